Context: an optimization exercise on an open-source flow, tuned for small area, a short achievable clock period and few clock cycles per item. The choices shown serve that exercise and are no tape-out recipe. RTL that was checked went through simulation tests only; none was proved equivalent to the original. The runs stand in the order in which they began. Some may have run side by side, so a run need not build on the results above it, and the first need not be the original design. Not every run is shown, and edits may drop behaviour that the tests do not exercise. Only the layout flow was run in run 2; the RTL was not checked for function there. No activity file was given, so power comes from the tool's default toggle rates.

[run.sh]
#!/bin/bash
# synth_recipe.tcl (not shown) runs the flow's synth.tcl, then flattens the netlist and writes it again
# the make line also repeats each setting of config.mk as NAME=value (left out here)
make -C /OpenROAD-flow-scripts/flow DESIGN_CONFIG=/design/flow/config.mk WORK_HOME=/design/flow/orfs CLKGATE_MAP_FILE= SYNTH_SCRIPT=/design/flow/synth_recipe.tcl finish
[config.mk]
export PLATFORM = sky130hd
export DESIGN_NAME = unique_value_list_table_unit
export DESIGN_NICKNAME = unique_value_list_table_unit
export VERILOG_FILES = /design/flow/design.v
export SDC_FILE = /design/flow/constraint.sdc
export NUM_CORES = 4
export LEC_CHECK = 0
export CAP_MARGIN = 20
export CORE_MARGIN = 2
export CORE_UTILIZATION = 40
export SLEW_MARGIN = 20
[constraint.sdc]
create_clock -name core_clock -period 5.0 [get_ports {clk}]
set_input_delay 1.0000 -clock core_clock [delete_from_list [all_inputs] [get_ports {clk}]]
set_output_delay 1.0000 -clock core_clock [all_outputs]
set_load 0.01 [all_outputs]
[design.v]
`timescale 1ns / 1ps
package uvlt_pkg;
  localparam logic [2:0] FUNC_CLEAR  = 3'd0;
  localparam logic [2:0] FUNC_COUNT  = 3'd1;
  localparam logic [2:0] FUNC_SEARCH = 3'd2;
  localparam logic [2:0] FUNC_INSERT = 3'd3;
  localparam logic [2:0] FUNC_DELETE = 3'd4;
  localparam logic [1:0] ST_OK      = 2'd0;
  localparam logic [1:0] ST_PRESENT = 2'd1;
  localparam logic [1:0] ST_MISSING = 2'd2;
  localparam logic [1:0] ST_FULL    = 2'd3;
  typedef struct packed {
    logic        [2:0]  func;
    logic signed [31:0] value;
  } req_t;
  typedef struct packed {
    logic [1:0] status;
    logic [5:0] position;
    logic [6:0] count;
  } rsp_t;
endpackage
`timescale 1ns / 1ps
module uvlt_ctrl #(
  parameter int CAPACITY = 64
) (
  input  logic                clk,
  input  logic                rst,
  input  logic                start,
  input  logic [2:0]          func,
  input  logic [CAPACITY-1:0] eq,
  output logic [CAPACITY-1:0] valid_next,
  output logic [CAPACITY-1:0] shift,
  output logic                busy,
  output logic                done,
  output uvlt_pkg::rsp_t      rsp
);
  localparam int IW = $clog2(CAPACITY);
  localparam int CW = $clog2(CAPACITY + 1);
  logic [CW-1:0]       count;
  logic [CAPACITY-1:0] valid;
  logic [2:0]          func_q;
  logic [CAPACITY-1:0] match;
  logic                acc;
  logic                is_clear, is_search, is_insert, is_delete;
  logic                hit, full, append, remove;
  logic [IW-1:0]       pos;
  logic [CAPACITY-1:0] below;    
  logic [CW-1:0]       count_next;
  assign busy = 1'b0;
  assign acc  = start && !rst;
  assign is_clear  = done && (func_q == uvlt_pkg::FUNC_CLEAR);
  assign is_search = (func_q == uvlt_pkg::FUNC_SEARCH);
  assign is_insert = (func_q == uvlt_pkg::FUNC_INSERT);
  assign is_delete = (func_q == uvlt_pkg::FUNC_DELETE);
  assign hit    = |match;
  assign full   = valid[CAPACITY-1];
  assign append = done && is_insert && !hit && !full;
  assign remove = done && is_delete && hit;
  always_comb begin
    pos = '0;
    for (int i = 0; i < CAPACITY; i++) begin
      if (match[i]) pos = pos | IW'(i);
    end
  end
  always_comb begin
    logic [CAPACITY-1:0] p;
    p = match;
    for (int d = 1; d < CAPACITY; d = d * 2) begin
      p = p | (p << d);
    end
    below = p;
  end
  assign shift = (done && is_delete) ? below : '0;
  always_comb begin
    count_next = count;
    valid_next = valid;
    if (is_clear) begin
      count_next = '0;
      valid_next = '0;
    end else if (append) begin
      count_next = count + CW'(1);
      valid_next = {valid[CAPACITY-2:0], 1'b1};
    end else if (remove) begin
      count_next = count - CW'(1);
      valid_next = {1'b0, valid[CAPACITY-1:1]};
    end
  end
  always_ff @(posedge clk) begin
    if (rst) begin
      count <= '0;
      valid <= '0;
    end else begin
      count <= count_next;
      valid <= valid_next;
    end
  end
  always_ff @(posedge clk) begin
    for (int i = 0; i < CAPACITY; i++) begin
      if (shift[i]) match[i] <= valid_next[i] && ((i + 1 < CAPACITY) ? eq[(i + 1) % CAPACITY] : 1'b0);
      else          match[i] <= valid_next[i] && eq[i];
    end
    func_q <= func;
  end
  always_ff @(posedge clk) begin
    if (rst) begin
      done <= 1'b0;
    end else begin
      done <= acc;
    end
  end
  always_comb begin
    rsp.status   = uvlt_pkg::ST_OK;
    rsp.position = '0;
    rsp.count    = 7'(count_next);
    if (is_search) begin
      if (hit) rsp.position = 6'(pos);
      else     rsp.status   = uvlt_pkg::ST_MISSING;
    end else if (is_insert) begin
      if (hit) begin
        rsp.status   = uvlt_pkg::ST_PRESENT;
        rsp.position = 6'(pos);
      end else if (full) begin
        rsp.status   = uvlt_pkg::ST_FULL;
      end else begin
        rsp.position = 6'(count);
      end
    end else if (is_delete) begin
      if (hit) rsp.position = 6'(pos);
      else     rsp.status   = uvlt_pkg::ST_MISSING;
    end
  end
endmodule
`timescale 1ns / 1ps
module uvlt_datapath #(
  parameter int CAPACITY = 64
) (
  input  logic                clk,
  input  logic [31:0]         value,
  input  logic [CAPACITY-1:0] valid_next,
  input  logic [CAPACITY-1:0] shift,
  output logic [CAPACITY-1:0] eq
);
  logic [31:0] mem [CAPACITY];
  for (genvar i = 0; i < CAPACITY; i++) begin : g_ent
    assign eq[i] = (mem[i] == value);
    always_ff @(posedge clk) begin
      if (!valid_next[i]) begin
        mem[i] <= value;
      end else if (shift[i]) begin
        if (i + 1 < CAPACITY) mem[i] <= mem[(i + 1) % CAPACITY];
      end
    end
  end
endmodule
`timescale 1ns / 1ps
module unique_value_list_table_unit #(
  parameter int CAPACITY = 64
) (
  input  logic            clk,
  input  logic            rst,
  input  logic            start,
  output logic            busy,
  input  uvlt_pkg::req_t  req,
  output logic            done,
  output uvlt_pkg::rsp_t  rsp
);
  logic [CAPACITY-1:0] valid_next;
  logic [CAPACITY-1:0] shift;
  logic [CAPACITY-1:0] eq;
  uvlt_ctrl #(
    .CAPACITY (CAPACITY)
  ) u_ctrl (
    .clk        (clk),
    .rst        (rst),
    .start      (start),
    .func       (req.func),
    .eq         (eq),
    .valid_next (valid_next),
    .shift      (shift),
    .busy       (busy),
    .done       (done),
    .rsp        (rsp)
  );
  uvlt_datapath #(
    .CAPACITY (CAPACITY)
  ) u_datapath (
    .clk        (clk),
    .value      (req.value),
    .valid_next (valid_next),
    .shift      (shift),
    .eq         (eq)
  );
endmodule
==> results.toml, run 1 <==
[status]
run_status = "complete, no violations"

[finish]
multiInputGateArea_sq_um = 50400
area_delta_synth_final_pct = 13.1
ff_latch_area_sq_um = 64300
nets = 8573
drive_gt1_frac = 0.313
n_fill_cell = 26000
finalInstanceArea_sq_um = 133000

[grt]
grt_max_degree = 61
grt_pass1_vias = 72800
grt_use_total = 0.228
grt_pass1_wl_um = 509000
overflow = 0
antenna_found_initial = 11

[sta]
tightest_slew_ps = 1060
skew_ps = 63.6
max_freq_mhz = 203
finalHoldViolCount = 0
min_period_ps = 4920
hold_slack_ps = 530
final.period_utilization = 0.983
finalSetupTns_ps = 0
slew_viol_final = 0
relSlewSlack = 0.283
rsz0062_at_grt = "false"
finalSetupViolations = 0

[clock_network]
clock_latency_ps = 900
htreeDepth = 5
cts_tree = "built"
clockBufferDepth = 4
numCtsBuffers = 262
cts_num_sinks = 2187
cts_hold_buffers = 0
cts_root_buf = "clkbuf_16"
clk_transition_reported_paths_ps = 60

[synthesis]
ys_seq_area_frac = 0.548
synth_area_leaders = "edfxtp_1, mux2_2, xor2_1, nor4_1, dfxtp_1"
ys.flop_type = "edfxtp_1"
synth_cell_types = 48
ys_top_cells_by_count = "edfxtp_1, xor2_1, mux2_2, nor4_1, clkbuf_1"
synthCells = 8520
syn_nets = 8560
synth.largest_area_cell = "edfxtp_1"
syn_avg_cell_area_sq_um = 13.8
synth_top_area_share = 0.524
synthArstFlopShare = 0
synth_most_common_cell = "edfxtp_1"
synth-edff-count = 2048
netlist_area_sq_um = 117000
yosys_warnings = 3
ys_seq_elements = 2187

[pwr]
seq_power_share = 0.496
p_sw_w = 0.0121
irDropWorstVdd_uv = 304
pwr-share-clk = 0.394
p_int_w = 0.0345
powerDensity_nw_per_um2 = 351
swShare = 0.260
comb_power_share = 0.110
leakagePower_nw = 47.3
power.total_w = 0.0466

[floorplan]
die_h_um = 546
die_w_um = 546
io_pins = 55
fp-row-count = 198
start_util = 0.403
coreArea_sq_um = 291000
die_area_sq_um = 298000

[setup_path]
crit_arrival_ps = 3920
critPathMaxFanout = 5
end_kind = "output port"
start_kind = "flop"
path_class = "reg -> out"
critical_path_required_ps = 4000

[hold_path]
hold_path.class = "reg -> reg"

[placement]
io_buffers = 53
gp_congestion = 0.888
dpl_cell_area_sq_um = 124000
hpwl_um = 237000

[drt]
wirelength_um = 349000
ant_nets = 0
drc = 0
drt_first_pass_iters = 5
routedWlPerCell_um = 27.7
vias = 70900
drt_iter0_drc = 6687
via_per_inst = 5.62

[job]
drv_cap = 0
==> critical path: stages (launching register included) <==
cell,delay [ps]
dfxtp_1,390
nor4_1,490
nand2_1,380
nor4_2,780
buf_4,270
a21oi_1,80
a21o_1,180
clkdlybuf4s50_1,480
==> metal layers <==
layer  global-route usage  routed length [um]
met4               0.0794               12400
met5                    0                   0
met3               0.0272               18800
met1                0.304              150000
met2                0.381              169000
==> power groups by stage <==
stage / sequential (W) / clock [W] / combinational, W
detailed placement: 0.0235 / 0 / 0.00506
floorplan: 0.0229 / 0 / 0.00357
finish: 0.0231 / 0.0184 / 0.00511
CTS: 0.0231 / 0.0187 / 0.00511
global route: 0.0232 / 0.0193 / 0.00550
global placement: 0.0235 / 0 / 0.00501
==> timing repair <==
action	CTS	global route
setup endpoints to repair	15	4
gates resized for setup	11	5
cloned	2	0
pin swaps	2	1
setup buffers	5	0
==> registers in the layout, summed over array words and instances (netlist names) <==
name / cells
u_ctrl.done: 1
u_ctrl.valid: 64
u_datapath.mem: 2048
u_ctrl.func_q: 3
u_ctrl.match: 64
u_ctrl.count: 7
==> final cells by class <==
type                       instances  area share
inverter                           3   0.0000849
tap                             3900      0.0368
clock inverter                   116     0.00725
multi-input combinational       5611       0.380
sequential                      2187       0.484
clock buffer                     341      0.0537
timing repair buffer             468      0.0375
antenna                            6    0.000113
==> cells in the final DEF, fill, tap and decap left out, types with 5 or more instances in the layout <==
cell type | Yosys | routed
a21oi_1 | 78 | 78
buf_12 | 0 | 97
buf_4 | 20 | 317
nand2b_1 | 10 | 10
or2_2 | 5 | 5
mux2i_1 | 45 | 45
nor4_1 | 610 | 605
clkinv_8 | 0 | 9
nor3_1 | 14 | 14
a211oi_1 | 64 | 62
clkdlybuf4s50_1 | 0 | 17
clkinv_2 | 0 | 40
o31ai_1 | 10 | 10
diode_2 | 0 | 6
bufinv_16 | 0 | 6
nor3_4 | 29 | 62
clkbuf_16 | 0 | 271
and3_1 | 8 | 6
o21ai_2 | 0 | 11
nand3_1 | 26 | 25
xnor2_1 | 34 | 34
buf_6 | 0 | 17
nand2_1 | 153 | 153
mux2_1 | 182 | 182
clkinv_1 | 0 | 46
clkbuf_1 | 417 | 62
nor2b_1 | 31 | 30
nand4_1 | 145 | 145
or3_1 | 7 | 5
clkbuf_8 | 0 | 23
dfxtp_1 | 139 | 138
edfxtp_1 | 2048 | 2048
xor2_1 | 2020 | 2020
mux2_2 | 1834 | 1834
a21boi_1 | 17 | 17
o21ai_0 | 36 | 24
nor2_1 | 184 | 182
==> cells by family after synthesis <==
| family | count (synthesis) | synth area share |
|---|---|---|
| flip-flops | 2187 | 0.548 |
| multiplexers | 2061 | 0.197 |
| XOR/XNOR | 2054 | 0.153 |
| AND/OR/NAND/NOR | 1267 | 0.0637 |
| buffers and inverters | 722 | 0.0257 |
| AO/OA/AOI/OAI | 226 | 0.0121 |
| adder cells (fa/ha/maj) | 2 | 0.000213 |
| other | 1 | 0.0000319 |
==> worst paths after layout <==
check	cells after the start	slack (ps)	start	end
worst max-delay path	7	80	u_ctrl.match[19]	rsp[11]
worst min-delay path	2	530	u_ctrl.count[6]	u_ctrl.count[6]
worst max register to register	11	540	u_ctrl.func_q[1]	u_datapath.mem[62][4]
worst min register to register	2	530	u_ctrl.count[6]	u_ctrl.count[6]
==> per-stage QoR <==
stage | setup slack, ps | utilization | std cells
finish | 84.9 | 0.455 | 12600
global route | 5.35 | 0.455 | 12600
CTS | 14.8 | 0.455 | 12600
detailed placement | 454 | 0.427 | 12200
global placement | 436 | 0.427 | 12200
floorplan | 490 | - | 8520
Testbench counts, summed over its fixed seeds: cycles 12,008, ops 12,000.
==> inputs of run 2 (changes only) <==
==> design.v (replaced) <==
`timescale 1ns / 1ps
package uvlt_pkg;
  localparam logic [2:0] FUNC_CLEAR  = 3'd0;
  localparam logic [2:0] FUNC_COUNT  = 3'd1;
  localparam logic [2:0] FUNC_SEARCH = 3'd2;
  localparam logic [2:0] FUNC_INSERT = 3'd3;
  localparam logic [2:0] FUNC_DELETE = 3'd4;
  localparam logic [1:0] ST_OK      = 2'd0;
  localparam logic [1:0] ST_PRESENT = 2'd1;
  localparam logic [1:0] ST_MISSING = 2'd2;
  localparam logic [1:0] ST_FULL    = 2'd3;
  typedef struct packed {
    logic        [2:0]  func;
    logic signed [31:0] value;
  } req_t;
  typedef struct packed {
    logic [1:0] status;
    logic [5:0] position;
    logic [6:0] count;
  } rsp_t;
endpackage
`timescale 1ns / 1ps
module uvlt_ctrl #(
  parameter int CAPACITY = 64
) (
  input  logic                clk,
  input  logic                rst,
  input  logic                start,
  input  logic [2:0]          func,
  input  logic [CAPACITY-1:0] eq,
  output logic [CAPACITY-1:0] valid,
  output logic [CAPACITY-1:0] shift,
  output logic                busy,
  output logic                done,
  output uvlt_pkg::rsp_t      rsp
);
  localparam int IW = $clog2(CAPACITY);
  localparam int CW = $clog2(CAPACITY + 1);
  logic [CW-1:0]       count;
  logic [CAPACITY-1:0] below;        
  logic                acc;
  logic                is_clear, is_search, is_insert, is_delete;
  logic                hit, full;
  logic [IW-1:0]       pos;
  logic [CAPACITY-1:0] match;
  assign busy = 1'b0;
  assign acc  = start && !rst;
  assign is_clear  = (func == uvlt_pkg::FUNC_CLEAR);
  assign is_search = (func == uvlt_pkg::FUNC_SEARCH);
  assign is_insert = (func == uvlt_pkg::FUNC_INSERT);
  assign is_delete = (func == uvlt_pkg::FUNC_DELETE);
  always_comb begin
    logic [CAPACITY-1:0] p;
    p = match;
    for (int d = 1; d < CAPACITY; d = d * 2) begin
      p = p | (p << d);
    end
    below = p;
  end
  always_comb begin
    for (int i = 0; i < CAPACITY; i++) begin
      if (shift[i]) match[i] = valid[i] && ((i + 1 < CAPACITY) ? eq[(i + 1) % CAPACITY] : 1'b0);
      else          match[i] = valid[i] && eq[i];
    end
  end
  assign hit  = |match;
  assign full = valid[CAPACITY-1];
  always_comb begin
    pos = '0;
    for (int i = 0; i < CAPACITY; i++) begin
      if (match[i]) pos = pos | IW'(i);
    end
  end
  always_ff @(posedge clk) begin
    if (rst) begin
      count <= '0;
      valid <= '0;
      shift <= '0;
    end else begin
      shift <= (acc && is_delete) ? below : '0;
      if (acc) begin
        if (is_clear) begin
          count <= '0;
          valid <= '0;
        end else if (is_insert && !hit && !full) begin
          count <= count + CW'(1);
          valid <= {valid[CAPACITY-2:0], 1'b1};
        end else if (is_delete && hit) begin
          count <= count - CW'(1);
          valid <= {1'b0, valid[CAPACITY-1:1]};
        end
      end
    end
  end
  always_ff @(posedge clk) begin
    if (rst) begin
      done <= 1'b0;
    end else begin
      done <= acc;
    end
  end
  always_ff @(posedge clk) begin
    if (acc) begin
      rsp.status   <= uvlt_pkg::ST_OK;
      rsp.position <= '0;
      rsp.count    <= 7'(count);
      if (is_clear) begin
        rsp.count <= '0;
      end else if (is_search) begin
        if (hit) rsp.position <= 6'(pos);
        else     rsp.status   <= uvlt_pkg::ST_MISSING;
      end else if (is_insert) begin
        if (hit) begin
          rsp.status   <= uvlt_pkg::ST_PRESENT;
          rsp.position <= 6'(pos);
        end else if (full) begin
          rsp.status   <= uvlt_pkg::ST_FULL;
        end else begin
          rsp.position <= 6'(count);
          rsp.count    <= 7'(count + CW'(1));
        end
      end else if (is_delete) begin
        if (hit) begin
          rsp.position <= 6'(pos);
          rsp.count    <= 7'(count - CW'(1));
        end else begin
          rsp.status   <= uvlt_pkg::ST_MISSING;
        end
      end
    end
  end
endmodule
`timescale 1ns / 1ps
module uvlt_datapath #(
  parameter int CAPACITY = 64
) (
  input  logic                clk,
  input  logic [31:0]         value,
  input  logic [CAPACITY-1:0] valid,
  input  logic [CAPACITY-1:0] shift,
  output logic [CAPACITY-1:0] eq
);
  logic [31:0] mem [CAPACITY];
  for (genvar i = 0; i < CAPACITY; i++) begin : g_ent
    localparam logic [31:0] INV = (i % 2 == 1) ? '1 : '0;
    assign eq[i] = (mem[i] == (value ^ INV));
    always_ff @(posedge clk) begin
      if (!valid[i]) begin
        mem[i] <= value ^ INV;
      end else if (shift[i]) begin
        if (i + 1 < CAPACITY) mem[i] <= ~mem[(i + 1) % CAPACITY];
      end
    end
  end
endmodule
`timescale 1ns / 1ps
module unique_value_list_table_unit #(
  parameter int CAPACITY = 64
) (
  input  logic            clk,
  input  logic            rst,
  input  logic            start,
  output logic            busy,
  input  uvlt_pkg::req_t  req,
  output logic            done,
  output uvlt_pkg::rsp_t  rsp
);
  logic [CAPACITY-1:0] valid;
  logic [CAPACITY-1:0] shift;
  logic [CAPACITY-1:0] eq;
  uvlt_ctrl #(
    .CAPACITY (CAPACITY)
  ) u_ctrl (
    .clk   (clk),
    .rst   (rst),
    .start (start),
    .func  (req.func),
    .eq    (eq),
    .valid (valid),
    .shift (shift),
    .busy  (busy),
    .done  (done),
    .rsp   (rsp)
  );
  uvlt_datapath #(
    .CAPACITY (CAPACITY)
  ) u_datapath (
    .clk   (clk),
    .value (req.value),
    .valid (valid),
    .shift (shift),
    .eq    (eq)
  );
endmodule
--- a/config.mk
+++ b/config.mk
@@ -10,2 +10,3 @@
 export CORE_UTILIZATION = 40
+export SETUP_SLACK_MARGIN = 2.3
 export SLEW_MARGIN = 20
==> run 2 against run 1 <==
Count of clock-buffer cells in the layout fell by 26. Wire length rose by 17%. Setup slack improved by 1000 ps. Total power fell by 3.5%. Clock power barely moved. Worst hold slack got worse by 62 ps. Global-route usage rose by 3.7 points. Cell count rose by 12%. Final area rose by 6.2%. Area after synthesis fell by 1.4%. Largest power group unchanged. Highest routed layer is now met5.
==> results.toml, run 2 <==
[placement]
preCtsSetupSlack_ps = -458
io_buffers = 53
dpl_cell_area_sq_um = 124000
gp_congestion = 0.923
hpwl_um = 259000

[finish]
final_cell_mix = "edfxtp_1, mux2i_1, nor2_1, a21oi_1, xnor2_1"
finalInstanceArea_sq_um = 141000
nets = 10200
drive_gt1_frac = 0.199
top_regs = "u_datapath.mem (2048), u_ctrl.shift (64), u_ctrl.valid (64)"
area_delta_synth_final_pct = 21.8
largest_register_ffs = 2048
utilization = 0.490
top_register = "u_datapath.mem"
final_common_cell = "edfxtp_1"

[synthesis]
synthCells = 9617
synthArstFlopShare = 0
synth-edff-count = 2063
syn_nets = 9658
synth_area_leaders = "edfxtp_1, mux2i_1, xnor2_1, xor2_1, a21oi_1"
ys_seq_area_frac = 0.559
yosys_warnings = 3
syn_avg_cell_area_sq_um = 12.0
synth_most_common_cell = "edfxtp_1"
ys.flop_type = "edfxtp_1"
synth_top_area_share = 0.535
ys_seq_elements = 2199
synth_cell_types = 82
synth.largest_area_cell = "edfxtp_1"
ys_top_cells_by_count = "edfxtp_1, mux2i_1, nor2_1, a21oi_1, xnor2_1"
netlist_area_sq_um = 116000

[sta]
tightest_slew_ps = 1080
hold_slack_ps = 468
finalSetupViolations = 0
max_freq_mhz = 257
final.period_utilization = 0.779
slew_viol_final = 0
finalHoldViolCount = 0
min_period_ps = 3890
setup_ws_ps = 1110
rsz0062_at_grt = "true"
skew_ps = 75.2
relSlewSlack = 0.282

[drt]
via_per_inst = 5.76
routedWlPerCell_um = 28.8
drc = 0
wirelength_um = 408000
vias = 81700
drt_iter0_drc = 8733
ant_nets = 0
drt_first_pass_iters = 6

[setup_path]
crit_arrival_ps = 4730
start_kind = "input port"
crit_family = "simple AND/OR/NAND/NOR gates"
r2r_start = "u_datapath.mem[53][27]"
r2r_cells = 17
path_cells = "clkbuf_16 -> buf_12 -> buf_12 -> xnor2_1 -> nor4_1 -> nand2_1 -> buf_4 -> nor3_4 -> a31oi_1 -> and3_4 -> and4bb_4 -> nand4_1 -> buf_6 -> nor2_4 -> buf_12 -> o31ai_4 -> and2_4 -> buf_12 -> buf_12 -> buf_16 -> o2bb2ai_2"
critPathMaxStageDelay_ps = 340
path_class = "in -> reg"
critPathBufInv = 9
r2r_slack_ps = 1170
critPathMaxFanout = 18
reg2reg_to = "u_ctrl.valid[20]"
path_common_cell = "buf_12"
critPathCapture = "u_ctrl.valid[20]"
critPathLaunch = "req[0]"
path_depth = 21
cp_slowest_cell = "nor4_1"
critical_path_required_ps = 5830
end_kind = "flop"

[floorplan]
die_area_sq_um = 294000
die_h_um = 542
coreArea_sq_um = 288000
die_w_um = 542
start_util = 0.402
io_pins = 55
fp-row-count = 197

[status]
run_status = "complete, no violations"

[clock_network]
clk_transition_reported_paths_ps = 70
cts_root_buf = "clkbuf_16"
cts_hold_buffers = 0
cts_num_sinks = 2199
numCtsBuffers = 240
cts_tree = "built"
clockBufferDepth = 4
clock_latency_ps = 940
htreeDepth = 4

[grt]
antenna_found_initial = 15
grt_max_degree = 71
grt_use_total = 0.264
overflow = 0
grt_pass1_vias = 79200
grt_pass1_wl_um = 568000

[pwr]
irDropWorstVdd_uv = 335
p_int_w = 0.0337
powerDensity_nw_per_um2 = 319
swShare = 0.251
p_sw_w = 0.0113
seq_power_share = 0.487
leakagePower_nw = 49.8
pwr-share-clk = 0.405
power.total_w = 0.0450
comb_power_share = 0.109

[job]
drv_cap = 0

[hold_path]
hold_path.class = "in -> reg"
==> run 2: power groups by stage <==
stage,Combinational (W),Sequential (W),Clock (W)
after floorplan,0.00265,0.0219,0
after global placement,0.00387,0.0222,0
after detailed placement,0.00390,0.0222,0
after CTS,0.00459,0.0219,0.0183
after global routing,0.00513,0.0219,0.0190
final,0.00488,0.0219,0.0182
==> run 2: area by class of cell <==
cell class	count	area (sq um)
fillers	25000	147000
diodes	5	12.5
multi-input cells	6460	49000
clock inverters	122	1360
repair buffers	1194	14300
inverters	95	357
clock buffers	315	6430
well taps	3781	4730
flip-flops and latches	2199	64800
==> run 2: worst min-delay path by stage <==
stage                                        end              from  slack [ps]  cells after the start
after global placement          u_ctrl.valid[38]  u_ctrl.valid[38]         500                      1
after global routing      u_datapath.mem[45][10]           req[10]         450                      2
after floorplan                 u_ctrl.valid[63]  u_ctrl.valid[63]         490                      2
after CTS                  u_datapath.mem[63][2]            req[2]         480                      2
final                     u_datapath.mem[45][10]           req[10]         470                      2
after detailed placement        u_ctrl.valid[38]  u_ctrl.valid[38]         510                      1
==> run 2: metal layers <==
metal | vias up | wire, um | global-route usage | share of wire
met2 | 3821 | 195000 | 0.440 | 0.48
met5 | - | 23 | 0 | 0.000056
met4 | 4 | 21000 | 0.113 | 0.051
met1 | 41100 | 161000 | 0.341 | 0.39
met3 | 909 | 31200 | 0.0416 | 0.077
li1 | 35800 | - | - | -
==> run 2: logic make-up after synthesis <==
kind of cell             count (synthesis)  share of synthesized area
AO/OA/AOI/OAI                         1242                     0.0615
XOR/XNOR                              2049                      0.155
adder cells (fa/ha/maj)                  3                   0.000324
buffers and inverters                  958                     0.0437
flip-flops                            2199                      0.559
multiplexers                          1077                     0.0931
other                                    1                  0.0000324
AND/OR/NAND/NOR                       2088                     0.0877
==> run 2: stage by stage <==
step	cells	TNS (ps)
final	14200	0
after global routing	14200	0
after CTS	14000	0
after detailed placement	13300	-8190
after global placement	13300	-8420
after floorplan	9617	0
==> run 2: what timing repair did <==
item,4_1_cts,5_1_grt
cloned,54,18
gates resized for setup,422,229
pin swaps,94,93
setup endpoints to repair,161,146
setup buffers,240,131
==> inputs of run 3 (changes only) <==
--- a/design.v
+++ b/design.v
@@ -38,9 +38,13 @@
   localparam int CW = $clog2(CAPACITY + 1);
-  logic [CW-1:0]       count;
-  logic [CAPACITY-1:0] below;        
+  localparam int GS = 8;                   
+  localparam int NG = CAPACITY / GS;       
+  logic [CW-1:0]       count;              
   logic                acc;
   logic                is_clear, is_search, is_insert, is_delete;
-  logic                hit, full;
+  logic                full;
+  logic [CAPACITY-1:0] match;
+  logic [NG-1:0]       gmatch;             
+  logic                hit;
   logic [IW-1:0]       pos;
-  logic [CAPACITY-1:0] match;
+  logic [CAPACITY-1:0] below;              
   assign busy = 1'b0;
@@ -51,10 +55,11 @@
   assign is_delete = (func == uvlt_pkg::FUNC_DELETE);
-  always_comb begin
-    logic [CAPACITY-1:0] p;
-    p = match;
-    for (int d = 1; d < CAPACITY; d = d * 2) begin
-      p = p | (p << d);
-    end
-    below = p;
-  end
+  logic [CAPACITY-1:0] valid_q;
+  logic                app_q, rem_q, clr_q;
+  always_comb begin
+    if (clr_q)      valid = '0;
+    else if (app_q) valid = {valid_q[CAPACITY-2:0], 1'b1};
+    else if (rem_q) valid = {1'b0, valid_q[CAPACITY-1:1]};
+    else            valid = valid_q;
+  end
+  assign full = valid[CAPACITY-1];
   always_comb begin
@@ -65,8 +70,60 @@
   end
-  assign hit  = |match;
-  assign full = valid[CAPACITY-1];
+  always_comb begin
+    for (int g = 0; g < NG; g++) begin
+      gmatch[g] = |match[g*GS +: GS];
+    end
+  end
+  assign hit = |gmatch;
   always_comb begin
     pos = '0;
+    for (int g = 0; g < NG; g++) begin
+      if (gmatch[g]) pos[IW-1:$clog2(GS)] = pos[IW-1:$clog2(GS)] | ($clog2(NG))'(g);
+    end
     for (int i = 0; i < CAPACITY; i++) begin
-      if (match[i]) pos = pos | IW'(i);
+      if (match[i]) pos[$clog2(GS)-1:0] = pos[$clog2(GS)-1:0] | ($clog2(GS))'(i % GS);
+    end
+  end
+  always_comb begin
+    logic [NG-1:0] gbelow;
+    gbelow[0] = 1'b0;
+    for (int g = 1; g < NG; g++) begin
+      gbelow[g] = gbelow[g-1] | gmatch[g-1];
+    end
+    for (int i = 0; i < CAPACITY; i++) begin
+      below[i] = gbelow[i / GS] | (|(match[(i / GS) * GS +: GS] & GS'((2 << (i % GS)) - 1)));
+    end
+  end
+  logic [1:0]          st_hit, st_miss;
+  logic [IW-1:0]       pos_miss;
+  logic [CW-1:0]       cnt_hit, cnt_miss;
+  logic                uses_pos;
+  logic                hit_q;
+  logic                pos_sel_q;
+  logic [IW-1:0]       pos_q, pos_miss_q;
+  logic [1:0]          st_hit_q, st_miss_q;
+  logic [CW-1:0]       cnt_hit_q, cnt_miss_q;
+  assign uses_pos = is_search || is_insert || is_delete;
+  assign count    = hit_q ? cnt_hit_q : cnt_miss_q;
+  always_comb begin
+    st_hit     = uvlt_pkg::ST_OK;
+    st_miss    = uvlt_pkg::ST_OK;
+    pos_miss   = '0;
+    cnt_hit    = count;
+    cnt_miss   = count;
+    if (is_clear) begin
+      cnt_hit    = '0;
+      cnt_miss   = '0;
+    end else if (is_search) begin
+      st_miss = uvlt_pkg::ST_MISSING;
+    end else if (is_insert) begin
+      st_hit = uvlt_pkg::ST_PRESENT;
+      if (full) begin
+        st_miss = uvlt_pkg::ST_FULL;
+      end else begin
+        pos_miss   = count[IW-1:0];
+        cnt_miss   = count + CW'(1);
+      end
+    end else if (is_delete) begin
+      st_miss   = uvlt_pkg::ST_MISSING;
+      cnt_hit   = count - CW'(1);
     end
@@ -75,19 +132,24 @@
     if (rst) begin
-      count <= '0;
-      valid <= '0;
-      shift <= '0;
+      shift   <= '0;
+      valid_q <= '0;
+      app_q   <= 1'b0;
+      rem_q   <= 1'b0;
+      clr_q   <= 1'b0;
     end else begin
-      shift <= (acc && is_delete) ? below : '0;
-      if (acc) begin
-        if (is_clear) begin
-          count <= '0;
-          valid <= '0;
-        end else if (is_insert && !hit && !full) begin
-          count <= count + CW'(1);
-          valid <= {valid[CAPACITY-2:0], 1'b1};
-        end else if (is_delete && hit) begin
-          count <= count - CW'(1);
-          valid <= {1'b0, valid[CAPACITY-1:1]};
-        end
-      end
+      shift   <= (acc && is_delete) ? below : '0;
+      valid_q <= valid;
+      app_q   <= acc && !hit && is_insert && !full;
+      rem_q   <= acc && hit && is_delete;
+      clr_q   <= acc && is_clear;
+    end
+  end
+  always_ff @(posedge clk) begin
+    if (rst) begin
+      hit_q      <= 1'b0;
+      cnt_hit_q  <= '0;
+      cnt_miss_q <= '0;
+    end else if (acc) begin
+      hit_q      <= hit;
+      cnt_hit_q  <= cnt_hit;
+      cnt_miss_q <= cnt_miss;
     end
@@ -102,31 +164,11 @@
   always_ff @(posedge clk) begin
-    if (acc) begin
-      rsp.status   <= uvlt_pkg::ST_OK;
-      rsp.position <= '0;
-      rsp.count    <= 7'(count);
-      if (is_clear) begin
-        rsp.count <= '0;
-      end else if (is_search) begin
-        if (hit) rsp.position <= 6'(pos);
-        else     rsp.status   <= uvlt_pkg::ST_MISSING;
-      end else if (is_insert) begin
-        if (hit) begin
-          rsp.status   <= uvlt_pkg::ST_PRESENT;
-          rsp.position <= 6'(pos);
-        end else if (full) begin
-          rsp.status   <= uvlt_pkg::ST_FULL;
-        end else begin
-          rsp.position <= 6'(count);
-          rsp.count    <= 7'(count + CW'(1));
-        end
-      end else if (is_delete) begin
-        if (hit) begin
-          rsp.position <= 6'(pos);
-          rsp.count    <= 7'(count - CW'(1));
-        end else begin
-          rsp.status   <= uvlt_pkg::ST_MISSING;
-        end
-      end
-    end
-  end
+    pos_sel_q  <= hit && uses_pos;
+    pos_q      <= pos;
+    pos_miss_q <= pos_miss;
+    st_hit_q   <= st_hit;
+    st_miss_q  <= st_miss;
+  end
+  assign rsp.status   = hit_q ? st_hit_q : st_miss_q;
+  assign rsp.position = pos_sel_q ? 6'(pos_q) : (hit_q ? 6'(0) : 6'(pos_miss_q));
+  assign rsp.count    = 7'(count);
 endmodule
--- a/config.mk
+++ b/config.mk
@@ -10,3 +10,4 @@
 export CORE_UTILIZATION = 40
-export SETUP_SLACK_MARGIN = 2.3
+export SETUP_SLACK_MARGIN = 2.0
 export SLEW_MARGIN = 20
+export TNS_END_PERCENT = 5
==> run 3 against run 2 <==
Total power rose by 5.5%. Area after synthesis fell by 0.95%. Utilization fell by 2.2 points. Count of clock-buffer cells in the layout fell by 16. Cell count rose by 3.9%. Non-clock buffer count fell by 372. Fmax rose by 15%. Clock skew rose by 17 ps. Largest cell class unchanged. Highest routed layer unchanged.
==> results.toml, run 3 <==
[pwr]
powerDensity_nw_per_um2 = 356
swShare = 0.280
leakagePower_nw = 47.1
pwr-share-clk = 0.383
comb_power_share = 0.127
irDropWorstVdd_uv = 278
p_sw_w = 0.0133
p_int_w = 0.0342
seq_power_share = 0.490

[drt]
wirelength_um = 501000
routedWlPerCell_um = 34.0
drc = 0
drt_first_pass_iters = 9
ant_nets = 0
drt_iter0_drc = 16000
via_per_inst = 6.18
vias = 91000

[sta]
finalSetupViolations = 0
setup_ws_ps = 1620
skew_ps = 92.6
max_freq_mhz = 296
hold_slack_ps = 463
min_period_ps = 3380
relSlewSlack = 0.158
slew_viol_final = 0
tightest_slew_ps = 1260
rsz0062_at_grt = "true"
final.period_utilization = 0.676
finalHoldViolCount = 0

[setup_path]
path_class = "reg -> reg"
end_kind = "flop"
r2r_cells = 8
critPathMaxFanout = 65
critical_path_required_ps = 5640
r2r_start = "u_ctrl.app_q"
reg2reg_to = "u_datapath.mem[52][25]"
r2r_slack_ps = 1620
crit_arrival_ps = 4030
start_kind = "flop"

[hold_path]
hold_depth = 2
min_to = "u_datapath.mem[21][23]"
hold_path.class = "in -> reg"
hold_start = "req[23]"

[floorplan]
die_w_um = 539
io_pins = 55
fp-row-count = 196
start_util = 0.402
die_h_um = 539
coreArea_sq_um = 285000
die_area_sq_um = 291000

[finish]
largest_register_ffs = 2048
drive_gt1_frac = 0.134
top_regs = "u_datapath.mem (2048), u_ctrl.shift (64), u_ctrl.valid_q (64)"
utilization = 0.467
final_common_cell = "edfxtp_1"
area_delta_synth_final_pct = 16.2
nets = 10800
top_register = "u_datapath.mem"
final_cell_mix = "edfxtp_1, nor2_1, a21oi_1, xnor2_1, xor2_1"

[synthesis]
synthArstFlopShare = 0
syn_nets = 10600
yosys_warnings = 3
synth_cell_types = 64
syn_avg_cell_area_sq_um = 10.8
yosys.area_share.adder = 0.000218
ys.flop_type = "edfxtp_1"
synth_comb_area_leader = "XOR/XNOR gates"
synth-simple-area-share = 0.121
synthXorXnorAreaFrac = 0.157
synth_most_common_cell = "edfxtp_1"
ys_top_cells_by_count = "edfxtp_1, nor2_1, a21oi_1, xnor2_1, xor2_1"
synth.largest_area_cell = "edfxtp_1"
muxShareOfSynthArea = 0.0205
synth_area_leaders = "edfxtp_1, xnor2_1, a21oi_1, xor2_1, nor2_1"
synth_top_area_share = 0.536
ys_seq_elements = 2211
synth_compound_area_frac = 0.0915
ys_seq_area_frac = 0.565
synthCells = 10600
netlist_area_sq_um = 115000
synth-edff-count = 2048

[grt]
grt_use_total = 0.333
grt_max_degree = 67
antenna_found_initial = 30
grt_pass1_wl_um = 681000
grt_pass1_vias = 83300
overflow = 0

[clock_network]
numCtsBuffers = 244
cts_root_buf = "clkbuf_16"
htreeDepth = 4
cts_tree = "built"
cts_num_sinks = 2211
clockBufferDepth = 4
clock_latency_ps = 970
cts_hold_buffers = 0
clk_transition_reported_paths_ps = 60

[job]
drv_cap = 0

[status]
run_status = "complete, no violations"

[placement]
hpwl_um = 325000
preCtsSetupSlack_ps = -19.7
gp_congestion = 1.00
io_buffers = 53
run 3: cell types whose count changed after synthesis, sizes merged, moves of 53 or more:
| cell | delta |
|---|---|
| mux2i | -847 |
| nor4 | -53 |
| xor2 | -123 |
| nor2 | +862 |
| xnor2 | +132 |
| buf | +69 |
| a21oi | +794 |
| nand4 | +83 |
| o2bb2ai | -67 |
run 3: stage by stage:
stage	std cells	total power (W)	TNS, ps	area, sq um
finish	14700	0.0474	0	133000
global route	14700	0.0484	0	133000
CTS	14700	0.0471	0	133000
detailed placement	14100	0.0290	-19.7	122000
global placement	14100	0.0290	-19230	122000
floorplan	10600	0.0263	0	115000
run 3: worst max-delay path by stage:
stage / startpoint / end / cells after the start
floorplan: req[7] / u_ctrl.shift[55] / 12
detailed placement: req[27] / u_ctrl.hit_q / 13
finish: u_ctrl.app_q / u_datapath.mem[52][25] / 8
global placement: req[6] / u_ctrl.hit_q / 12
CTS: u_ctrl.hit_q / rsp[13] / 4
global route: u_ctrl.app_q / u_datapath.mem[52][13] / 8
run 3: critical path: stages, from the launching register on:
cell	delay [ps]
dfxtp_4	380
inv_4	260
buf_8	260
buf_4	310
nor2_1	120
nor3_2	560
buf_4	690
nand2_1	110
buf_4	300
run 3: cells by family (layout without fill, tap and decap cells):
| group | count (synthesis) | count (layout) |
|---|---|---|
| adders and majority gates | 2 | 2 |
| DFF | 2211 | 2211 |
| other | 1 | 29 |
| xor gates and xnor gates | 2058 | 2058 |
| and+or+nand+nor | 3048 | 3048 |
| buffers and inverters | 1014 | 1351 |
| AOI/OAI and AO/OA | 2032 | 2032 |
| muxes | 234 | 234 |
run 3: power groups by stage:
stage	clock (W)	sequential [W]	combinational, W
after floorplan	0	0.0228	0.00356
after global placement	0	0.0235	0.00546
after detailed placement	0	0.0235	0.00547
after CTS	0.0181	0.0231	0.00586
after global routing	0.0188	0.0232	0.00631
final	0.0182	0.0232	0.00605
run 3: routing by layer:
layer | up-vias | global-route usage | wire length [um]
met5 | - | 0 | 104
met4 | 14 | 0.206 | 35600
met3 | 1450 | 0.0783 | 67400
met2 | 7326 | 0.479 | 210000
met1 | 44600 | 0.451 | 187000
li1 | 37600 | - | -
run 3: cell type report:
cell class	count	area (sq um)
fillers	25800	152000
multi-input cells	7375	46500
flip-flops and latches	2211	64800
inverters	83	324
well taps	3762	4710
repair buffers	822	9130
clock buffers	299	6460
clock inverters	147	1240
diodes	28	70.1
run 3: repair_timing:
| item | 4_1_cts | 5_1_grt |
|---|---|---|
| setup endpoints to repair | 1105 | 672 |
| resized for setup | 368 | 14 |
| setup buffers | 136 | 8 |
| gates cloned | 25 | 1 |
| pin swaps | 30 | 3 |
Testbench counts for the RTL of run 3, summed over its fixed seeds: cycles 12,008, ops 12,000.
==> inputs of run 4 (changes only) <==
==> flow/run.sh (new file) <==
#!/bin/bash
set -euo pipefail
cd "$(dirname "${BASH_SOURCE[0]}")/.."
slow=""
for c in nor4_1 nor4_2 nor4_4 nor4b_1 nor4b_2 nor4b_4 nor4bb_1 nor4bb_2 nor4bb_4 \
         or4_1 or4_2 or4_4 or4b_1 or4b_2 or4b_4 or4bb_1 or4bb_2 or4bb_4 \
         a2111o_1 a2111o_2 a2111o_4 a2111oi_0 a2111oi_1 a2111oi_2 a2111oi_4 \
         o2111a_1 o2111a_2 o2111a_4 o2111ai_1 o2111ai_2 o2111ai_4 \
         nor3b_1 nor3b_2 nor3b_4 or3b_1 or3b_2 or3b_4; do
  slow="$slow sky130_fd_sc_hd__$c"
done
# the platform's own list, as make evaluates it
platform=$(make -s -C "$FLOW_HOME" DESIGN_CONFIG="$PWD/config.mk" WORK_HOME="$PWD/du_probe" \
  print-DONT_USE_CELLS 2> du_probe.log | sed -n 's/^DONT_USE_CELLS: //p')
rm -rf du_probe
[[ -n "$platform" ]] || { echo "no platform don't-use list" >&2; exit 1; }
export FLOW_FLOW_DONT_USE="$platform $slow"
echo "$FLOW_FLOW_DONT_USE" > dont_use.txt
# standard.sh with the don't-use list on its make command line
sed 's/^make -C /make DONT_USE_CELLS="$FLOW_FLOW_DONT_USE" -C /' standard.sh > standard_du.sh
grep -q 'DONT_USE_CELLS="$FLOW_FLOW_DONT_USE"' standard_du.sh
bash standard_du.sh > flow_make.log 2>&1
==> standard.sh (new file) <==
#!/bin/bash
# synth_recipe.tcl (not shown) runs the flow's synth.tcl, then flattens the netlist and writes it again
# the make line also repeats each setting of config.mk as NAME=value (left out here)
make -C /OpenROAD-flow-scripts/flow DESIGN_CONFIG=/design/flow/config.mk WORK_HOME=/design/flow/orfs CLKGATE_MAP_FILE= SYNTH_SCRIPT=/design/flow/synth_recipe.tcl "${@:-finish}"
removed: run.sh
==> run 4 against run 3 <==
Via count decreased by 6.2%. Setup slack improved by 22 ps. Fmax rose by 0.66%. Combinational power decreased by 24%. Flip-flop and latch count stayed put. Total power fell by 5.6%. Final area fell by 1.8%. Critical endpoint is now u_ctrl.shift[42]. Largest cell class unchanged.
==> results.toml, run 4 <==
[grt]
grt_pass1_vias = 79800
grt_use_total = 0.289
antenna_found_initial = 33
grt_max_degree = 76
grt_pass1_wl_um = 610000
overflow = 0

[sta]
finalSetupTns_ps = 0
relSlewSlack = 0.220
tightest_slew_ps = 1170
finalHoldViolCount = 0
setup_ws_ps = 1640
slew_viol_final = 0
rsz0062_at_grt = "true"
skew_ps = 60.3
finalSetupViolations = 0
final.period_utilization = 0.672
max_freq_mhz = 298
min_period_ps = 3360

[floorplan]
fp-row-count = 198
start_util = 0.402
die_h_um = 545
io_pins = 55
coreArea_sq_um = 291000
die_area_sq_um = 297000
die_w_um = 545

[finish]
drive_gt1_frac = 0.105
top_register = "u_datapath.mem"
area_delta_synth_final_pct = 11.9
nets = 10500
final_common_cell = "edfxtp_1"
top_regs = "u_datapath.mem (2048), u_ctrl.shift (64), u_ctrl.valid_q (64)"
largest_register_ffs = 2048
final_cell_mix = "edfxtp_1, nor2_1, a21oi_1, xnor2_1, xor2_1"

[synthesis]
synth_comb_area_leader = "XOR/XNOR gates"
yosys_warnings = 3
netlist_area_sq_um = 117000
yosys.area_share.adder = 0.000214
synth_compound_area_frac = 0.0859
syn_nets = 10600
synthArstFlopShare = 0
synth.largest_area_cell = "edfxtp_1"
synth_cell_types = 62
synthCells = 10600
syn_avg_cell_area_sq_um = 11.1
ys.flop_type = "edfxtp_1"
synth_area_leaders = "edfxtp_1, a21oi_1, xnor2_1, xor2_1, nor2_1"
ys_seq_elements = 2211
ys_seq_area_frac = 0.554
synth_most_common_cell = "edfxtp_1"
synth_top_area_share = 0.526
synth-edff-count = 2048
synthXorXnorAreaFrac = 0.154
synth-simple-area-share = 0.126
muxShareOfSynthArea = 0.0284
ys_top_cells_by_count = "edfxtp_1, nor2_1, a21oi_1, xnor2_1, xor2_1"

[drt]
routedWlPerCell_um = 30.2
drt_first_pass_iters = 8
drc = 0
vias = 85400
ant_nets = 0
drt_iter0_drc = 13200
via_per_inst = 5.86
wirelength_um = 441000

[pwr]
p_int_w = 0.0330
leakagePower_nw = 46.2
pwr-share-clk = 0.400
swShare = 0.263
powerDensity_nw_per_um2 = 342
irDropWorstVdd_uv = 347
comb_power_share = 0.103
seq_power_share = 0.498
p_sw_w = 0.0118

[clock_network]
htreeDepth = 4
clk_transition_reported_paths_ps = 60
cts_root_buf = "clkbuf_16"
clock_latency_ps = 920
clockBufferDepth = 3
numCtsBuffers = 240
cts_tree = "built"
cts_hold_buffers = 0
cts_num_sinks = 2211

[job]
drv_cap = 0

[setup_path]
critPathBufInv = 5
critPathMaxFanout = 37
end_kind = "flop"
crit_family = "buffers and inverters"
critPathMaxStageDelay_ps = 430
critical_path_required_ps = 5730
path_class = "in -> reg"
path_cells = "buf_6 -> buf_12 -> buf_4 -> buf_4 -> xor2_1 -> and4_1 -> nand4_1 -> nor3_1 -> o21ai_1 -> and4_4 -> nand2_4 -> nor3_4 -> buf_12 -> a41oi_1"
cp_slowest_cell = "o21ai_1"
start_kind = "input port"
crit_arrival_ps = 4090

[placement]
io_buffers = 53
gp_congestion = 1.02
preCtsSetupSlack_ps = 154
hpwl_um = 302000

[status]
run_status = "complete, no violations"

[hold_path]
hold_path.class = "reg -> reg"
run 4: cell type report:
cell class | count | area, sq um
Timing Repair Buffer | 575 | 5900
Inverter | 92 | 390
Fill cell | 26700 | 160000
Tap cell | 3900 | 4880
Clock inverter | 118 | 1160
Clock buffer | 331 | 6630
Multi-Input combinational cell | 7333 | 47000
Sequential cell | 2211 | 64800
Antenna cell | 19 | 47.5
run 4: per-layer routing:
layer / GRT usage / wire length [um] / up-vias
li1: - / - / 36900
met1: 0.394 / 175000 / 42200
met2: 0.437 / 193000 / 5276
met3: 0.0620 / 49100 / 994
met4: 0.135 / 23500 / 18
met5: 0 / 131 / -
run 4: timing repair:
item,CTS,global route
resized for setup,138,19
setup buffers,26,1
gates cloned,1,2
pin swaps,5,0
setup endpoints to repair,676,216
run 4: path summary, 6_finish.rpt:
kind / from / endpoint / slack [ps] / cells after the start
worst max-delay path: req[10] / u_ctrl.shift[42] / 1640 / 14
worst min-delay path: u_ctrl.cnt_miss_q[4] / u_ctrl.cnt_miss_q[4] / 520 / 2
worst max register to register: u_ctrl.app_q / u_ctrl.hit_q / 1700 / 10
worst min register to register: u_ctrl.cnt_miss_q[4] / u_ctrl.cnt_miss_q[4] / 520 / 2
run 4: metrics by stage:
step / cells / utilization / power (W) / area (sq um) / hold WS [ps]
final: 14600 / 0.450 / 0.0448 / 131000 / 516
after global routing: 14600 / 0.450 / 0.0459 / 131000 / 525
after CTS: 14600 / 0.449 / 0.0447 / 131000 / 509
after detailed placement: 14100 / 0.420 / 0.0270 / 122000 / 484
after global placement: 14100 / 0.420 / 0.0270 / 122000 / 454
after floorplan: 10600 / - / 0.0250 / 117000 / 445
run 4: power by group through the flow:
stage	clock network, W	registers (W)	logic [W]
finish	0.0179	0.0223	0.00459
global route	0.0187	0.0223	0.00483
CTS	0.0180	0.0222	0.00448
detailed placement	0	0.0226	0.00441
global placement	0	0.0226	0.00439
floorplan	0	0.0221	0.00291
run 4: tightest hold or removal path: stages (launching register included):
cell and delay [ps]:
dfxtp_1 330, nand2b_1 70, a21oi_1 60
run 4: cells by family after synthesis:
family	count (synthesis)
and+or+nand+nor	2981
DFF	2211
xor gates and xnor gates	2058
AOI/OAI and AO/OA	1963
buffers and inverters	1010
muxes	328
adders and majority gates	2
other	1
==> inputs of run 5 (changes only) <==
--- a/design.v
+++ b/design.v
@@ -30,3 +30,4 @@
   input  logic [CAPACITY-1:0] eq,
-  output logic [CAPACITY-1:0] valid,
+  input  logic                eq_last,
+  output logic [CAPACITY-1:0] valid_q,
   output logic [CAPACITY-1:0] shift,
@@ -55,3 +56,3 @@
   assign is_delete = (func == uvlt_pkg::FUNC_DELETE);
-  logic [CAPACITY-1:0] valid_q;
+  logic [CAPACITY-1:0] valid;
   logic                app_q, rem_q, clr_q;
@@ -66,4 +67,5 @@
     for (int i = 0; i < CAPACITY; i++) begin
-      if (shift[i]) match[i] = valid[i] && ((i + 1 < CAPACITY) ? eq[(i + 1) % CAPACITY] : 1'b0);
-      else          match[i] = valid[i] && eq[i];
+      if (!valid_q[i]) match[i] = valid[i] && eq_last;
+      else if (shift[i]) match[i] = valid[i] && ((i + 1 < CAPACITY) ? eq[(i + 1) % CAPACITY] : 1'b0);
+      else               match[i] = valid[i] && eq[i];
     end
@@ -180,6 +182,12 @@
   input  logic [31:0]         value,
-  input  logic [CAPACITY-1:0] valid,
+  input  logic [CAPACITY-1:0] valid_q,
   input  logic [CAPACITY-1:0] shift,
-  output logic [CAPACITY-1:0] eq
+  output logic [CAPACITY-1:0] eq,
+  output logic                eq_last
 );
+  logic [31:0] value_q;
+  always_ff @(posedge clk) begin
+    value_q <= value;
+  end
+  assign eq_last = (value_q == value);
   logic [31:0] mem [CAPACITY];
@@ -189,4 +197,4 @@
     always_ff @(posedge clk) begin
-      if (!valid[i]) begin
-        mem[i] <= value ^ INV;
+      if (!valid_q[i]) begin
+        mem[i] <= value_q ^ INV;
       end else if (shift[i]) begin
@@ -209,5 +217,6 @@
 );
-  logic [CAPACITY-1:0] valid;
+  logic [CAPACITY-1:0] valid_q;
   logic [CAPACITY-1:0] shift;
   logic [CAPACITY-1:0] eq;
+  logic                eq_last;
   uvlt_ctrl #(
@@ -219,6 +228,7 @@
     .func  (req.func),
-    .eq    (eq),
-    .valid (valid),
-    .shift (shift),
-    .busy  (busy),
+    .eq      (eq),
+    .eq_last (eq_last),
+    .valid_q (valid_q),
+    .shift   (shift),
+    .busy    (busy),
     .done  (done),
@@ -230,6 +240,7 @@
     .clk   (clk),
-    .value (req.value),
-    .valid (valid),
-    .shift (shift),
-    .eq    (eq)
+    .value   (req.value),
+    .valid_q (valid_q),
+    .shift   (shift),
+    .eq      (eq),
+    .eq_last (eq_last)
   );
==> run 5 against run 4 <==
Final area grew 4.6%. Synthesized cell count shrank 6.2%. Sequential power grew 2%. Largest cell class unchanged.
==> results.toml, run 5 <==
[sta]
final.period_utilization = 0.685
finalSetupTns_ps = 0
slew_viol_final = 0
skew_ps = 87.6
max_freq_mhz = 292
rsz0062_at_grt = "true"
tightest_slew_ps = 1220
relSlewSlack = 0.183
setup_ws_ps = 1580
finalHoldViolCount = 0
min_period_ps = 3420
finalSetupViolations = 0

[clock_network]
clock_latency_ps = 970
htreeDepth = 4
cts_root_buf = "clkbuf_16"
cts_num_sinks = 2243
clk_transition_reported_paths_ps = 70
cts_tree = "built"
numCtsBuffers = 248
clockBufferDepth = 4

[setup_path]
r2r_start = "u_datapath.value_q[9]"
end_kind = "flop"
r2r_slack_ps = 1630
r2r_cells = 11
reg2reg_to = "u_ctrl.pos_q[0]"
crit_arrival_ps = 4250
critical_path_required_ps = 5820
path_class = "in -> reg"
critPathMaxFanout = 23
start_kind = "input port"

[synthesis]
synth_most_common_cell = "edfxtp_1"
synthArstFlopShare = 0
syn_avg_cell_area_sq_um = 12.0
synth_cell_types = 58
synth_area_leaders = "edfxtp_1, mux2i_1, xnor2_1, xor2_1, a21oi_1"
ys_seq_area_frac = 0.550
synth-edff-count = 2048
ys.flop_type = "edfxtp_1"
synth_top_area_share = 0.517
yosys_warnings = 3
ys_seq_elements = 2243
synth.largest_area_cell = "edfxtp_1"
netlist_area_sq_um = 119000
ys_top_cells_by_count = "edfxtp_1, nor2_1, mux2i_1, xnor2_1, a21oi_1"
syn_nets = 9937
synthCells = 9897

[drt]
ant_nets = 0
wl_met2_um = 214000
via_per_inst = 6.09
drc = 0
top_layer = "met5"
vias = 86300
drt_first_pass_iters = 8
wirelength_um = 491000
drt_iter0_drc = 13400
wl_met1_um = 186000
dr_wl_met3_um = 56800
routedWlPerCell_um = 34.6

[floorplan]
die_area_sq_um = 302000
start_util = 0.401
die_w_um = 549
io_pins = 55
coreArea_sq_um = 296000
die_h_um = 549
fp-row-count = 200

[finish]
top_regs = "u_datapath.mem (2048), u_ctrl.shift (64), u_ctrl.valid_q (64)"
n_fill_cell = 26600
final_cell_mix = "edfxtp_1, nor2_1, mux2i_1, a21oi_1, xnor2_1"
final_cells = 14200
nets = 10100
largest_register_ffs = 2048
final_common_cell = "edfxtp_1"
area_delta_synth_final_pct = 15.1
top_register = "u_datapath.mem"
drive_gt1_frac = 0.127

[placement]
hpwl_um = 301000
placed_cells = 13400
io_buffers = 53
gp_congestion = 0.989
preCtsSetupSlack_ps = -57.4

[hold_path]
hold_path.class = "in -> reg"
hold_depth = 1
hold_start = "req[10]"
min_to = "u_datapath.value_q[10]"

[status]
run_status = "complete, no violations"

[pwr]
powerDensity_nw_per_um2 = 341
leakagePower_nw = 47.7
irDropWorstVdd_uv = 282

[grt]
overflow = 0
grt_max_degree = 71
grt_pass1_vias = 82200
antenna_found_initial = 25
grt_pass1_wl_um = 666000
grt_use_total = 0.313

[job]
drv_cap = 0
[run 5: changes by cell type after synthesis, moves of 53 or more]
cell,before,now
clkbuf_1,443,357
a21oi_1,1816,1059
buf_2,18,74
inv_1,91,144
mux2i_1,295,1072
and4_1,446,527
nor2_1,1859,1108
[run 5: layer usage]
metal  GRT usage  vias up
li1            -    35700
met2       0.473     6007
met4       0.189       20
met5           0        -
met3      0.0769     1389
met1       0.406    43300
[run 5: layout make-up]
class                   instances  area (sq um)  area share
multi-input cells            6645         48600       0.355
clock inverters               138          1540      0.0113
flip-flops and latches       2243         65600       0.480
diodes                          7          17.5    0.000128
well taps                    3939          4930      0.0360
clock buffers                 318          6580      0.0481
repair buffers                749          8990      0.0657
inverters                     145           547     0.00400
[run 5: worst max-delay path, stage by stage]
cell	delay, ps
buf_16	170
buf_12	270
buf_4	170
xor2_1	140
and4_1	240
nand4_1	220
o21bai_1	100
nand4_1	160
nand4_1	530
nor2_4	430
nand4bb_4	270
or3_1	420
[run 5: stage by stage]
step                      total power (W)  hold slack [ps]   util  area (sq um)
final                              0.0466              325  0.462        137000
after global routing               0.0475              305  0.462        137000
after CTS                          0.0463              316  0.457        135000
after detailed placement           0.0274              463  0.417        124000
after global placement             0.0274              453  0.417        124000
after floorplan                    0.0253              446      -        119000
[run 5: what timing repair did]
action	in CTS	in global routing
gates cloned	24	9
setup buffers	151	107
pin swaps	38	29
resized for setup	352	74
hold buffers	0	0
setup endpoints to repair	89	71
[run 5: cells by family (layout without fill, tap and decap cells)]
| family | count (synthesis) | in the layout | share of synthesized area |
|---|---|---|---|
| DFF | 2243 | 2243 | 0.550 |
| and+or+nand+nor | 2178 | 2179 | 0.0998 |
| xor gates and xnor gates | 2090 | 2090 | 0.154 |
| AOI/OAI and AO/OA | 1300 | 1300 | 0.0598 |
| muxes | 1073 | 1073 | 0.0903 |
| buffers and inverters | 1010 | 1350 | 0.0458 |
| adders and majority gates | 2 | 2 | 0.000210 |
| other | 1 | 8 | 0.0000315 |
[run 5: worst max-delay path by stage]
stage,endpoint,cells past startpoint,slack [ps],from
floorplan,u_ctrl.app_q,14,1680,req[15]
global placement,u_ctrl.shift[45],11,-200,req[24]
detailed placement,u_ctrl.pos_q[0],13,-60,req[8]
CTS,rsp[13],4,1900,u_ctrl.hit_q
global route,u_ctrl.pos_q[0],13,1690,req[8]
finish,u_ctrl.pos_q[0],12,1580,req[30]
[run 5: where the power goes]
| part | total (W) | switching [W] | internal [W] |
|---|---|---|---|
| logic | 0.00501 | 0.00300 | 0.00201 |
| clock network | 0.0189 | 0.00806 | 0.0108 |
| registers | 0.0227 | 0.00114 | 0.0216 |
Testbench counts for the RTL of run 5, summed over its fixed seeds: cycles 12,008, ops 12,000.
==> inputs of run 6 (changes only) <==
--- a/design.v
+++ b/design.v
@@ -65,9 +65,12 @@
   assign full = valid[CAPACITY-1];
+  logic          fwd;                      
+  logic [IW-1:0] fwd_pos;
   always_comb begin
     for (int i = 0; i < CAPACITY; i++) begin
-      if (!valid_q[i]) match[i] = valid[i] && eq_last;
-      else if (shift[i]) match[i] = valid[i] && ((i + 1 < CAPACITY) ? eq[(i + 1) % CAPACITY] : 1'b0);
-      else               match[i] = valid[i] && eq[i];
-    end
-  end
+      if (shift[i]) match[i] = valid_q[i] && valid[i] && ((i + 1 < CAPACITY) ? eq[(i + 1) % CAPACITY] : 1'b0);
+      else          match[i] = valid_q[i] && valid[i] && eq[i];
+    end
+  end
+  assign fwd     = app_q && eq_last;
+  assign fwd_pos = IW'(count - CW'(1));
   always_comb begin
@@ -77,5 +80,5 @@
   end
-  assign hit = |gmatch;
-  always_comb begin
-    pos = '0;
+  assign hit = (|gmatch) || fwd;
+  always_comb begin
+    pos = fwd ? fwd_pos : '0;
     for (int g = 0; g < NG; g++) begin
@@ -94,3 +97,4 @@
     for (int i = 0; i < CAPACITY; i++) begin
-      below[i] = gbelow[i / GS] | (|(match[(i / GS) * GS +: GS] & GS'((2 << (i % GS)) - 1)));
+      below[i] = gbelow[i / GS] | (|(match[(i / GS) * GS +: GS] & GS'((2 << (i % GS)) - 1)))
+               | (fwd && !valid_q[i]);
     end
==> run 6 against run 5 <==
Register-to-register slack better by 110 ps. Combinational power down 5.2%. Fmax up 2.8%. Sequential power up 2%. Total power down 0.67%. Final area down 2.0%. Die area down 0.24%. Setup slack better by 92 ps. Global-route usage down 2.1 points. Largest cell class unchanged. Critical path depth up 4. Clock power down 3%.
==> results.toml, run 6 <==
[status]
run_status = "complete, no violations"

[sta]
rsz0062_at_grt = "true"
tightest_slew_ps = 1250
min_period_ps = 3330
max_freq_mhz = 300
hold_slack_ps = 349
skew_ps = 80.0
slew_viol_final = 0
setup_ws_ps = 1670
final.period_utilization = 0.667
finalHoldViolCount = 0
finalSetupViolations = 0
relSlewSlack = 0.164
finalSetupTns_ps = 0

[setup_path]
path_cells = "buf_12 -> buf_16 -> buf_12 -> buf_4 -> xnor2_1 -> and4_1 -> and4b_2 -> nand3_1 -> and4_4 -> nand4_1 -> buf_4 -> nor2_4 -> and3b_2 -> buf_12 -> buf_6 -> a41oi_2"
r2r_start = "u_ctrl.rem_q"
critPathMaxFanout = 20
critPathLaunch = "req[12]"
critical_path_required_ps = 5750
start_kind = "input port"
end_kind = "flop"
critPathBufInv = 7
cp_slowest_cell = "and4b_2"
critPathMaxStageDelay_ps = 280
crit_arrival_ps = 4080
path_common_cell = "buf_12"
path_class = "in -> reg"
crit_family = "simple AND/OR/NAND/NOR gates"

[synthesis]
syn_avg_cell_area_sq_um = 11.8
synthArstFlopShare = 0
yosys_warnings = 3
synth-edff-count = 2048
synth_top_area_share = 0.518
ys.flop_type = "edfxtp_1"
synth.largest_area_cell = "edfxtp_1"
synth_most_common_cell = "edfxtp_1"
syn_nets = 10100
synth_area_leaders = "edfxtp_1, mux2i_1, xnor2_1, xor2_1, a21oi_1"
ys_top_cells_by_count = "edfxtp_1, nor2_1, a21oi_1, xnor2_1, mux2i_1"
netlist_area_sq_um = 119000
synth_cell_types = 76
ys_seq_area_frac = 0.551
ys_seq_elements = 2243
synthCells = 10000

[drt]
drt_first_pass_iters = 6
vias = 84300
via_per_inst = 5.98
wirelength_um = 455000
ant_nets = 0
drt_iter0_drc = 11800
drc = 0
routedWlPerCell_um = 32.3

[finish]
largest_register_ffs = 2048
nets = 9987
finalInstanceArea_sq_um = 134000
final_cell_mix = "edfxtp_1, nor2_1, a21oi_1, xnor2_1, mux2i_1"
area_delta_synth_final_pct = 13.0
top_register = "u_datapath.mem"
final_common_cell = "edfxtp_1"
top_regs = "u_datapath.mem (2048), u_ctrl.shift (64), u_ctrl.valid_q (64)"
drive_gt1_frac = 0.111

[hold_path]
hold_start = "req[19]"
hold_path.class = "in -> reg"

[grt]
overflow = 0
grt_use_total = 0.293
grt_max_degree = 73
antenna_found_initial = 25
grt_pass1_vias = 81900
grt_pass1_wl_um = 632000

[placement]
gp_congestion = 0.972
io_buffers = 53
preCtsSetupSlack_ps = 8.69
dpl_cell_area_sq_um = 124000
hpwl_um = 297000

[clock_network]
cts_hold_buffers = 0
clock_latency_ps = 970
clk_transition_reported_paths_ps = 60
cts_num_sinks = 2243
cts_tree = "built"
clockBufferDepth = 4
htreeDepth = 4
numCtsBuffers = 245
cts_root_buf = "clkbuf_16"

[floorplan]
start_util = 0.403
coreArea_sq_um = 295000
io_pins = 55
die_w_um = 549
die_h_um = 549
die_area_sq_um = 301000
fp-row-count = 199

[pwr]
irDropWorstVdd_uv = 296
leakagePower_nw = 46.0
power.total_w = 0.0463
powerDensity_nw_per_um2 = 346

[job]
drv_cap = 0
-- run 6: kinds of logic (layout without fill, tap and decap cells) --
group	after synthesis	in the layout	share of synthesized area
flip-flops	2243	2243	0.551
AO/OA/AOI/OAI	1307	1307	0.0605
XOR/XNOR	2089	2089	0.154
multiplexers	1078	1078	0.0914
adder cells (fa/ha/maj)	2	2	0.000211
buffers and inverters	969	1116	0.0391
AND/OR/NAND/NOR	2324	2325	0.103
other	1	9	0.0000316
-- run 6: layer usage --
metal,GRT usage,share of wire
met5,0,0.00034
met4,0.156,0.063
met3,0.0515,0.096
met2,0.470,0.46
met1,0.376,0.38
-- run 6: final timing paths --
| check | to | slack, ps | depth (start not counted) |
|---|---|---|---|
| worst max-delay path | u_ctrl.shift[42] | 1670 | 16 |
| worst min register to register | u_ctrl.cnt_hit_q[3] | 490 | 2 |
| worst max register to register | u_ctrl.shift[42] | 1740 | 13 |
| worst min-delay path | u_datapath.value_q[19] | 350 | 1 |
-- run 6: what timing repair did --
item | CTS | global route
resized for setup | 146 | 125
cloned | 4 | 3
setup buffers | 45 | 77
pin swaps | 16 | 34
endpoints found under the setup margin | 83 | 75
-- run 6: final cells by class --
class                           count  area, sq um
Clock inverter                    136         1280
Inverter                           91          353
Tap cell                         3919         4900
Timing Repair Buffer              564         6060
Sequential cell                  2243        65600
Fill cell                       26500       161000
Antenna cell                        8         20.0
Clock buffer                      325         6630
Multi-Input combinational cell   6802        49200
-- run 6: through the flow --
stage,utilization,std cells
after floorplan,-,10000
after global placement,0.420,13500
after detailed placement,0.420,13500
after CTS,0.451,14000
after global routing,0.455,14100
final,0.455,14100
-- run 6: report_power, final --
part	internal, W	switching (W)	leakage (nW)
Clock	0.0102	0.00813	3.86
Combinational	0.00193	0.00283	18.9
Sequential	0.0218	0.00144	23.2
Total	0.0339	0.0124	46.0
Testbench counts for the RTL of run 6, summed over its fixed seeds: cycles 12,008, ops 12,000.
==> inputs of run 7 (changes only) <==
--- a/design.v
+++ b/design.v
@@ -47,5 +47,4 @@
   logic [NG-1:0]       gmatch;             
-  logic                hit;
-  logic [IW-1:0]       pos;
-  logic [CAPACITY-1:0] below;              
+  localparam int NH = 2;                   
+  localparam int GH = NG / NH;             
   assign busy = 1'b0;
@@ -56,11 +55,29 @@
   assign is_delete = (func == uvlt_pkg::FUNC_DELETE);
+  logic [NH-1:0]       hit_h_q;
+  logic                hitq;
+  logic                ins_q, del_q, clr_q;
+  logic                app, rem;
+  assign hitq = |hit_h_q;
+  assign app  = ins_q && !hitq;
+  assign rem  = del_q && hitq;
   logic [CAPACITY-1:0] valid;
-  logic                app_q, rem_q, clr_q;
-  always_comb begin
-    if (clr_q)      valid = '0;
-    else if (app_q) valid = {valid_q[CAPACITY-2:0], 1'b1};
-    else if (rem_q) valid = {1'b0, valid_q[CAPACITY-1:1]};
-    else            valid = valid_q;
+  always_comb begin
+    if (clr_q)    valid = '0;
+    else if (app) valid = {valid_q[CAPACITY-2:0], 1'b1};
+    else if (rem) valid = {1'b0, valid_q[CAPACITY-1:1]};
+    else          valid = valid_q;
   end
   assign full = valid[CAPACITY-1];
+  logic [NG-1:0]       gdel_q;
+  logic [CAPACITY-1:0] inpre_q;
+  always_comb begin
+    logic [NG-1:0] gbelow;
+    gbelow[0] = 1'b0;
+    for (int g = 1; g < NG; g++) begin
+      gbelow[g] = gbelow[g-1] | gdel_q[g-1];
+    end
+    for (int i = 0; i < CAPACITY; i++) begin
+      shift[i] = gbelow[i / GS] | inpre_q[i];
+    end
+  end
   logic          fwd;                      
@@ -73,3 +90,3 @@
   end
-  assign fwd     = app_q && eq_last;
+  assign fwd     = app && eq_last;
   assign fwd_pos = IW'(count - CW'(1));
@@ -80,21 +97,14 @@
   end
-  assign hit = (|gmatch) || fwd;
-  always_comb begin
-    pos = fwd ? fwd_pos : '0;
-    for (int g = 0; g < NG; g++) begin
-      if (gmatch[g]) pos[IW-1:$clog2(GS)] = pos[IW-1:$clog2(GS)] | ($clog2(NG))'(g);
-    end
-    for (int i = 0; i < CAPACITY; i++) begin
-      if (match[i]) pos[$clog2(GS)-1:0] = pos[$clog2(GS)-1:0] | ($clog2(GS))'(i % GS);
-    end
-  end
-  always_comb begin
-    logic [NG-1:0] gbelow;
-    gbelow[0] = 1'b0;
-    for (int g = 1; g < NG; g++) begin
-      gbelow[g] = gbelow[g-1] | gmatch[g-1];
-    end
-    for (int i = 0; i < CAPACITY; i++) begin
-      below[i] = gbelow[i / GS] | (|(match[(i / GS) * GS +: GS] & GS'((2 << (i % GS)) - 1)))
-               | (fwd && !valid_q[i]);
+  logic [NH-1:0]       hit_h;
+  logic [NH-1:0][IW-1:0] pos_h;
+  always_comb begin
+    for (int h = 0; h < NH; h++) begin
+      hit_h[h] = (|gmatch[h*GH +: GH]) || (h == 0 && fwd);
+      pos_h[h] = (h == 0 && fwd) ? fwd_pos : '0;
+      for (int g = h * GH; g < (h + 1) * GH; g++) begin
+        if (gmatch[g]) pos_h[h][IW-1:$clog2(GS)] = pos_h[h][IW-1:$clog2(GS)] | ($clog2(NG))'(g);
+      end
+      for (int i = h * GH * GS; i < (h + 1) * GH * GS; i++) begin
+        if (match[i]) pos_h[h][$clog2(GS)-1:0] = pos_h[h][$clog2(GS)-1:0] | ($clog2(GS))'(i % GS);
+      end
     end
@@ -105,5 +115,5 @@
   logic                uses_pos;
-  logic                hit_q;
-  logic                pos_sel_q;
-  logic [IW-1:0]       pos_q, pos_miss_q;
+  logic                uses_pos_q;
+  logic [NH-1:0][IW-1:0] pos_h_q;
+  logic [IW-1:0]       pos_miss_q;
   logic [1:0]          st_hit_q, st_miss_q;
@@ -111,3 +121,3 @@
   assign uses_pos = is_search || is_insert || is_delete;
-  assign count    = hit_q ? cnt_hit_q : cnt_miss_q;
+  assign count    = hitq ? cnt_hit_q : cnt_miss_q;
   always_comb begin
@@ -138,13 +148,21 @@
     if (rst) begin
-      shift   <= '0;
       valid_q <= '0;
-      app_q   <= 1'b0;
-      rem_q   <= 1'b0;
+      ins_q   <= 1'b0;
+      del_q   <= 1'b0;
       clr_q   <= 1'b0;
+      gdel_q  <= '0;
+      inpre_q <= '0;
     end else begin
-      shift   <= (acc && is_delete) ? below : '0;
       valid_q <= valid;
-      app_q   <= acc && !hit && is_insert && !full;
-      rem_q   <= acc && hit && is_delete;
+      ins_q   <= acc && is_insert && !full;
+      del_q   <= acc && is_delete;
       clr_q   <= acc && is_clear;
+      for (int g = 0; g < NG; g++) begin
+        gdel_q[g] <= acc && is_delete && gmatch[g];
+      end
+      for (int i = 0; i < CAPACITY; i++) begin
+        inpre_q[i] <= acc && is_delete
+                      && ((|(match[(i / GS) * GS +: GS] & GS'((2 << (i % GS)) - 1)))
+                          || (fwd && !valid_q[i]));
+      end
     end
@@ -153,3 +171,3 @@
     if (rst) begin
-      hit_q      <= 1'b0;
+      hit_h_q    <= '0;
       cnt_hit_q  <= '0;
@@ -157,3 +175,3 @@
     end else if (acc) begin
-      hit_q      <= hit;
+      hit_h_q    <= hit_h;
       cnt_hit_q  <= cnt_hit;
@@ -170,4 +188,6 @@
   always_ff @(posedge clk) begin
-    pos_sel_q  <= hit && uses_pos;
-    pos_q      <= pos;
+    uses_pos_q <= uses_pos;
+    for (int h = 0; h < NH; h++) begin
+      pos_h_q[h] <= pos_h[h];
+    end
     pos_miss_q <= pos_miss;
@@ -176,5 +196,12 @@
   end
-  assign rsp.status   = hit_q ? st_hit_q : st_miss_q;
-  assign rsp.position = pos_sel_q ? 6'(pos_q) : (hit_q ? 6'(0) : 6'(pos_miss_q));
-  assign rsp.count    = 7'(count);
+  always_comb begin
+    logic [IW-1:0] pos_any;
+    pos_any = '0;
+    for (int h = 0; h < NH; h++) begin
+      pos_any = pos_any | pos_h_q[h];
+    end
+    rsp.status   = hitq ? st_hit_q : st_miss_q;
+    rsp.position = (hitq && uses_pos_q) ? 6'(pos_any) : (hitq ? 6'(0) : 6'(pos_miss_q));
+    rsp.count    = 7'(count);
+  end
 endmodule
==> run 7 against run 6 <==
Sequential share of layout area rose by 0.54 points. Register-to-register slack improved by 120 ps. Critical endpoint is now rsp[2]. Global-route usage fell by 0.88 points. Final area is 0.65% lower. Still clean on timing, DRC and antenna. Highest routed layer unchanged. First-iteration DRC count is 0.58% lower.
==> results.toml, run 7 <==
[clock_network]
cts_tree = "built"
clockBufferDepth = 4
cts_hold_buffers = 0
clock_latency_ps = 860
clk_transition_reported_paths_ps = 60
cts_root_buf = "clkbuf_16"
cts_num_sinks = 2257
numCtsBuffers = 267
htreeDepth = 5

[finish]
n_fill_cell = 26900
area_delta_synth_final_pct = 12.2
largest_register_ffs = 2048
top_regs = "u_datapath.mem (2048), u_ctrl.inpre_q (64), u_ctrl.valid_q (64)"
drive_gt1_frac = 0.106
top_register = "u_datapath.mem"
final_cells = 14100
ff_latch_area_sq_um = 65900
multiInputGateArea_sq_um = 48700
final_cell_mix = "edfxtp_1, nor2_1, xnor2_1, a21oi_1, xor2_1"
final_common_cell = "edfxtp_1"
nets = 10000

[setup_path]
crit_family = "flip-flops"
path_cells = "or2_4 -> buf_4 -> mux2i_4 -> inv_2 -> buf_2"
path_class = "reg -> out"
critical_path_required_ps = 4000
start_kind = "flop"
end_kind = "output port"
crit_arrival_ps = 2160
critPathMaxFanout = 6
cp_slowest_cell = "dfxtp_4"
critPathMaxStageDelay_ps = 420
critPathBufInv = 3

[sta]
finalSetupViolations = 0
slew_viol_final = 0
finalSetupTns_ps = 0
finalHoldViolCount = 0
hold_slack_ps = 441
relSlewSlack = 0.206
min_period_ps = 3160
max_freq_mhz = 316
tightest_slew_ps = 1190
skew_ps = 39.8
rsz0062_at_grt = "true"
final.period_utilization = 0.633

[grt]
grt_pass1_vias = 81200
antenna_found_initial = 23
grt_pass1_wl_um = 616000
overflow = 0
grt_use_total = 0.284
grt_max_degree = 73

[synthesis]
synth_area_leaders = "edfxtp_1, mux2i_1, xnor2_1, xor2_1, a21oi_1"
syn_avg_cell_area_sq_um = 11.8
ys_seq_elements = 2257
synthCells = 10100
yosys_warnings = 3
synth_top_area_share = 0.518
ys.flop_type = "edfxtp_1"
ys_top_cells_by_count = "edfxtp_1, nor2_1, xnor2_1, a21oi_1, xor2_1"
synth_most_common_cell = "edfxtp_1"
synth.largest_area_cell = "edfxtp_1"
synth-edff-count = 2048
syn_nets = 10100
ys_seq_area_frac = 0.553
synth_cell_types = 67
synthArstFlopShare = 0
netlist_area_sq_um = 119000

[drt]
drc = 0
routedWlPerCell_um = 31.2
ant_nets = 0
drt_iter0_drc = 11700
drt_first_pass_iters = 6
wirelength_um = 441000
via_per_inst = 5.92
vias = 83600

[floorplan]
fp-row-count = 200
start_util = 0.401
die_area_sq_um = 301000
io_pins = 55
die_w_um = 549
die_h_um = 549
coreArea_sq_um = 296000

[placement]
gp_congestion = 0.945
placed_cells = 13600
io_buffers = 53
hpwl_um = 292000

[status]
run_status = "complete, no violations"

[hold_path]
hold_path.class = "in -> reg"

[pwr]
leakagePower_nw = 46.3
powerDensity_nw_per_um2 = 356
irDropWorstVdd_uv = 243

[job]
drv_cap = 0
-- run 7: cell types whose count changed in the layout (fill, tap and decap cells not counted), sizes merged, moves of 24 or more --
| cell | previous run | this run |
|---|---|---|
| nand2b | 60 | 13 |
| a311oi | 4 | 57 |
| a211oi | 55 | 10 |
| and4 | 364 | 452 |
| nor3 | 92 | 140 |
| nand2 | 111 | 225 |
| nor2 | 1202 | 1251 |
| clkbuf | 329 | 353 |
| mux2i | 1054 | 1020 |
| a21oi | 1070 | 1041 |
| buf | 540 | 498 |
| nand4 | 272 | 214 |
| nor2b | 74 | 40 |
-- run 7: kinds of logic after synthesis --
family / count (synthesis) / synth area share
compound gates: 1272 / 0.0584
xor+xnor: 2092 / 0.154
fa+ha+maj: 2 / 0.000211
buf+inv: 990 / 0.0389
flops: 2257 / 0.553
mux: 1023 / 0.0863
other cells: 1 / 0.0000316
simple gates: 2463 / 0.108
-- run 7: power by group --
part | internal, W | switching [W] | leakage, nW
sequential | 0.0220 | 0.00141 | 23.4
combinational | 0.00192 | 0.00288 | 18.9
clock | 0.0111 | 0.00814 | 4.09
-- run 7: worst paths after layout --
path / startpoint / endpoint / slack (ps) / depth (start not counted)
worst min-delay path: req[5] / u_datapath.value_q[5] / 440 / 1
worst max register to register: u_ctrl.hit_h_q[0] / u_ctrl.cnt_hit_q[6] / 1860 / 20
worst min register to register: u_ctrl.valid_q[59] / u_ctrl.valid_q[58] / 480 / 2
worst max-delay path: u_ctrl.hit_h_q[1] / rsp[2] / 1840 / 5
-- run 7: final cells by class --
class | instances | area share
flip-flops and latches | 2257 | 0.495
multi-input cells | 6854 | 0.366
clock buffers | 348 | 0.0549
well taps | 3939 | 0.0370
repair buffers | 510 | 0.0363
clock inverters | 123 | 0.00779
inverters | 97 | 0.00285
diodes | 6 | 0.000113
-- run 7: layer usage --
layer	GRT usage	wire length, um
met1	0.379	176000
met2	0.445	198000
met3	0.0606	44900
met4	0.122	22100
met5	0	101
-- run 7: metrics by stage --
step | total power [W] | utilization | instance area, sq um | worst slack, ps
final | 0.0474 | 0.450 | 133000 | 1840
after global routing | 0.0486 | 0.450 | 133000 | 1800
after CTS | 0.0474 | 0.448 | 133000 | 1800
after detailed placement | 0.0283 | 0.418 | 124000 | 744
after global placement | 0.0283 | 0.418 | 124000 | 740
after floorplan | 0.0261 | - | 119000 | 2100
-- run 7: timing repair --
item,4_1_cts,5_1_grt
cloned,1,2
resized for setup,137,92
endpoints found under the setup margin,193,72
setup buffers,48,27
pin swaps,10,16
Testbench counts for the RTL of run 7, summed over its fixed seeds: cycles 12,008, ops 12,000.
==> inputs of run 8 (changes only) <==
--- a/config.mk
+++ b/config.mk
@@ -10,2 +10,4 @@
 export CORE_UTILIZATION = 40
+export CTS_CLUSTER_DIAMETER = 100
+export CTS_CLUSTER_SIZE = 20
 export SETUP_SLACK_MARGIN = 2.0
==> run 8 against run 7 <==
Still clean. Clock power fell by 37%. Fmax decreased by 1.4%. Final area shrank 3.4%. Wire length down 0.65%. First-iteration DRC count grew 2.3%. Setup slack got worse by 46 ps. Die area unchanged. Count of clock-buffer cells in the layout fell by 135. Critical path depth unchanged. Flip-flop and latch count is the same. Synthesized cell count unchanged. Largest power group unchanged.
==> results.toml, run 8 <==
[synthesis]
synthXorXnorAreaFrac = 0.154
netlist_area_sq_um = 119000
ys_seq_elements = 2257
synth.largest_area_cell = "edfxtp_1"
syn_nets = 10100
synthArstFlopShare = 0
ys_seq_area_frac = 0.553
synth_area_leaders = "edfxtp_1, mux2i_1, xnor2_1, xor2_1, a21oi_1"
synth-simple-area-share = 0.108
synth_top_area_share = 0.518
synth_compound_area_frac = 0.0584
ys_top_cells_by_count = "edfxtp_1, nor2_1, xnor2_1, a21oi_1, xor2_1"
synth_most_common_cell = "edfxtp_1"
synth_comb_area_leader = "XOR/XNOR gates"
synthCells = 10100
syn_avg_cell_area_sq_um = 11.8
synth_cell_types = 67
yosys.area_share.adder = 0.000211
synth-edff-count = 2048
muxShareOfSynthArea = 0.0863
ys.flop_type = "edfxtp_1"
yosys_warnings = 3

[sta]
relSlewSlack = 0.204
max_freq_mhz = 311
min_period_ps = 3210
final.period_utilization = 0.642
slew_viol_final = 0
skew_ps = 74.9
finalSetupTns_ps = 0
rsz0062_at_grt = "true"
tightest_slew_ps = 1190
finalHoldViolCount = 0
finalSetupViolations = 0

[drt]
routedWlPerCell_um = 31.5
wirelength_um = 438000
ant_nets = 0
drt_first_pass_iters = 6
via_per_inst = 5.95
drt_iter0_drc = 12000
drc = 0
vias = 82600

[placement]
hpwl_um = 292000
placed_cells = 13600
dpl_cell_area_sq_um = 124000
io_buffers = 53
gp_congestion = 0.945

[pwr]
leakagePower_nw = 44.1
pwr-share-clk = 0.300
comb_power_share = 0.119
p_sw_w = 0.0110
swShare = 0.273
irDropWorstVdd_uv = 236
seq_power_share = 0.581
powerDensity_nw_per_um2 = 312
p_int_w = 0.0292

[finish]
drive_gt1_frac = 0.0862
final_cells = 13900
largest_register_ffs = 2048
top_register = "u_datapath.mem"
finalInstanceArea_sq_um = 129000
final_cell_mix = "edfxtp_1, nor2_1, xnor2_1, a21oi_1, xor2_1"
top_regs = "u_datapath.mem (2048), u_ctrl.inpre_q (64), u_ctrl.valid_q (64)"
final_common_cell = "edfxtp_1"
nets = 9899
area_delta_synth_final_pct = 8.36
n_fill_cell = 27200

[grt]
grt_pass1_vias = 79900
overflow = 0
grt_pass1_wl_um = 610000
grt_max_degree = 73
grt_use_total = 0.281
antenna_found_initial = 23

[setup_path]
critical_path_required_ps = 4000
r2r_cells = 20
path_class = "reg -> out"
path_cells = "or2_4 -> buf_4 -> mux2i_4 -> inv_2 -> buf_2"
end_kind = "output port"
critPathMaxFanout = 6
path_depth = 5
r2r_start = "u_ctrl.hit_h_q[0]"
critPathLaunch = "u_ctrl.hit_h_q[1]"
critPathBufInv = 3
critPathMaxStageDelay_ps = 430
crit_arrival_ps = 2210
crit_family = "flip-flops"
cp_slowest_cell = "dfxtp_4"
start_kind = "flop"

[clock_network]
clk_transition_reported_paths_ps = 90
cts_hold_buffers = 0
htreeDepth = 4
cts_num_sinks = 2257
cts_tree = "built"
clock_latency_ps = 890
numCtsBuffers = 140
cts_root_buf = "clkbuf_16"
clockBufferDepth = 4

[floorplan]
die_h_um = 549
io_pins = 55
start_util = 0.401
fp-row-count = 200
die_w_um = 549
die_area_sq_um = 301000
coreArea_sq_um = 296000

[hold_path]
hold_path.class = "in -> reg"
hold_depth = 1
hold_start = "req[5]"

[status]
run_status = "complete, no violations"

[job]
drv_cap = 0
## run 8: cell counts after synthesis
No cell type changed its count.
## run 8: final timing paths
check	end	slack, ps
worst min-delay path	u_datapath.value_q[5]	430
worst min register to register	u_ctrl.valid_q[58]	480
worst max register to register	u_ctrl.cnt_hit_q[6]	1810
worst max-delay path	rsp[2]	1790
## run 8: final cells by class
| type | count | area (sq um) | area share |
|---|---|---|---|
| sequential | 2257 | 65900 | 0.513 |
| multi-input combinational | 6856 | 48700 | 0.379 |
| tap | 3939 | 4930 | 0.0383 |
| timing repair buffer | 507 | 4770 | 0.0371 |
| clock buffer | 213 | 3800 | 0.0295 |
| inverter | 97 | 379 | 0.00295 |
| clock inverter | 9 | 105 | 0.000817 |
| antenna | 6 | 15.0 | 0.000117 |
## run 8: worst reg2reg max path, stage by stage, from the launching register on
cell     delay (ps)
dfxtp_4         390
nor2_4          210
buf_12          170
mux2i_4         260
inv_2            70
buf_4           130
buf_4           120
buf_4           130
buf_4           120
buf_4           120
buf_4           120
buf_4           120
buf_4           120
buf_4           120
buf_4           120
buf_4           120
buf_4           120
buf_4           130
xnor2_2         140
a21oi_2         140
nor2_1           60
## run 8: logic make-up after synthesis
| family | count (synthesis) |
|---|---|
| muxes | 1023 |
| other | 1 |
| buffers and inverters | 990 |
| adders and majority gates | 2 |
| xor gates and xnor gates | 2092 |
| DFF | 2257 |
| and+or+nand+nor | 2463 |
| AOI/OAI and AO/OA | 1272 |
## run 8: power by group through the flow
stage / sequential, W / clock [W] / combinational (W)
2_1_floorplan: 0.0230 / 0 / 0.00312
3_3_place_gp: 0.0237 / 0 / 0.00459
3_5_place_dp: 0.0237 / 0 / 0.00461
4_1_cts: 0.0233 / 0.0121 / 0.00469
5_1_grt: 0.0234 / 0.0127 / 0.00506
6_report: 0.0233 / 0.0121 / 0.00479
## run 8: timing repair
| action | CTS | global route |
|---|---|---|
| setup buffers | 47 | 25 |
| gates resized for setup | 136 | 77 |
| pin swaps | 8 | 15 |
| cloned | 1 | 4 |
| endpoints found under the setup margin | 200 | 112 |
## run 8: routing by layer
layer,wire (um),part of all wire,track usage,vias up
li1,-,-,-,35300
met1,175000,0.40,0.379,41600
met2,197000,0.45,0.443,4756
met3,44500,0.10,0.0563,924
met4,20500,0.047,0.114,16
met5,115,0.00026,0,-
## run 8: per-stage QoR
| step | worst slack, ps | total power (W) | util | hold slack [ps] |
|---|---|---|---|---|
| 2_1_floorplan | 2100 | 0.0261 | - | 464 |
| 3_3_place_gp | 740 | 0.0283 | 0.418 | 462 |
| 3_5_place_dp | 744 | 0.0283 | 0.418 | 467 |
| 4_1_cts | 1770 | 0.0400 | 0.433 | 378 |
| 5_1_grt | 1750 | 0.0412 | 0.434 | 402 |
| 6_report | 1790 | 0.0402 | 0.435 | 434 |
==> inputs of run 9 (changes only) <==
--- a/config.mk
+++ b/config.mk
@@ -9,3 +9,3 @@
 export CORE_MARGIN = 2
-export CORE_UTILIZATION = 40
+export CORE_UTILIZATION = 55
 export CTS_CLUSTER_DIAMETER = 100
==> run 9 against run 8 <==
Still clean. Wire length increased by 2.2%. Die area decreased by 27%. Via count is 1.3% higher. Final area down 1.4%. Setup slack worse by 21 ps. Combinational power about the same. Non-clock buffer count down 54. Critical path type is now in -> reg.
==> results.toml, run 9 <==
[placement]
hpwl_um = 298000
gp_congestion = 0.956
preCtsSetupSlack_ps = 770
io_buffers = 53

[hold_path]
hold_path.class = "in -> reg"

[pwr]
leakagePower_nw = 43.8
power.total_w = 0.0401
powerDensity_nw_per_um2 = 316
irDropWorstVdd_uv = 376

[floorplan]
die_w_um = 469
die_h_um = 469
start_util = 0.553
coreArea_sq_um = 215000
fp-row-count = 170
io_pins = 55
die_area_sq_um = 220000

[synthesis]
synthCells = 10100
synth.largest_area_cell = "edfxtp_1"
ys_seq_elements = 2257
synth_cell_types = 67
ys_top_cells_by_count = "edfxtp_1, nor2_1, xnor2_1, a21oi_1, xor2_1"
syn_nets = 10100
synth_most_common_cell = "edfxtp_1"
syn_avg_cell_area_sq_um = 11.8
yosys_warnings = 3
synth_area_leaders = "edfxtp_1, mux2i_1, xnor2_1, xor2_1, a21oi_1"
synth-edff-count = 2048
synthArstFlopShare = 0
ys.flop_type = "edfxtp_1"
ys_seq_area_frac = 0.553
netlist_area_sq_um = 119000
synth_top_area_share = 0.518

[setup_path]
critical_path_required_ps = 5720
path_class = "in -> reg"
cp_slowest_cell = "buf_4"
path_common_cell = "buf_4"
crit_arrival_ps = 3950
start_kind = "input port"
path_cells = "buf_8 -> buf_4 -> buf_4 -> xor2_1 -> nor3_1 -> nand4_1 -> buf_4 -> o21ai_0 -> nor3_1 -> nand3_1"
crit_family = "buffers and inverters"
end_kind = "flop"
critPathMaxStageDelay_ps = 450
critPathBufInv = 4
critPathMaxFanout = 31

[status]
run_status = "complete, no violations"

[clock_network]
cts_root_buf = "clkbuf_16"
cts_num_sinks = 2257
numCtsBuffers = 131
clock_latency_ps = 850
cts_tree = "built"
htreeDepth = 4
clk_transition_reported_paths_ps = 90
clockBufferDepth = 3
cts_hold_buffers = 0

[sta]
slew_viol_final = 0
final.period_utilization = 0.646
min_period_ps = 3230
finalHoldViolCount = 0
skew_ps = 33.4
rsz0062_at_grt = "true"
setup_ws_ps = 1770
tightest_slew_ps = 1180
finalSetupTns_ps = 0
relSlewSlack = 0.211
finalSetupViolations = 0
max_freq_mhz = 309

[finish]
nets = 9837
final_common_cell = "edfxtp_1"
area_delta_synth_final_pct = 6.80
top_register = "u_datapath.mem"
final_cell_mix = "edfxtp_1, nor2_1, xnor2_1, a21oi_1, xor2_1"
drive_gt1_frac = 0.0788
top_regs = "u_datapath.mem (2048), u_ctrl.inpre_q (64), u_ctrl.valid_q (64)"
largest_register_ffs = 2048

[drt]
drc = 0
ant_nets = 0
drt_iter0_drc = 12500
vias = 83700
routedWlPerCell_um = 35.1
wirelength_um = 447000
via_per_inst = 6.58
drt_first_pass_iters = 6

[grt]
grt_max_degree = 73
overflow = 0
use_met2 = 0.606
grt.met1_usage = 0.563
antenna_found_initial = 24
grt_pass1_wl_um = 622000
grt_pass1_vias = 79500
grt_use_total = 0.401
use_met3 = 0.0845
busiest_layer = "met2"

[job]
drv_cap = 0
run 9: cell families (layout without fill, tap and decap cells):
group / count (synthesis) / count (layout) / synth area share
flops: 2257 / 2257 / 0.553
xor+xnor: 2092 / 2092 / 0.154
simple gates: 2463 / 2466 / 0.108
fa+ha+maj: 2 / 2 / 0.000211
compound gates: 1272 / 1273 / 0.0584
other cells: 1 / 5 / 0.0000316
mux: 1023 / 1023 / 0.0863
buf+inv: 990 / 779 / 0.0389
run 9: where the power goes:
| part | leakage, nW | internal (W) | switching (W) |
|---|---|---|---|
| clock network | 1.88 | 0.00533 | 0.00661 |
| logic | 18.5 | 0.00189 | 0.00292 |
| registers | 23.4 | 0.0219 | 0.00145 |
run 9: layout make-up:
cell class                 instances  area, sq um
inverter                          97          374
sequential                      2257        65900
multi-input combinational       6857        48700
timing repair buffer             453         4350
clock inverter                     9         45.0
antenna                            4         10.0
clock buffer                     220         3870
fill                           17500        87800
tap                             2838         3550
run 9: final timing paths:
path	end	cells past startpoint	slack (ps)	start
max	u_ctrl.pos_h_q[0]	10	1770	req[10]
min	u_datapath.value_q[3]	1	480	req[3]
max reg2reg	u_ctrl.hit_h_q[1]	9	1860	u_ctrl.gdel_q[1]
min reg2reg	u_ctrl.valid_q[42]	2	480	u_ctrl.valid_q[43]
run 9: through the flow:
stage / hold slack [ps] / utilization / instance area (sq um) / cells
after floorplan: 464 / - / 119000 / 10100
after global placement: 469 / 0.568 / 122000 / 12400
after detailed placement: 476 / 0.568 / 122000 / 12400
after CTS: 446 / 0.590 / 127000 / 12700
after global routing: 444 / 0.591 / 127000 / 12700
final: 481 / 0.591 / 127000 / 12700
run 9: repair_timing:
action / 4_1_cts / 5_1_grt
pin swaps: 9 / 6
endpoints found under the setup margin: 175 / 54
gates cloned: 6 / 0
resized for setup: 156 / 25
setup buffers: 44 / 3
run 9: per-layer routing:
layer	vias to the layer above	share of wire
met5	-	0.00034
met4	16	0.049
met3	958	0.11
met2	5327	0.44
met1	42200	0.40
li1	35200	-
==> inputs of run 10 (changes only) <==
--- a/config.mk
+++ b/config.mk
@@ -9,5 +9,5 @@
 export CORE_MARGIN = 2
-export CORE_UTILIZATION = 55
-export CTS_CLUSTER_DIAMETER = 100
-export CTS_CLUSTER_SIZE = 20
+export CORE_UTILIZATION = 40
+export CTS_CLUSTER_DIAMETER = 110
+export CTS_CLUSTER_SIZE = 24
 export SETUP_SLACK_MARGIN = 2.0
==> run 10 against run 9 <==
Still clean. Register-to-register slack got worse by 95 ps. Worst hold slack improved by 2.9 ps. Combinational power barely moved. Wire length fell by 2.3%. Total power fell by 3.2%. Clock skew rose by 47 ps. Area after synthesis did not move. Via count fell by 1.4%. Global-route usage fell by 12 points. Critical endpoint is now u_ctrl.cnt_hit_q[6]. Largest cell class unchanged.
==> results.toml, run 10 <==
[finish]
final_common_cell = "edfxtp_1"
multiInputGateArea_sq_um = 48700
area_delta_synth_final_pct = 7.76
top_register = "u_datapath.mem"
ff_latch_area_sq_um = 65900
largest_register_ffs = 2048
nets = 9863
final_cell_mix = "edfxtp_1, nor2_1, xnor2_1, a21oi_1, xor2_1"
drive_gt1_frac = 0.0837
top_regs = "u_datapath.mem (2048), u_ctrl.inpre_q (64), u_ctrl.valid_q (64)"
n_fill_cell = 27400

[pwr]
leakagePower_nw = 43.7
irDropWorstVdd_uv = 276
power.total_w = 0.0388
powerDensity_nw_per_um2 = 304

[synthesis]
syn_nets = 10100
syn_avg_cell_area_sq_um = 11.8
synth_cell_types = 67
ys.flop_type = "edfxtp_1"
ys_seq_area_frac = 0.553
ys_seq_elements = 2257
yosys_warnings = 3
synth_top_area_share = 0.518
ys_top_cells_by_count = "edfxtp_1, nor2_1, xnor2_1, a21oi_1, xor2_1"
synth_most_common_cell = "edfxtp_1"
synthCells = 10100
synth_area_leaders = "edfxtp_1, mux2i_1, xnor2_1, xor2_1, a21oi_1"
netlist_area_sq_um = 119000
synthArstFlopShare = 0
synth-edff-count = 2048
synth.largest_area_cell = "edfxtp_1"

[drt]
vias = 82500
routedWlPerCell_um = 31.5
wirelength_um = 437000
drt_iter0_drc = 12400
via_per_inst = 5.95
drt_first_pass_iters = 8
ant_nets = 0
drc = 0

[clock_network]
clock_latency_ps = 860
htreeDepth = 3
numCtsBuffers = 106
cts_root_buf = "clkbuf_16"
cts_tree = "built"
clockBufferDepth = 3
cts_hold_buffers = 0
cts_num_sinks = 2257
clk_transition_reported_paths_ps = 100

[sta]
finalSetupViolations = 0
slew_viol_final = 0
final.period_utilization = 0.647
rsz0062_at_grt = "true"
finalSetupTns_ps = 0
skew_ps = 80.4
finalHoldViolCount = 0
max_freq_mhz = 309
tightest_slew_ps = 1250
min_period_ps = 3240
relSlewSlack = 0.167

[grt]
antenna_found_initial = 26
overflow = 0
grt_pass1_vias = 79500
grt_pass1_wl_um = 609000
grt_max_degree = 73
grt_use_total = 0.281

[hold_path]
hold_depth = 2
hold_path.class = "reg -> reg"

[setup_path]
critPathMaxFanout = 4
path_class = "reg -> reg"
crit_arrival_ps = 3910
path_cells = "nor2_4 -> buf_12 -> mux2i_4 -> inv_2 -> buf_6 -> buf_4 -> buf_4 -> buf_4 -> buf_4 -> buf_4 -> buf_4 -> buf_4 -> buf_4 -> buf_4 -> buf_4 -> buf_6 -> buf_6 -> xnor2_2 -> a21oi_1 -> nor2_1"
end_kind = "flop"
cp_slowest_cell = "dfxtp_4"
path_common_cell = "buf_4"
critPathMaxStageDelay_ps = 390
critical_path_required_ps = 5670
start_kind = "flop"
r2r_cells = 20

[placement]
gp_congestion = 0.945
hpwl_um = 292000
io_buffers = 53

[floorplan]
die_area_sq_um = 301000
io_pins = 55
die_w_um = 549
die_h_um = 549
start_util = 0.401
coreArea_sq_um = 296000
fp-row-count = 200

[status]
run_status = "complete, no violations"

[job]
drv_cap = 0
==> run 10: cell counts after synthesis <==
Identical to the previous run, type by type.
==> run 10: layer usage <==
layer / GRT usage / routed length, um / share of wire / vias up
met4: 0.109 / 21000 / 0.048 / 16
li1: - / - / - / 35300
met5: 0 / 115 / 0.00026 / -
met3: 0.0564 / 45100 / 0.10 / 916
met1: 0.379 / 174000 / 0.40 / 41500
met2: 0.444 / 197000 / 0.45 / 4777
==> run 10: worst paths after layout <==
kind                            slack [ps]             endpoint               start
worst max register to register        1760  u_ctrl.cnt_hit_q[6]   u_ctrl.hit_h_q[0]
worst min register to register         480   u_ctrl.valid_q[58]  u_ctrl.valid_q[59]
worst min-delay path                   480   u_ctrl.valid_q[58]  u_ctrl.valid_q[59]
worst max-delay path                  1760  u_ctrl.cnt_hit_q[6]   u_ctrl.hit_h_q[0]
==> run 10: layout make-up <==
class                   instances  share of cell area
inverters                      97             0.00293
multi-input cells            6855               0.381
flip-flops and latches       2257               0.515
clock inverters                10             0.00109
clock buffers                 192              0.0241
well taps                    3939              0.0385
diodes                          6            0.000117
repair buffers                506              0.0372
==> run 10: stage by stage <==
step                instances  hold WS, ps  cell area [sq um]  worst slack, ps  utilization
finish                  13900          483             128000             1760        0.432
global route            13900          447             128000             1730        0.432
CTS                     13800          420             127000             1800        0.430
detailed placement      13600          467             124000              744        0.418
global placement        13600          462             124000              740        0.418
floorplan               10100          464             119000             2100            -
==> run 10: logic make-up (layout without fill, tap and decap cells) <==
group,count (synthesis),in the layout,share of synthesized area
buffers and inverters,990,805,0.0389
adders and majority gates,2,2,0.000211
other,1,7,0.0000316
AOI/OAI and AO/OA,1272,1272,0.0584
DFF,2257,2257,0.553
muxes,1023,1023,0.0863
xor gates and xnor gates,2092,2092,0.154
and+or+nand+nor,2463,2465,0.108
==> run 10: timing repair <==
item                                    CTS  global route
gates resized for setup                 133            79
setup buffers                            47            23
cloned                                    1             4
endpoints found under the setup margin  202           117
pin swaps                                 8            17
hold endpoints to repair                  0             0
==> run 10: critical path: cells and delay by family (launching register included) <==
kind	cells	cell delay [ps]
DFF	1	390
xor gates and xnor gates	1	130
AOI/OAI and AO/OA	1	170
buffers and inverters	15	1780
and+or+nand+nor	2	310
muxes	1	250
==> run 10: report_power, final <==
| part | leakage, nW | internal (W) | total (W) | switching [W] |
|---|---|---|---|---|
| Sequential | 23.4 | 0.0219 | 0.0233 | 0.00141 |
| Clock | 1.53 | 0.00426 | 0.0107 | 0.00647 |
| Combinational | 18.8 | 0.00191 | 0.00479 | 0.00288 |
| Total | 43.7 | 0.0281 | 0.0388 | 0.0108 |

port drivers added, routing unchanged:
The results above use ideal ports. As a check the final layouts listed here were re-extracted and re-timed, cells and wires unchanged.
Step 1 (the two cells are an assumption about what drives the block):
set clk [get_ports {clk}]
set_driving_cell -lib_cell sky130_fd_sc_hd__clkbuf_16 $clk
set_driving_cell -lib_cell sky130_fd_sc_hd__buf_2 [delete_from_list [all_inputs] $clk]
Step 2 times the ports against the registers' clock, not the clock port: input delays grow and output delays shrink by t, the midpoint of the rising clock arrivals with the driver on.
Three values: no drivers, after step 1, after step 2; two values: the first two.
| run | shift t [ns] | setup slack, ns | hold WS [ns] | worst register clock-pin slew, ns |
|---|---|---|---|---|
| run 1 | 0.957 | 0.085 / -0.005 / 0.542 | 0.530 / 0.490 / 0.530 | 0.07 / 0.07 |
| run 2 | 1.008 | 1.107 / 0.909 / -0.099 | 0.468 / 0.469 / 0.514 | 0.07 / 0.07 |
| run 3 | 1.020 | 1.618 / 1.415 / 0.395 | 0.463 / 0.404 / 0.489 | 0.07 / 0.07 |
| run 4 | 0.991 | 1.640 / 1.608 / 0.617 | 0.516 / 0.487 / 0.516 | 0.07 / 0.07 |
| run 5 | 1.024 | 1.575 / 1.411 / 0.387 | 0.325 / 0.285 / 0.511 | 0.07 / 0.07 |
| run 6 | 1.025 | 1.667 / 1.712 / 0.687 | 0.349 / 0.296 / 0.489 | 0.07 / 0.07 |
| run 7 | 0.940 | 1.836 / 1.740 / 0.932 | 0.441 / 0.384 / 0.482 | 0.06 / 0.06 |
| run 8 | 0.939 | 1.789 / 1.698 / 0.932 | 0.434 / 0.375 / 0.482 | 0.10 / 0.10 |
| run 9 | 0.913 | 1.768 / 1.735 / 0.885 | 0.481 / 0.431 / 0.483 | 0.10 / 0.10 |
| run 10 | 0.928 | 1.765 / 1.697 / 0.890 | 0.483 / 0.413 / 0.483 | 0.11 / 0.11 |
Met with ideal ports but missed after step 2: setup timing in run 2. For run 3, which loses most, drivers alone change the setup slack by -0.203 ns; drivers and shift together by -1.223 ns.
